What follows belongs to an exercise in optimizing a design on an open flow for small area; a production flow would make more cautious choices.
At most, simulation tests tie the RTL to the original design; equivalence was not proved.
The runs stand in the order in which they began. Some may have run side by side, so a run need not build on the results above it, and the first need not be the original design.
Not every run is shown, and edits may drop behaviour that the tests do not exercise.
The RTL of run 3 was laid out without a check of its function.
Power is estimated from default activity; no workload was simulated.

<file path="design/flow/design.v">
module axi4_lite_regfile_slave #(
  parameter int ADDRESS    = 32,
  parameter int DATA_WIDTH = 32,
  parameter int NUM_REGS   = 32
) (
  input  logic                    ACLK,
  input  logic                    ARESETN,
  input  logic [ADDRESS-1:0]      S_AWADDR,
  input  logic                    S_AWVALID,
  output logic                    S_AWREADY,
  input  logic [DATA_WIDTH-1:0]   S_WDATA,
  input  logic [DATA_WIDTH/8-1:0] S_WSTRB,
  input  logic                    S_WVALID,
  output logic                    S_WREADY,
  output logic [1:0]              S_BRESP,
  output logic                    S_BVALID,
  input  logic                    S_BREADY,
  input  logic [ADDRESS-1:0]      S_ARADDR,
  input  logic                    S_ARVALID,
  output logic                    S_ARREADY,
  output logic [DATA_WIDTH-1:0]   S_RDATA,
  output logic [1:0]              S_RRESP,
  output logic                    S_RVALID,
  input  logic                    S_RREADY
);
  localparam int SW    = DATA_WIDTH / 8;
  localparam int OFS   = $clog2(SW);
  localparam int IDX_W = (NUM_REGS > 1) ? $clog2(NUM_REGS) : 1;
  localparam logic [ADDRESS-1:0] NREGS_A = ADDRESS'(NUM_REGS);
  localparam logic [1:0] RESP_OKAY   = 2'b00;
  localparam logic [1:0] RESP_SLVERR = 2'b10;
  typedef enum logic [1:0] {IDLE, WR_ACCEPT, WR_RESP, RD_RESP} state_t;
  typedef struct packed {
    logic [ADDRESS-1:0]    addr;
    logic [DATA_WIDTH-1:0] data;
    logic [SW-1:0]         strb;
  } wr_req_t;
  state_t                state;
  wr_req_t               held_q, wr_eff;
  logic                  aw_held, w_held, last_wr;
  logic                  bvalid_q, rvalid_q;
  logic [1:0]            bresp_q, rresp_q;
  logic [DATA_WIDTH-1:0] rdata_q;
  logic                  wr_req, rd_req, grant_wr, grant_rd;
  logic                  aw_hs, w_hs, ar_hs, do_wr, wr_ok, rd_ok;
  logic [ADDRESS-1:0]    wr_word, rd_word;
  logic [IDX_W-1:0]      wr_idx, rd_idx;
  logic [SW-1:0]         lane_we;
  logic [SW-1:0][7:0]    rd_lane;
  logic [SW-1:0][NUM_REGS-1:0][7:0] mem;
  always_comb begin
    wr_req   = S_AWVALID | S_WVALID;
    rd_req   = S_ARVALID;
    grant_wr = wr_req & (~rd_req | ~last_wr);
    grant_rd = rd_req & ~grant_wr;
    ar_hs    = (state == IDLE) & grant_rd;
    aw_hs    = (state == WR_ACCEPT) & ~aw_held & S_AWVALID;
    w_hs     = (state == WR_ACCEPT) & ~w_held & S_WVALID;
    do_wr    = (state == WR_ACCEPT) & (aw_held | aw_hs) & (w_held | w_hs);
  end
  always_comb begin
    wr_eff.addr = aw_held ? held_q.addr : S_AWADDR;
    wr_eff.data = w_held  ? held_q.data : S_WDATA;
    wr_eff.strb = w_held  ? held_q.strb : S_WSTRB;
  end
  assign wr_word = wr_eff.addr >> OFS;
  assign rd_word = S_ARADDR >> OFS;
  assign wr_ok   = wr_word < NREGS_A;
  assign rd_ok   = rd_word < NREGS_A;
  assign wr_idx  = wr_word[IDX_W-1:0];
  assign rd_idx  = rd_word[IDX_W-1:0];
  genvar b;
  generate
    for (b = 0; b < SW; b++) begin : g_lane
      assign lane_we[b] = do_wr & wr_ok & wr_eff.strb[b];
      assign rd_lane[b] = mem[b][rd_idx];
    end
  endgenerate
  always_ff @(posedge ACLK or negedge ARESETN) begin
    if (!ARESETN) mem <= '0;
    else
      for (int i = 0; i < SW; i++)
        for (int r = 0; r < NUM_REGS; r++)
          if (lane_we[i] && wr_idx == IDX_W'(r)) mem[i][r] <= wr_eff.data[8*i +: 8];
  end
  always_ff @(posedge ACLK or negedge ARESETN) begin
    if (!ARESETN) begin
      state    <= IDLE;
      held_q   <= '0;
      aw_held  <= 1'b0;
      w_held   <= 1'b0;
      last_wr  <= 1'b0;
      bvalid_q <= 1'b0;
      bresp_q  <= RESP_OKAY;
      rvalid_q <= 1'b0;
      rresp_q  <= RESP_OKAY;
      rdata_q  <= '0;
    end else begin
      case (state)
        IDLE: begin
          if (grant_wr) begin
            state   <= WR_ACCEPT;
            last_wr <= 1'b1;
          end else if (grant_rd) begin
            state    <= RD_RESP;
            last_wr  <= 1'b0;
            rvalid_q <= 1'b1;
            rdata_q  <= rd_ok ? DATA_WIDTH'(rd_lane) : '0;
            rresp_q  <= rd_ok ? RESP_OKAY : RESP_SLVERR;
          end
        end
        WR_ACCEPT: begin
          if (do_wr) begin
            state    <= WR_RESP;
            aw_held  <= 1'b0;
            w_held   <= 1'b0;
            bvalid_q <= 1'b1;
            bresp_q  <= wr_ok ? RESP_OKAY : RESP_SLVERR;
          end else begin
            if (aw_hs) begin
              aw_held     <= 1'b1;
              held_q.addr <= S_AWADDR;
            end
            if (w_hs) begin
              w_held      <= 1'b1;
              held_q.data <= S_WDATA;
              held_q.strb <= S_WSTRB;
            end
          end
        end
        WR_RESP: begin
          if (S_BREADY) begin
            state    <= IDLE;
            bvalid_q <= 1'b0;
            bresp_q  <= RESP_OKAY;
          end
        end
        RD_RESP: begin
          if (S_RREADY) begin
            state    <= IDLE;
            rvalid_q <= 1'b0;
            rresp_q  <= RESP_OKAY;
            rdata_q  <= '0;
          end
        end
        default: state <= IDLE;
      endcase
    end
  end
  assign S_AWREADY = (state == WR_ACCEPT) & ~aw_held;
  assign S_WREADY  = (state == WR_ACCEPT) & ~w_held;
  assign S_ARREADY = ar_hs;
  assign S_BVALID  = bvalid_q;
  assign S_BRESP   = bresp_q;
  assign S_RVALID  = rvalid_q;
  assign S_RRESP   = rresp_q;
  assign S_RDATA   = rdata_q;
endmodule
</file>
<file path="design/flow/run.sh">
#!/bin/bash
# synth_recipe.tcl (not shown) runs the flow's synth.tcl, then flattens the netlist and writes it again
# the make line also repeats each setting of config.mk as NAME=value (left out here)
make -C /OpenROAD-flow-scripts/flow DESIGN_CONFIG=/design/flow/config.mk WORK_HOME=/design/flow/orfs CLKGATE_MAP_FILE= SYNTH_SCRIPT=/design/flow/synth_recipe.tcl finish
</file>
<file path="design/flow/config.mk">
export PLATFORM = sky130hd
export DESIGN_NAME = axi4_lite_regfile_slave
export DESIGN_NICKNAME = axi4_lite_regfile_slave
export VERILOG_FILES = /design/flow/design.v
export SDC_FILE = /design/flow/constraint.sdc
export NUM_CORES = 4
export LEC_CHECK = 0
export CAP_MARGIN = 20
export CORE_MARGIN = 2
export CORE_UTILIZATION = 40
export SLEW_MARGIN = 20
</file>
<file path="design/flow/constraint.sdc">
create_clock -name core_clock -period 5.0 [get_ports {ACLK}]
set_input_delay 1.0000 -clock core_clock [delete_from_list [all_inputs] [get_ports {ACLK}]]
set_output_delay 1.0000 -clock core_clock [all_outputs]
set_load 0.01 [all_outputs]
</file>
==> run_results.csv, run 1 <==
group,metric,value,unit
critical_path,start_kind,"primary input",
grt,gr-total-overflow,0,
timing,fmax,255,MHz
clock_network,ctsResizeCount,0,
placement,port_buffers,141,
critical_path,endpoint,"S_ARREADY",
yosys,synthArstFlopShare,1.00,
power,power_frac_comb,0.150,
yosys,syn_area,0.0524,sq mm
clock_network,insertion_delay,0.74,ns
grt,antenna_found_initial,3,
critical_path,reg2reg_from,"aw_held",
power,p_clk_frac,0.416,
routing,vias,31500,
floorplan,die_y,366,microns
clock_network,h-tree-depth,3,
clock_network,hold_buffers,0,
finish,layout_common_cells,"dfrtp_1, mux2_2, mux2i_1",
clock_network,cts_setup_buffers,0,
power,p_seq_frac,0.435,
power,power_density,373,mW/mm^2
yosys,synth_warnings,1,
grt,grt_max_degree,103,
critical_path,reg2regPathDepth,6,
yosys,avgSynthCellArea,14.7,sq um
critical_path,cp-end-kind,"output port",
critical_path,critPathKind,"primary input to output port",
finish,fillers,11600,
clock_network,clock_tree.buffer_depth,3,
clock_network,cts-root-buf,"clkbuf_16",
timing,skew,0.0228,ns
critical_path,r2r-end,"mem[332]",
grt,grt_usage,0.217,
timing,hold_viol,0,
timing,rsz0062_at_grt,"no",
critical_path,required,4.00,ns
floorplan,core,0.130,sq mm
power,swShare,0.289,
yosys,ys_seq_area_frac,0.540,
finish,drive_above_1_share,0.439,
critical_path,critPathArrivalTime,2.93,ns
yosys,synth_ff_type,"dfrtp_1",
power,intPower,0.0160,W
routing,initialDrtViolationCount,2380,
timing,tns,0,ns
placement,placed_area,0.0561,sq mm
run_status,status,"no timing/DRC/antenna violations",
timing,setup_violations,0,
yosys,synthCells,3569,
placement,dpl.hpwl,93600,microns
placement,place.gp.congestion,0.829,
floorplan,start_util,0.404,
yosys,synth_edf_count,0,
finish,final_util,0.464,
power,p_switching,0.00651,W
routing,routedWlPerCell,26.2,microns
grt,grt_pass1_vias,32600,
yosys,ys_types,46,
power,leakagePower,29.1,nW
clock_network,cts_tree,"built",
routing,drtAntennaViolNets,0,
finish,final_common_cell,"dfrtp_1",
floorplan,dieArea,0.134,sq mm
power,ir_drop,0.286,mV
job,cap_violations,0,
floorplan,rows,132,
finish,fin_nets,3783,
routing,drt_wl_total,145000,microns
floorplan,fp.dieW,366,microns
grt,grt_pass1_wl,219000,microns
clock_network,cts.clk_slew.worst_paths,0.06,ns
min_path,hp-class,"primary input to async pin",
clock_network,clock-sinks,1131,
critical_path,crit_start,"S_AWVALID",
finish,final_area,0.0602,sq mm
clock_network,cts_made_buffers,120,
floorplan,ios,148,
timing,fin_crit_sh,0.785,
routing,viasPerCell,5.70,
timing,slew_viol_final,0,
timing,relSlewSlack,0.239,
finish,syn_to_final_growth,14.9,%
timing,tightest_slew,1.14,ns
critical_path,regToRegSetupSlack,1.25,ns
timing,timing.final.crit_period,3.93,ns
routing,route.detailed.drc,0,
critical_path,worstPathMaxFanout,7,
routing,drt_pass1_iterations,5,
yosys,yosys_register_bits,1131,
==> registers in the layout, summed over array words and instances (netlist names) <==
name,count
aw_held,1
w_held,1
rdata_q,32
bvalid_q,1
held_q,66
rresp_q,1
rvalid_q,1
bresp_q,1
last_wr,1
mem,1024
state,2
==> worst min-delay path by stage <==
| stage | startpoint | endpoint | slack [ns] | depth (start not counted) |
|---|---|---|---|---|
| floorplan | last_wr | last_wr | 0.44 | 2 |
| global placement | mem[509] | mem[509] | 0.47 | 1 |
| detailed placement | last_wr | last_wr | 0.47 | 2 |
| CTS | ARESETN | mem[795] | 0.29 | 1 |
| global route | ARESETN | mem[859] | 0.32 | 1 |
| finish | ARESETN | mem[795] | 0.30 | 1 |
==> critical path: stages <==
cell and delay (ns):
clkdlybuf4s50_1 0.52, o21bai_1 0.26, nand3_1 0.12, buf_4 0.21, inv_1 0.21, clkdlybuf4s50_1 0.60
==> cell families (layout without fill, tap and decap cells) <==
| group | after synthesis | count (layout) | share of synthesized area |
|---|---|---|---|
| other cells | 1 | 4 | 0.0000716 |
| buf+inv | 271 | 477 | 0.0225 |
| simple gates | 345 | 345 | 0.0410 |
| flops | 1131 | 1131 | 0.540 |
| compound gates | 310 | 310 | 0.0399 |
| mux | 1511 | 1511 | 0.356 |
==> Yosys cell counts (2+ instances only) <==
master | n | area, sq um
nor2_1 | 95 | 357
nor3_4 | 40 | 651
mux2_4 | 96 | 1440
o21ai_1 | 16 | 80.1
mux2_1 | 77 | 867
nand2_2 | 4 | 25.0
buf_1 | 17 | 63.8
o22ai_1 | 63 | 394
and3b_1 | 2 | 17.5
a21oi_1 | 36 | 180
nand2_1 | 47 | 176
buf_12 | 4 | 80.1
nor3b_1 | 4 | 30.0
nand2b_1 | 14 | 87.6
nand3_1 | 87 | 435
buf_6 | 3 | 33.8
inv_1 | 4 | 15.0
a31oi_1 | 33 | 206
o31ai_1 | 2 | 15.0
nand4_1 | 3 | 18.8
a22oi_1 | 64 | 480
clkbuf_1 | 194 | 728
mux4_2 | 133 | 3000
o41ai_1 | 31 | 272
nor2b_1 | 7 | 43.8
nor3_1 | 6 | 30.0
o21ai_0 | 28 | 140
nor4_1 | 17 | 106
mux2i_1 | 159 | 1590
nand3b_1 | 3 | 22.5
a32oi_1 | 32 | 280
o22a_1 | 2 | 17.5
buf_4 | 5 | 37.5
and2_1 | 4 | 25.0
buf_2 | 43 | 215
mux2_2 | 1046 | 11800
dfrtp_1 | 1131 | 28300
nand3_2 | 9 | 90.1
==> routing by layer <==
layer  up-vias  GRT usage  part of all wire
met3       232     0.0363             0.049
li1      13600          -                 -
met4         0     0.0650             0.030
met1     16900      0.307              0.45
met2       780      0.342              0.47
met5         -          0                 0
==> stage by stage <==
step | total power, W | setup WS [ns] | hold WS, ns | cells
finish | 0.0225 | 1.07 | 0.302 | 5520
detailed placement | 0.0133 | 0.616 | 0.467 | 5296
floorplan | 0.0118 | 2.14 | 0.441 | 3570
global placement | 0.0133 | 0.714 | 0.466 | 5296
global route | 0.0234 | 1.01 | 0.316 | 5520
CTS | 0.0227 | 1.06 | 0.295 | 5518
==> final cells by class <==
class                           count  area, sq um  area share
Sequential cell                  1131        28300       0.470
Clock buffer                      185         3670      0.0610
Tap cell                         1742         2180      0.0362
Inverter                            4         15.0    0.000249
Clock inverter                     37          475     0.00790
Multi-Input combinational cell   2168        23000       0.382
Antenna cell                        2         5.00   0.0000831
Timing Repair Buffer              251         2550      0.0424
==> power groups by stage <==
stage                     Combinational (W)  Clock (W)  Sequential, W
after floorplan                     0.00203          0        0.00979
after detailed placement            0.00340          0        0.00994
final                               0.00337    0.00935        0.00977
after global routing                0.00362    0.00995        0.00982
after CTS                           0.00341    0.00955        0.00978
after global placement              0.00337          0        0.00993
==> run 2, diff against run 1 <==
==> design/flow/design.v (replaced) <==
module axi4_lite_regfile_slave #(
  parameter int ADDRESS    = 32,
  parameter int DATA_WIDTH = 32,
  parameter int NUM_REGS   = 32
) (
  input  logic                    ACLK,
  input  logic                    ARESETN,
  input  logic [ADDRESS-1:0]      S_AWADDR,
  input  logic                    S_AWVALID,
  output logic                    S_AWREADY,
  input  logic [DATA_WIDTH-1:0]   S_WDATA,
  input  logic [DATA_WIDTH/8-1:0] S_WSTRB,
  input  logic                    S_WVALID,
  output logic                    S_WREADY,
  output logic [1:0]              S_BRESP,
  output logic                    S_BVALID,
  input  logic                    S_BREADY,
  input  logic [ADDRESS-1:0]      S_ARADDR,
  input  logic                    S_ARVALID,
  output logic                    S_ARREADY,
  output logic [DATA_WIDTH-1:0]   S_RDATA,
  output logic [1:0]              S_RRESP,
  output logic                    S_RVALID,
  input  logic                    S_RREADY
);
  localparam int SW    = DATA_WIDTH / 8;
  localparam int OFS   = $clog2(SW);
  localparam int IDX_W = (NUM_REGS > 1) ? $clog2(NUM_REGS) : 1;
  localparam logic [ADDRESS-1:0] NREGS_A = ADDRESS'(NUM_REGS);
  logic st_wa, st_wr, st_rr;           
  logic aw_held, w_held, last_wr;
  logic idle;
  logic [IDX_W-1:0]      idx_q;        
  logic                  ok_q;         
  logic [DATA_WIDTH-1:0] wd_q;
  logic [SW-1:0]         ws_q;
  logic [NUM_REGS-1:0]                 valid;
  logic [SW-1:0][NUM_REGS-1:0][7:0]   mem;    
  logic wr_req, grant_wr, grant_rd, aw_hs, w_hs, do_wr;
  logic [ADDRESS-1:0] aw_word, ar_word;
  logic aw_ok, ar_ok;
  assign idle     = ~st_wa & ~st_wr & ~st_rr;
  assign wr_req   = S_AWVALID | S_WVALID;
  assign grant_wr = wr_req & (~S_ARVALID | ~last_wr);
  assign grant_rd = S_ARVALID & ~grant_wr;
  assign aw_hs    = st_wa & ~aw_held & S_AWVALID;
  assign w_hs     = st_wa & ~w_held & S_WVALID;
  assign do_wr    = st_wa & (aw_held | S_AWVALID) & (w_held | S_WVALID);
  assign aw_word = S_AWADDR >> OFS;
  assign ar_word = S_ARADDR >> OFS;
  assign aw_ok   = aw_word < NREGS_A;
  assign ar_ok   = ar_word < NREGS_A;
  always_ff @(posedge ACLK or negedge ARESETN) begin
    if (!ARESETN) begin
      st_wa   <= 1'b0;
      st_wr   <= 1'b0;
      st_rr   <= 1'b0;
      aw_held <= 1'b0;
      w_held  <= 1'b0;
      last_wr <= 1'b0;
    end else begin
      if (idle) begin
        if (grant_wr) begin
          st_wa   <= 1'b1;
          last_wr <= 1'b1;
        end else if (grant_rd) begin
          st_rr   <= 1'b1;
          last_wr <= 1'b0;
        end
      end
      if (st_wa) begin
        if (do_wr) begin
          st_wa   <= 1'b0;
          st_wr   <= 1'b1;
          aw_held <= 1'b0;
          w_held  <= 1'b0;
        end else begin
          if (aw_hs) aw_held <= 1'b1;
          if (w_hs)  w_held  <= 1'b1;
        end
      end
      if (st_wr && S_BREADY) st_wr <= 1'b0;
      if (st_rr && S_RREADY) st_rr <= 1'b0;
    end
  end
  always_ff @(posedge ACLK) begin
    if (idle) begin
      idx_q <= ar_word[IDX_W-1:0];
      ok_q  <= ar_ok;
    end else if (st_wa && !aw_held) begin
      idx_q <= aw_word[IDX_W-1:0];
      ok_q  <= aw_ok;
    end
    if (st_wa && !w_held) begin
      wd_q <= S_WDATA;
      ws_q <= S_WSTRB;
    end
  end
  logic [IDX_W-1:0]    rot, pos;
  logic [NUM_REGS-1:0] dec;
  logic                prev_wr, window;
  always_ff @(posedge ACLK) rot <= rot + 1'b1;
  assign pos = idx_q + rot;
  always_comb for (int p = 0; p < NUM_REGS; p++) dec[p] = (pos == IDX_W'(p));
  always_ff @(posedge ACLK or negedge ARESETN)
    if (!ARESETN) prev_wr <= 1'b0;
    else          prev_wr <= st_wr;
  assign window = (st_wr | prev_wr) & ok_q;
  function automatic logic pol_of(input int p);
    pol_of = (((p + 1) / 2) % 2) == 1;
  endfunction
  logic [NUM_REGS-1:0][DATA_WIDTH-1:0] ring;
  logic [NUM_REGS-1:0]                 vring;
  logic [SW-1:0][7:0]                  wd_m;
  genvar b, p;
  generate
    for (b = 0; b < SW; b++) begin : g_wd
      assign wd_m[b] = ws_q[b] ? wd_q[8*b +: 8] : 8'h00;
    end
    for (p = 0; p < NUM_REGS; p++) begin : g_pos
      localparam int PP = (p + NUM_REGS - 1) % NUM_REGS;
      localparam logic POL = pol_of(p);
      if (p % 2 == 1) begin : g_ins
        logic ins;
        logic [SW-1:0] lane;
        assign ins = window & dec[PP];
        for (b = 0; b < SW; b++) begin : g_lane
          assign lane[b] = ins & (ws_q[b] | ~vring[PP]);
        end
        always_ff @(posedge ACLK)
          for (int j = 0; j < SW; j++)
            ring[p][8*j +: 8] <= lane[j] ? (wd_m[j] ^ {8{POL}}) : ~ring[PP][8*j +: 8];
        always_ff @(posedge ACLK or negedge ARESETN)
          if (!ARESETN) vring[p] <= 1'b0;
          else          vring[p] <= vring[PP] | ins;
      end else begin : g_pass
        always_ff @(posedge ACLK) ring[p] <= ring[PP];
        always_ff @(posedge ACLK or negedge ARESETN)
          if (!ARESETN) vring[p] <= 1'b0;
          else          vring[p] <= vring[PP];
      end
    end
  endgenerate
  always_comb begin
    S_RDATA = '0;
    for (int i = 0; i < NUM_REGS; i++)
      S_RDATA = S_RDATA | ((ring[i] ^ {DATA_WIDTH{pol_of(i)}}) & {DATA_WIDTH{dec[i] & vring[i] & ok_q}});
  end
  assign S_AWREADY = st_wa & ~aw_held;
  assign S_WREADY  = st_wa & ~w_held;
  assign S_ARREADY = idle & grant_rd;
  assign S_BVALID  = st_wr;
  assign S_BRESP   = {~ok_q, 1'b0};
  assign S_RVALID  = st_rr;
  assign S_RRESP   = {~ok_q, 1'b0};
endmodule
==> run 2 against run 1 <==
Net effect:
- final cell count fell by 7.5%
- synthesized area fell by 30%
- maximum frequency fell by 23%
- largest power group unchanged
- critical endpoint is now S_RDATA[19]
- core utilization rose by 7.2 points
- non-clock buffer count rose by 427
- sequential share of layout area fell by 0.26 points
- clock power fell by 8.0%
- synthesized cell count fell by 7.4%
- critical path type is now flip-flop to output port
- worst setup slack got worse by 1.2 ns
- wire length rose by 36%
- now fails the layout checks on negative setup slack
==> run_results.csv, run 2 <==
group,metric,value,unit
clock_network,insertion_delay,0.71,ns
routing,drt_pass1_iterations,9,
yosys,synth_ff_type,"dfxtp_1",
timing,rsz0062_at_grt,"yes",
clock_network,cts_made_buffers,109,
yosys,synth_top_area_frac,0.562,
yosys,ys_seq_area_frac,0.623,
floorplan,fp.dieW,307,microns
timing,fin_ws,-0.121,ns
timing,skew,0.0299,ns
yosys,synthArstFlopShare,0.0351,
placement,place.gp.congestion,1.03,
routing,drt_wl_total,197000,microns
critical_path,crit_top_cell,"buf_6",
critical_path,cp-end-kind,"output port",
grt,antenna_found_initial,6,
floorplan,dieArea,0.0941,sq mm
grt,grt_usage,0.405,
clock_network,clock-sinks,1110,
timing,fmax,195,MHz
finish,drive_above_1_share,0.250,
grt,gr-total-overflow,0,
finish,fillers,7974,
yosys,synth_warnings,1,
grt,grt_pass1_vias,33600,
finish,fin_nets,3941,
power,swShare,0.341,
critical_path,crit_chain,"ha_4 -> fa_2 -> buf_6 -> xnor2_4 -> buf_6 -> o31ai_1 -> a2111oi_2 -> or4b_1 -> or4_4 -> buf_6",
yosys,synthCells,3304,
timing,slew_viol_final,0,
run_status,violations,"negative setup slack",
yosys,synth_area_leaders,"dfxtp_1, o22ai_1, a22oi_1",
clock_network,cts.clk_slew.worst_paths,0.06,ns
yosys,synth_edf_count,42,
critical_path,start_kind,"flip-flop",
power,p_seq_frac,0.483,
floorplan,rows,111,
power,p_switching,0.0104,W
critical_path,crit_family,"simple AND/OR/NAND/NOR gates",
finish,largest_register_ffs,1024,
placement,place_ws,-0.294,ns
clock_network,h-tree-depth,3,
routing,viasPerCell,6.89,
placement,placed_area,0.0424,sq mm
timing,setup_violations,20,
floorplan,die_y,307,microns
critical_path,worstPathMaxFanout,10,
power,ir_drop,0.315,mV
placement,port_buffers,141,
placement,dpl.hpwl,129000,microns
grt,grt_max_degree,40,
critical_path,regToRegSetupSlack,0.59,ns
power,power_frac_comb,0.235,
critical_path,critPathKind,"flip-flop to output port",
routing,vias,35200,
clock_network,clock_tree.buffer_depth,3,
yosys,ys_types,87,
power,intPower,0.0201,W
yosys,yosysMostFrequentCell,"dfxtp_1",
finish,layout_common_cells,"dfxtp_1, buf_4, o22ai_1",
timing,relSlewSlack,0.179,
timing,hold_viol,0,
clock_network,cts_tree,"built",
critical_path,cp_slowest_cell,"or4b_1",
clock_network,cts-root-buf,"clkbuf_16",
run_status,status,"failed layout checks",
critical_path,critPathArrivalTime,4.12,ns
finish,largest_register,"ring",
power,leakagePower,18.4,nW
finish,final_common_cell,"dfxtp_1",
timing,timing.final.crit_period,5.12,ns
timing,fin_crit_sh,1.02,
yosys,yosys.area.top_type,"dfxtp_1",
routing,routedWlPerCell,38.5,microns
floorplan,core,0.0912,sq mm
critical_path,path_buf_inv,3,
finish,final_util,0.535,
timing,tightest_slew,1.22,ns
floorplan,start_util,0.402,
critical_path,required,4.00,ns
job,cap_violations,0,
power,p_clk_frac,0.282,
yosys,yosys_register_bits,1110,
routing,initialDrtViolationCount,6389,
critical_path,cpPeakStageDelay,0.51,ns
timing,holdWs,0.339,ns
routing,drtAntennaViolNets,0,
finish,top_regs,"ring (1024), vring (32), wd_q (32)",
min_path,hp-class,"flip-flop to flip-flop",
grt,grt_pass1_wl,265000,microns
finish,final_area,0.0489,sq mm
finish,syn_to_final_growth,33.3,%
yosys,synthTopCellsByCount,"dfxtp_1, o22ai_1, a22oi_1, nor2_1, clkbuf_1",
floorplan,ios,148,
power,power_density,624,mW/mm^2
routing,route.detailed.drc,0,
yosys,syn_area,0.0367,sq mm
clock_network,hold_buffers,0,
yosys,avgSynthCellArea,11.1,sq um
-- run 2: changes by cell type after synthesis, sizes merged, moves of 90 or more --
cell,delta
mux2,-1215
dfrtp,-1092
dfxtp,+1029
o22ai,+331
a22oi,+220
mux2i,-154
mux4,-133
nor2,+131
a21oi,+98
nand2,+90
nand3,-90
-- run 2: kinds of logic (layout without fill, tap and decap cells) --
family | count (synthesis) | count (layout) | synth area share
DFF | 1110 | 1110 | 0.623
and+or+nand+nor | 568 | 568 | 0.0759
xor gates and xnor gates | 7 | 7 | 0.00218
buffers and inverters | 288 | 896 | 0.0319
adders and majority gates | 6 | 6 | 0.00225
muxes | 9 | 9 | 0.00270
other | 1 | 7 | 0.000102
AOI/OAI and AO/OA | 1315 | 1315 | 0.262
-- run 2: power groups by stage --
stage	combinational (W)	clock [W]	sequential, W
floorplan	0.00281	0	0.0138
global placement	0.00591	0	0.0146
detailed placement	0.00594	0	0.0146
CTS	0.00665	0.00858	0.0145
global route	0.00723	0.00895	0.0149
finish	0.00717	0.00860	0.0147
-- run 2: final cells by class --
cell class | instances | area, sq um | area share
clock inverters | 33 | 460 | 0.00943
diodes | 5 | 12.5 | 0.000256
clock buffers | 163 | 3240 | 0.0663
flip-flops and latches | 1110 | 22800 | 0.467
multi-input cells | 1907 | 14000 | 0.287
repair buffers | 678 | 6710 | 0.137
well taps | 1186 | 1480 | 0.0304
inverters | 22 | 82.6 | 0.00169
-- run 2: worst paths after layout --
kind	start	end	cells past startpoint
worst max-delay path	idx_q[0]	S_RDATA[19]	10
worst min-delay path	ring[831]	ring[863]	0
worst max register to register	idx_q[0]	ring[230]	12
worst min register to register	ring[831]	ring[863]	0
max in group asynchronous	ARESETN	vring[25]	1
min in group asynchronous	ARESETN	st_wr	1
-- run 2: what timing repair did --
item,CTS,global route
resized for setup,366,70
endpoints found under the setup margin,32,32
cloned,6,1
pin swaps,85,38
setup buffers,101,36
-- run 2: metrics by stage --
step / total power, W / std cells / TNS [ns]
3_5_place_dp: 0.0205 / 4761 / -0.347
2_1_floorplan: 0.0166 / 3305 / 0
3_3_place_gp: 0.0205 / 4761 / -0.474
4_1_cts: 0.0298 / 5062 / -2.22
5_1_grt: 0.0311 / 5101 / -2.44
6_report: 0.0305 / 5104 / -1.15
-- run 2: routing by layer --
| metal | up-vias | track usage | wire [microns] |
|---|---|---|---|
| met5 | - | 0 | 38 |
| met4 | 6 | 0.299 | 17500 |
| met3 | 948 | 0.140 | 28100 |
| met2 | 3205 | 0.566 | 78600 |
| met1 | 17100 | 0.513 | 72300 |
| li1 | 13900 | - | - |
==> run 3, diff against run 2 <==
--- a/design/flow/design.v
+++ b/design/flow/design.v
@@ -30,7 +30,7 @@
   logic st_wa, st_wr, st_rr;           
   logic aw_held, w_held, last_wr;
   logic idle;
-  logic [IDX_W-1:0]      idx_q;        
+  logic [IDX_W-1:0]      pos_q;        
   logic                  ok_q;         
   logic [DATA_WIDTH-1:0] wd_q;
   logic [SW-1:0]         ws_q;
@@ -85,10 +85,8 @@
   end
   always_ff @(posedge ACLK) begin
     if (idle) begin
-      idx_q <= ar_word[IDX_W-1:0];
       ok_q  <= ar_ok;
     end else if (st_wa && !aw_held) begin
-      idx_q <= aw_word[IDX_W-1:0];
       ok_q  <= aw_ok;
     end
     if (st_wa && !w_held) begin
@@ -96,12 +94,15 @@
       ws_q <= S_WSTRB;
     end
   end
-  logic [IDX_W-1:0]    rot, pos;
+  logic [IDX_W-1:0]    rot, ld_idx;
   logic [NUM_REGS-1:0] dec;
   logic                prev_wr, window;
   always_ff @(posedge ACLK) rot <= rot + 1'b1;
-  assign pos = idx_q + rot;
-  always_comb for (int p = 0; p < NUM_REGS; p++) dec[p] = (pos == IDX_W'(p));
+  assign ld_idx = idle ? ar_word[IDX_W-1:0] : aw_word[IDX_W-1:0];
+  always_ff @(posedge ACLK)
+    if (idle || (st_wa && !aw_held)) pos_q <= ld_idx + rot + 1'b1;
+    else                             pos_q <= pos_q + 1'b1;
+  always_comb for (int p = 0; p < NUM_REGS; p++) dec[p] = (pos_q == IDX_W'(p));
   always_ff @(posedge ACLK or negedge ARESETN)
     if (!ARESETN) prev_wr <= 1'b0;
     else          prev_wr <= st_wr;
==> run 3 against run 2 <==
Net effect:
- the layout still fails its checks (negative setup slack)
- via count fell by 9.1%
- final cell count decreased by 8.7%
- clock power is 2.3% lower
- synthesized area is 2.4% lower
==> run_results.csv, run 3 <==
group,metric,value,unit
timing,rsz0062_at_grt,"yes",
finish,fin_nets,3519,
finish,layout_common_cells,"dfxtp_1, o22ai_1, a22oi_1",
finish,largest_register,"ring",
floorplan,dieArea,0.0918,sq mm
finish,largest_register_ffs,1024,
routing,vias,31900,
run_status,violations,"negative setup slack",
clock_network,cts_made_buffers,107,
critical_path,r2r-end,"ring[893]",
power,power_frac_comb,0.162,
timing,timing.final.crit_period,5.06,ns
critical_path,critPathKind,"flip-flop to output port",
finish,fillers,7972,
routing,drt_wl_total,169000,microns
grt,grt_usage,0.359,
critical_path,cp_slowest_cell,"nor2_4",
timing,setup_violations,4,
yosys,synth_ff_type,"dfxtp_1",
timing,hold_viol,0,
routing,routedWlPerCell,36.3,microns
yosys,ys_seq_area_frac,0.637,
critical_path,path_buf_inv,2,
routing,route.detailed.drc,0,
critical_path,crit_chain,"inv_1 -> ha_2 -> nand3b_1 -> nor2_4 -> a2111oi_0 -> and4_1 -> nand3_1 -> clkdlybuf4s50_1",
critical_path,cpPeakStageDelay,0.90,ns
finish,drive_above_1_share,0.147,
power,power_density,603,mW/mm^2
min_path,hold_depth,0,
min_path,hp-class,"flip-flop to flip-flop",
finish,instances_no_fill,4659,
yosys,yosys_register_bits,1110,
yosys,yosys.area.top_type,"dfxtp_1",
grt,antenna_found_initial,5,
critical_path,reg2regPathDepth,7,
placement,place_ws,0.521,ns
grt,gr-total-overflow,0,
yosys,synth_area_leaders,"dfxtp_1, a22oi_1, o22ai_1",
yosys,synthTopCellsByCount,"dfxtp_1, o22ai_1, a22oi_1, nor3_1, clkbuf_1",
power,ir_drop,0.358,mV
critical_path,regToRegSetupSlack,1.41,ns
timing,fin_ws,-0.0618,ns
grt,grt_max_degree,40,
min_path,hold_start,"ring[50]",
critical_path,worstPathMaxFanout,17,
run_status,status,"failed layout checks",
power,p_switching,0.00831,W
floorplan,die_y,303,microns
timing,relSlewSlack,0.171,
critical_path,required,4.00,ns
timing,slew_viol_final,0,
critical_path,crit_start,"pos_q[0]",
finish,top_regs,"ring (1024), vring (32), wd_q (32)",
yosys,syn_area,0.0358,sq mm
power,leakagePower,16.4,nW
yosys,synth_edf_count,37,
yosys,synth_warnings,1,
floorplan,fp.dieW,303,microns
floorplan,core,0.0885,sq mm
power,intPower,0.0181,W
yosys,synthArstFlopShare,0.0351,
grt,grt_pass1_vias,30400,
routing,drt_pass1_iterations,6,
critical_path,reg2reg_from,"pos_q[0]",
finish,final_common_cell,"dfxtp_1",
clock_network,clock-sinks,1110,
finish,syn_to_final_growth,22.1,%
floorplan,rows,109,
critical_path,cp-end-kind,"output port",
yosys,synthCells,3155,
yosys,yosysMostFrequentCell,"dfxtp_1",
critical_path,critPathArrivalTime,4.06,ns
routing,drtAntennaViolNets,0,
placement,placed_cells,4438,
yosys,synth_top_area_frac,0.579,
critical_path,start_kind,"flip-flop",
placement,place.gp.congestion,0.977,
floorplan,start_util,0.404,
placement,port_buffers,141,
timing,fin_crit_sh,1.01,
yosys,avgSynthCellArea,11.3,sq um
power,swShare,0.315,
routing,initialDrtViolationCount,6182,
routing,viasPerCell,6.86,
floorplan,ios,148,
yosys,ys_types,75,
placement,dpl.hpwl,104000,microns
clock_network,insertion_delay,0.70,ns
critical_path,crit_family,"simple AND/OR/NAND/NOR gates",
grt,grt_pass1_wl,231000,microns
timing,skew,0.0297,ns
finish,final_util,0.494,
power,p_clk_frac,0.319,
clock_network,cts.clk_slew.worst_paths,0.07,ns
clock_network,h-tree-depth,3,
clock_network,clock_tree.buffer_depth,3,
timing,tightest_slew,1.23,ns
clock_network,hold_buffers,0,
power,p_seq_frac,0.519,
clock_network,cts-root-buf,"clkbuf_16",
timing,fmax,198,MHz
clock_network,cts_tree,"built",
min_path,min_to,"ring[82]",
job,cap_violations,0,
==> run 3: changes by cell type in the layout (fill, tap and decap cells not counted), sizes merged, moves of 48 or more <==
cell	before	now
a211oi	55	7
a21oi	134	65
buf	564	237
nand2	141	65
nand3	6	57
nor2	226	46
nor3	26	253
o22ai	394	330
==> run 3: final cells by class <==
type / instances / area, sq um / area share
inverters: 63 / 236 / 0.00541
clock buffers: 171 / 3380 / 0.0773
well taps: 1165 / 1460 / 0.0334
multi-input cells: 1741 / 11900 / 0.273
repair buffers: 377 / 3580 / 0.0819
diodes: 2 / 5.00 / 0.000115
clock inverters: 30 / 300 / 0.00687
flip-flops and latches: 1110 / 22800 / 0.522
==> run 3: repair_timing <==
action | 4_1_cts | 5_1_grt
resized for setup | 21 | 46
pin swaps | 4 | 1
gates cloned | 0 | 0
setup endpoints to repair | 30 | 25
setup buffers | 14 | 4
==> run 3: routing by layer <==
metal  track usage  share of wire
met2         0.503           0.40
met3         0.126           0.15
met5             0        0.00023
met4         0.210          0.072
met1         0.475           0.37
==> run 3: per-stage QoR <==
stage	power (W)	cell area, sq um	hold slack, ns	TNS (ns)
final	0.0264	43700	0.339	-0.132
after global routing	0.0270	43700	0.349	-0.156
after floorplan	0.0153	35800	0.325	0
after CTS	0.0260	43500	0.346	0
after global placement	0.0176	39600	0.331	0
after detailed placement	0.0177	39600	0.333	0
==> run 3: kinds of logic (layout without fill, tap and decap cells) <==
kind of cell               count (synthesis)  count (layout)  synth area share
muxes                                      5               5           0.00150
DFF                                     1110            1110             0.637
adders and majority gates                 12              12           0.00441
buffers and inverters                    305             641            0.0373
AOI/OAI and AO/OA                       1036            1036             0.209
and+or+nand+nor                          678             678             0.108
xor gates and xnor gates                   8               8           0.00234
other                                      1               4          0.000105
==> run 3: how the worst max path moves through the flow <==
stage	endpoint	slack, ns	cells after the start
finish	S_RDATA[4]	-0.06	8
global route	S_RDATA[28]	-0.05	8
CTS	S_RDATA[6]	0.002	8
detailed placement	S_RDATA[31]	0.52	9
global placement	S_RDATA[31]	0.46	9
floorplan	S_RDATA[20]	1.19	13
==> run 3: power groups by stage <==
| stage | Combinational (W) | Sequential [W] | Clock [W] |
|---|---|---|---|
| after floorplan | 0.00237 | 0.0129 | 0 |
| after global placement | 0.00398 | 0.0137 | 0 |
| after detailed placement | 0.00402 | 0.0137 | 0 |
| after CTS | 0.00406 | 0.0135 | 0.00838 |
| after global routing | 0.00440 | 0.0138 | 0.00878 |
| final | 0.00428 | 0.0137 | 0.00840 |
==> run 4, diff against run 3 <==
--- a/design/flow/design.v
+++ b/design/flow/design.v
@@ -30,7 +30,6 @@
   logic st_wa, st_wr, st_rr;           
   logic aw_held, w_held, last_wr;
   logic idle;
-  logic [IDX_W-1:0]      pos_q;        
   logic                  ok_q;         
   logic [DATA_WIDTH-1:0] wd_q;
   logic [SW-1:0]         ws_q;
@@ -94,15 +93,28 @@
       ws_q <= S_WSTRB;
     end
   end
-  logic [IDX_W-1:0]    rot, ld_idx;
-  logic [NUM_REGS-1:0] dec;
-  logic                prev_wr, window;
+  localparam int LO_W = 2;
+  localparam int HI_W = IDX_W - LO_W;
+  logic [IDX_W-1:0]      rot, ld_idx, ld_pos;
+  logic [2**LO_W-1:0]    pa_q;
+  logic [2**HI_W-1:0]    pb_q;
+  logic [NUM_REGS-1:0]   dec;
+  logic                  ld, prev_wr, window;
   always_ff @(posedge ACLK) rot <= rot + 1'b1;
+  assign ld     = idle | (st_wa & ~aw_held);
   assign ld_idx = idle ? ar_word[IDX_W-1:0] : aw_word[IDX_W-1:0];
-  always_ff @(posedge ACLK)
-    if (idle || (st_wa && !aw_held)) pos_q <= ld_idx + rot + 1'b1;
-    else                             pos_q <= pos_q + 1'b1;
-  always_comb for (int p = 0; p < NUM_REGS; p++) dec[p] = (pos_q == IDX_W'(p));
+  assign ld_pos = ld_idx + rot + 1'b1;
+  always_ff @(posedge ACLK) begin
+    if (ld) begin
+      for (int i = 0; i < 2**LO_W; i++) pa_q[i] <= (ld_pos[LO_W-1:0] == LO_W'(i));
+      for (int i = 0; i < 2**HI_W; i++) pb_q[i] <= (ld_pos[IDX_W-1:LO_W] == HI_W'(i));
+    end else begin
+      pa_q <= {pa_q[2**LO_W-2:0], pa_q[2**LO_W-1]};
+      if (pa_q[2**LO_W-1]) pb_q <= {pb_q[2**HI_W-2:0], pb_q[2**HI_W-1]};
+    end
+  end
+  always_comb
+    for (int p = 0; p < NUM_REGS; p++) dec[p] = pa_q[p % 2**LO_W] & pb_q[p / 2**LO_W];
   always_ff @(posedge ACLK or negedge ARESETN)
     if (!ARESETN) prev_wr <= 1'b0;
     else          prev_wr <= st_wr;
--- a/design/flow/config.mk
+++ b/design/flow/config.mk
@@ -8,4 +8,5 @@
 export CAP_MARGIN = 20
 export CORE_MARGIN = 2
 export CORE_UTILIZATION = 40
+export CTS_BUF_LIST = sky130_fd_sc_hd__clkbuf_4 sky130_fd_sc_hd__clkbuf_8
 export SLEW_MARGIN = 20
==> run 4 against run 3 <==
Net effect:
- critical path type unchanged
- highest routed layer unchanged
- count of clock-buffer cells in the layout is 108 higher
- global-route usage decreased by 3.9 points
- still fails the layout checks on negative setup slack
- final area down 4.4%
- non-clock buffer count decreased by 95
==> run_results.csv, run 4 <==
group,metric,value,unit
timing,slew_viol_final,0,
yosys,synthArstFlopShare,0.0349,
floorplan,fp.dieW,298,microns
finish,largest_register,"ring",
grt,antenna_found_initial,5,
floorplan,ios,148,
critical_path,cp_slowest_cell,"or4_1",
critical_path,reg2regPathDepth,6,
yosys,ys_seq_area_frac,0.664,
finish,largest_register_ffs,1024,
timing,timing.final.crit_period,5.01,ns
yosys,yosys.area.top_type,"dfxtp_1",
yosys,synth_ff_type,"dfxtp_1",
critical_path,crit_top_cell,"buf_12",
yosys,avgSynthCellArea,11.6,sq um
critical_path,worstPathMaxFanout,50,
clock_network,cts-root-buf,"clkbuf_8",
critical_path,path_buf_inv,3,
routing,viasPerCell,6.62,
timing,fin_ws,-0.00930,ns
finish,top_regs,"ring (1024), vring (32), wd_q (32)",
routing,route.detailed.drc,0,
critical_path,cpPeakStageDelay,0.65,ns
yosys,synth_warnings,1,
critical_path,regToRegSetupSlack,1.81,ns
clock_network,h-tree-depth,4,
timing,fmax,200,MHz
routing,vias,29900,
yosys,yosys_register_bits,1117,
grt,grt_usage,0.320,
routing,drt_wl_total,148000,microns
finish,layout_common_cells,"dfxtp_1, o22ai_1, a22oi_1",
yosys,synth_edf_count,45,
clock_network,cts_tree,"built",
timing,holdWs,0.322,ns
timing,fin_crit_sh,1.00,
finish,drive_above_1_share,0.159,
placement,place.gp.congestion,0.950,
floorplan,die_y,298,microns
routing,routedWlPerCell,32.7,microns
timing,tightest_slew,1.20,ns
critical_path,reg2reg_from,"pa_q[0]",
critical_path,crit_cells,7,
grt,grt_pass1_vias,29700,
finish,final_area,0.0417,sq mm
critical_path,critPathKind,"flip-flop to output port",
floorplan,rows,107,
grt,grt_max_degree,50,
critical_path,start_kind,"flip-flop",
yosys,synth_top_area_frac,0.597,
yosys,syn_area,0.0346,sq mm
grt,gr-total-overflow,0,
yosys,synthTopCellsByCount,"dfxtp_1, o22ai_1, a22oi_1, nand2_1, nor2_1",
yosys,ys_types,57,
timing,skew,0.0408,ns
floorplan,dieArea,0.0890,sq mm
clock_network,insertion_delay,0.85,ns
power,power_density,704,mW/mm^2
job,cap_violations,0,
critical_path,crit_start,"ok_q",
yosys,yosysMostFrequentCell,"dfxtp_1",
finish,fin_nets,3336,
yosys,synthCells,2977,
floorplan,start_util,0.405,
timing,rsz0062_at_grt,"no",
timing,relSlewSlack,0.194,
clock_network,cts.clk_slew.worst_paths,0.06,ns
run_status,violations,"negative setup slack",
power,leakagePower,15.8,nW
timing,setup_violations,1,
finish,syn_to_final_growth,20.5,%
critical_path,endpoint,"S_RDATA[19]",
critical_path,required,4.00,ns
clock_network,clock_tree.buffer_depth,3,
critical_path,cp-end-kind,"output port",
routing,initialDrtViolationCount,4950,
critical_path,crit_chain,"buf_12 -> and4_2 -> buf_12 -> a221oi_2 -> o2111ai_1 -> or4_1 -> clkdlybuf4s50_1",
grt,grt_pass1_wl,207000,microns
floorplan,core,0.0855,sq mm
routing,drtAntennaViolNets,0,
clock_network,clock-sinks,1117,
placement,port_buffers,141,
power,ir_drop,0.297,mV
run_status,status,"failed layout checks",
routing,drt_pass1_iterations,8,
min_path,hp-class,"primary input to async pin",
placement,placed_area,0.0377,sq mm
timing,hold_viol,0,
finish,final_common_cell,"dfxtp_1",
clock_network,cts_made_buffers,176,
critical_path,critPathArrivalTime,4.01,ns
yosys,synth_area_leaders,"dfxtp_1, o22ai_1, a22oi_1",
placement,dpl.hpwl,83800,microns
critical_path,crit_family,"simple AND/OR/NAND/NOR gates",
critical_path,r2r-end,"ring[191]",
## run 4: cell count changes in the layout (fill, tap and decap cells not counted), sizes merged, moves of 53 or more
cell,change
o21ai,+53
clkbuf,+108
nor2,+72
buf,-95
nor3,-246
a2111oi,-61
nand2,+111
## run 4: final cells by class
cell class	instances	area, sq um
diodes	3	7.51
clock buffers	279	3460
clock inverters	40	443
fillers	7477	43800
inverters	18	67.6
multi-input cells	1628	10700
flip-flops and latches	1117	23000
well taps	1144	1430
repair buffers	282	2590
## run 4: cells by family after synthesis
group           count (synthesis)  share of synthesized area
compound gates               1121                      0.225
flops                        1117                      0.664
simple gates                  482                     0.0708
buf+inv                       234                     0.0327
xor+xnor                       10                    0.00253
fa+ha+maj                       6                    0.00238
mux                             6                    0.00184
other cells                     1                   0.000108
## run 4: worst min-delay path by stage
| stage | endpoint | slack [ns] |
|---|---|---|
| floorplan | ring[206] | 0.33 |
| global placement | ring[719] | 0.33 |
| detailed placement | ring[91] | 0.33 |
| CTS | last_wr | 0.31 |
| global route | ring[897] | 0.33 |
| finish | st_wr | 0.32 |
## run 4: routing by layer
layer  global-route usage  share of wire  vias to the layer above  wire length [microns]
met2                0.467           0.42                     2936                  61500
met3                0.111           0.15                      732                  21700
met4                0.185          0.066                        6                   9780
li1                     -              -                    12000                      -
met1                0.410           0.37                    14200                  54500
met5                    0        0.00058                        -                     85
## run 4: through the flow
step                utilization  total power (W)  setup WS, ns  setup TNS [ns]  cells
finish                    0.488           0.0294      -0.00930        -0.00930   4511
global route              0.488           0.0304       0.00321               0   4510
CTS                       0.487           0.0290       0.00462               0   4503
detailed placement        0.441           0.0206         0.750               0   4184
global placement          0.440           0.0204         0.809               0   4179
floorplan                     -           0.0178          1.82               0   2978
## run 4: power breakdown
| part | total (W) | switching, W | internal, W |
|---|---|---|---|
| Combinational | 0.00478 | 0.00286 | 0.00192 |
| Sequential | 0.0161 | 0.00282 | 0.0133 |
| Clock | 0.00848 | 0.00367 | 0.00481 |
| Total | 0.0294 | 0.00935 | 0.0200 |
## run 4: timing repair
item,4_1_cts,5_1_grt
endpoints found under the setup margin,12,10
pin swaps,2,1
resized for setup,8,9
setup buffers,0,4
hold buffers,0,0
cloned,0,1
==> run 5, diff against run 4 <==
--- a/design/flow/config.mk
+++ b/design/flow/config.mk
@@ -8,5 +8,4 @@
 export CAP_MARGIN = 20
 export CORE_MARGIN = 2
 export CORE_UTILIZATION = 40
-export CTS_BUF_LIST = sky130_fd_sc_hd__clkbuf_4 sky130_fd_sc_hd__clkbuf_8
 export SLEW_MARGIN = 20
==> run 5 against run 4 <==
Net effect:
- register-to-register slack lost 0.02 ns
- maximum frequency grew 0.93%
- clock skew shrank 0.0054 ns
- die area is the same
- combinational power is essentially flat
- critical path depth is the same
- now clean on timing, DRC and antenna
- worst hold slack lost 0.12 ns
- via count shrank 2.0%
- sequential cell count is the same
- critical path type unchanged
- sequential power is essentially flat
- count of clock-buffer cells in the layout shrank 115
==> run_results.csv, run 5 <==
group,metric,value,unit
run_status,status,"no timing/DRC/antenna violations",
yosys,synthCells,2977,
floorplan,fp.dieW,298,microns
critical_path,critPathArrivalTime,3.96,ns
clock_network,hold_buffers,0,
finish,syn_to_final_growth,19.7,%
yosys,synthArstFlopShare,0.0349,
clock_network,cts_setup_buffers,0,
placement,port_buffers,141,
yosys,synth_compound_area_frac,0.225,
critical_path,reg2reg_from,"st_wr",
power,power,0.0292,W
floorplan,start_util,0.405,
clock_network,h-tree-depth,3,
floorplan,die_y,298,microns
timing,skew,0.0354,ns
finish,final_common_cell,"dfxtp_1",
yosys,yosys.area.top_type,"dfxtp_1",
floorplan,ios,148,
routing,drt_pass1_iterations,9,
timing,fin_ws,0.0370,ns
routing,route.detailed.drc,0,
clock_network,cts_tree,"built",
grt,grt_max_degree,50,
timing,fmax,201,MHz
routing,drtAntennaViolNets,0,
yosys,synth_edf_count,45,
yosys,synth_warnings,1,
timing,timing.final.crit_period,4.96,ns
yosys,synth_area_leaders,"dfxtp_1, o22ai_1, a22oi_1",
finish,top_regs,"ring (1024), vring (32), wd_q (32)",
power,ir_drop,0.349,mV
critical_path,critPathKind,"flip-flop to output port",
yosys,synth_mux_area_frac,0.00184,
yosys,synth_comb_area_leader,"compound AO/OA/AOI/OAI gates",
clock_network,cts.clk_slew.worst_paths,0.06,ns
yosys,synth-simple-area-share,0.0708,
floorplan,dieArea,0.0890,sq mm
yosys,avgSynthCellArea,11.6,sq um
floorplan,core,0.0855,sq mm
critical_path,crit_chain,"and4_2 -> buf_4 -> a22oi_1 -> o211ai_1 -> nor4_1 -> nand4_1 -> clkdlybuf4s50_1",
clock_network,cts_made_buffers,109,
placement,dpl.hpwl,83800,microns
routing,drt_wl_total,146000,microns
yosys,synthXorXnorAreaFrac,0.00253,
critical_path,regToRegSetupSlack,1.79,ns
critical_path,worstPathMaxFanout,21,
grt,grt_usage,0.316,
job,cap_violations,0,
min_path,hp-class,"primary input to async pin",
yosys,synthAdderAreaFrac,0.00238,
timing,holdWs,0.205,ns
routing,initialDrtViolationCount,4941,
yosys,ys_seq_area_frac,0.664,
power,power_density,706,mW/mm^2
finish,largest_register_ffs,1024,
yosys,synth_top_area_frac,0.597,
grt,gr-total-overflow,0,
yosys,syn_area,0.0346,sq mm
timing,setup_violations,0,
clock_network,insertion_delay,0.68,ns
finish,drive_above_1_share,0.119,
critical_path,cp-end-kind,"output port",
timing,fin_crit_sh,0.993,
yosys,yosysMostFrequentCell,"dfxtp_1",
yosys,synth_ff_type,"dfxtp_1",
timing,tightest_slew,1.26,ns
routing,viasPerCell,6.67,
clock_network,clock_tree.buffer_depth,3,
grt,grt_pass1_vias,29200,
timing,slew_viol_final,0,
placement,place_ws,0.750,ns
power,leakagePower,15.5,nW
clock_network,cts-root-buf,"clkbuf_16",
critical_path,start_kind,"flip-flop",
critical_path,required,4.00,ns
finish,fin_nets,3265,
timing,hold_viol,0,
grt,antenna_found_initial,4,
yosys,synthTopCellsByCount,"dfxtp_1, o22ai_1, a22oi_1, nand2_1, nor2_1",
yosys,yosys_register_bits,1117,
routing,routedWlPerCell,33.2,microns
routing,vias,29300,
timing,relSlewSlack,0.155,
timing,tns,0,ns
critical_path,cp_slowest_cell,"and4_2",
yosys,ys_types,57,
grt,grt_pass1_wl,205000,microns
clock_network,clock-sinks,1117,
critical_path,r2r-end,"pb_q[7]",
clock_network,ctsResizeCount,0,
critical_path,cpPeakStageDelay,1.18,ns
critical_path,reg2regPathDepth,10,
timing,rsz0062_at_grt,"no",
finish,largest_register,"ring",
floorplan,rows,107,
finish,layout_common_cells,"dfxtp_1, o22ai_1, a22oi_1",
placement,place.gp.congestion,0.950,
## run 5: area by class of cell
cell class                 count  area [sq um]
clock inverter                38           385
tap                         1144          1430
fill                        7491         44100
antenna                        3          7.51
timing repair buffer         279          2560
multi-input combinational   1627         10700
sequential                  1117         23000
inverter                      18          67.6
clock buffer                 164          3280
## run 5: report_power, final
group / leakage, nW / switching, W / internal (W)
Sequential: 9.78 / 0.00282 / 0.0133
Clock: 1.82 / 0.00351 / 0.00484
Combinational: 3.88 / 0.00285 / 0.00192
## run 5: metrics by stage
step | instance area (sq um) | instances | util
3_5_place_dp | 37700 | 4184 | 0.441
6_report | 41500 | 4390 | 0.485
5_1_grt | 41400 | 4387 | 0.484
4_1_cts | 41400 | 4386 | 0.484
3_3_place_gp | 37600 | 4179 | 0.440
2_1_floorplan | 34600 | 2978 | -
## run 5: kinds of logic (layout without fill, tap and decap cells)
group / count (synthesis) / in the layout
fa+ha+maj: 6 / 6
mux: 6 / 6
flops: 1117 / 1117
buf+inv: 234 / 499
simple gates: 482 / 482
compound gates: 1121 / 1121
other cells: 1 / 5
xor+xnor: 10 / 10
## run 5: critical path, delay by kind of cell (launching register included)
| family | cells | cell delay, ns |
|---|---|---|
| flops | 1 | 0.68 |
| simple gates | 3 | 1.39 |
| buf+inv | 2 | 0.93 |
| compound gates | 2 | 0.30 |
## run 5: per-layer routing
metal | GRT usage | up-vias | share of wire
met1 | 0.408 | 14200 | 0.38
met3 | 0.103 | 691 | 0.14
met5 | 0 | - | 0.00032
met4 | 0.184 | 8 | 0.064
met2 | 0.463 | 2653 | 0.42
li1 | - | 11800 | -
## run 5: how the worst max path moves through the flow
stage	start	cells after the start	endpoint
2_1_floorplan	st_wa	1	S_WREADY
3_3_place_gp	pa_q[2]	7	S_RDATA[23]
3_5_place_dp	ok_q	7	S_RDATA[1]
4_1_cts	ok_q	7	S_RDATA[1]
5_1_grt	ok_q	8	S_RDATA[1]
6_report	pa_q[0]	7	S_RDATA[6]
==> run 6, diff against run 5 <==
--- a/design/flow/design.v
+++ b/design/flow/design.v
@@ -33,8 +33,6 @@
   logic                  ok_q;         
   logic [DATA_WIDTH-1:0] wd_q;
   logic [SW-1:0]         ws_q;
-  logic [NUM_REGS-1:0]                 valid;
-  logic [SW-1:0][NUM_REGS-1:0][7:0]   mem;    
   logic wr_req, grant_wr, grant_rd, aw_hs, w_hs, do_wr;
   logic [ADDRESS-1:0] aw_word, ar_word;
   logic aw_ok, ar_ok;
@@ -99,15 +97,16 @@
   logic [2**LO_W-1:0]    pa_q;
   logic [2**HI_W-1:0]    pb_q;
   logic [NUM_REGS-1:0]   dec;
-  logic                  ld, prev_wr, window;
+  logic                  ld, ld_ok, prev_wr, window;
   always_ff @(posedge ACLK) rot <= rot + 1'b1;
   assign ld     = idle | (st_wa & ~aw_held);
   assign ld_idx = idle ? ar_word[IDX_W-1:0] : aw_word[IDX_W-1:0];
+  assign ld_ok  = idle ? ar_ok : aw_ok;
   assign ld_pos = ld_idx + rot + 1'b1;
   always_ff @(posedge ACLK) begin
     if (ld) begin
       for (int i = 0; i < 2**LO_W; i++) pa_q[i] <= (ld_pos[LO_W-1:0] == LO_W'(i));
-      for (int i = 0; i < 2**HI_W; i++) pb_q[i] <= (ld_pos[IDX_W-1:LO_W] == HI_W'(i));
+      for (int i = 0; i < 2**HI_W; i++) pb_q[i] <= (ld_pos[IDX_W-1:LO_W] == HI_W'(i)) & ld_ok;
     end else begin
       pa_q <= {pa_q[2**LO_W-2:0], pa_q[2**LO_W-1]};
       if (pa_q[2**LO_W-1]) pb_q <= {pb_q[2**HI_W-2:0], pb_q[2**HI_W-1]};
@@ -118,47 +117,88 @@
   always_ff @(posedge ACLK or negedge ARESETN)
     if (!ARESETN) prev_wr <= 1'b0;
     else          prev_wr <= st_wr;
-  assign window = (st_wr | prev_wr) & ok_q;
+  assign window = st_wr | prev_wr;
+  logic clr1_n, clr2_n, clear;
+  always_ff @(posedge ACLK or negedge ARESETN)
+    if (!ARESETN) begin
+      clr1_n <= 1'b0;
+      clr2_n <= 1'b0;
+    end else begin
+      clr1_n <= 1'b1;
+      clr2_n <= clr1_n;
+    end
+  assign clear = ~clr1_n | ~clr2_n;
   function automatic logic pol_of(input int p);
     pol_of = (((p + 1) / 2) % 2) == 1;
   endfunction
   logic [NUM_REGS-1:0][DATA_WIDTH-1:0] ring;
-  logic [NUM_REGS-1:0]                 vring;
-  logic [SW-1:0][7:0]                  wd_m;
+  logic [DATA_WIDTH-1:0]               col_d, col_dn;    
+  logic [SW-1:0]                       ws_x;
+  logic [NUM_REGS-1:0]                 sel, sel_n;
+  assign col_d  = clear ? '0 : wd_q;
+  assign col_dn = ~col_d;
+  assign ws_x   = clear ? '1 : ws_q;
+  assign sel    = dec;
+  assign sel_n  = ~dec;
   genvar b, p;
   generate
-    for (b = 0; b < SW; b++) begin : g_wd
-      assign wd_m[b] = ws_q[b] ? wd_q[8*b +: 8] : 8'h00;
-    end
     for (p = 0; p < NUM_REGS; p++) begin : g_pos
       localparam int PP = (p + NUM_REGS - 1) % NUM_REGS;
       localparam logic POL = pol_of(p);
       if (p % 2 == 1) begin : g_ins
         logic ins;
-        logic [SW-1:0] lane;
-        assign ins = window & dec[PP];
-        for (b = 0; b < SW; b++) begin : g_lane
-          assign lane[b] = ins & (ws_q[b] | ~vring[PP]);
+        logic [SW-1:0] lane, lane_n;
+        logic [DATA_WIDTH-1:0] d;
+        assign ins    = (window & dec[PP]) | clear;
+        assign lane   = {SW{ins}} & ws_x;
+        assign lane_n = ~lane;
+        for (b = 0; b < DATA_WIDTH; b++) begin : g_bit
+          axil_ring_ins u_ins (
+            .prev(ring[PP][b]), .lane(lane[b/8]), .lane_n(lane_n[b/8]),
+            .xn(POL ? col_d[b] : col_dn[b]), .d(d[b])
+          );
         end
-        always_ff @(posedge ACLK)
-          for (int j = 0; j < SW; j++)
-            ring[p][8*j +: 8] <= lane[j] ? (wd_m[j] ^ {8{POL}}) : ~ring[PP][8*j +: 8];
-        always_ff @(posedge ACLK or negedge ARESETN)
-          if (!ARESETN) vring[p] <= 1'b0;
-          else          vring[p] <= vring[PP] | ins;
+        always_ff @(posedge ACLK) ring[p] <= d;
       end else begin : g_pass
         always_ff @(posedge ACLK) ring[p] <= ring[PP];
-        always_ff @(posedge ACLK or negedge ARESETN)
-          if (!ARESETN) vring[p] <= 1'b0;
-          else          vring[p] <= vring[PP];
-      end
+      end
+    end
+    for (b = 0; b < DATA_WIDTH; b++) begin : g_rd
+      logic [NUM_REGS/2-1:0] tq, ts;    
+      logic [NUM_REGS/2-1:0] iq, is_n;  
+      logic [5:0]            t_n;       
+      logic [7:0]            i_h;       
+      logic [1:0]            t_h;
+      logic [1:0]            o_h;
+      for (p = 0; p < NUM_REGS / 4; p++) begin : g_grp
+        assign tq[2*p]     = ring[4*p][b];
+        assign tq[2*p+1]   = ring[4*p+3][b];
+        assign ts[2*p]     = sel[4*p];
+        assign ts[2*p+1]   = sel[4*p+3];
+        assign iq[2*p]     = ring[4*p+1][b];
+        assign iq[2*p+1]   = ring[4*p+2][b];
+        assign is_n[2*p]   = sel_n[4*p+1];
+        assign is_n[2*p+1] = sel_n[4*p+2];
+      end
+      for (p = 0; p < 5; p++) begin : g_t3
+        axil_aoi222 u (
+          .a1(ts[3*p]), .a2(tq[3*p]), .b1(ts[3*p+1]), .b2(tq[3*p+1]),
+          .c1(ts[3*p+2]), .c2(tq[3*p+2]), .y(t_n[p])
+        );
+      end
+      axil_nand2 u_t1 (.a(ts[15]), .b(tq[15]), .y(t_n[5]));
+      for (p = 0; p < 8; p++) begin : g_i2
+        axil_oai22 u (
+          .a1(is_n[2*p]), .a2(iq[2*p]), .b1(is_n[2*p+1]), .b2(iq[2*p+1]), .y(i_h[p])
+        );
+      end
+      axil_nand3 u_j0 (.a(t_n[0]), .b(t_n[1]), .c(t_n[2]), .y(t_h[0]));
+      axil_nand3 u_j1 (.a(t_n[3]), .b(t_n[4]), .c(t_n[5]), .y(t_h[1]));
+      axil_or4   u_j2 (.a(i_h[0]), .b(i_h[1]), .c(i_h[2]), .d(i_h[3]), .y(o_h[0]));
+      axil_or4   u_j3 (.a(i_h[4]), .b(i_h[5]), .c(i_h[6]), .d(i_h[7]), .y(o_h[1]));
+      axil_or4   u_j4 (.a(o_h[0]), .b(o_h[1]), .c(t_h[0]), .d(t_h[1]), .y(S_RDATA[b]));
     end
   endgenerate
-  always_comb begin
-    S_RDATA = '0;
-    for (int i = 0; i < NUM_REGS; i++)
-      S_RDATA = S_RDATA | ((ring[i] ^ {DATA_WIDTH{pol_of(i)}}) & {DATA_WIDTH{dec[i] & vring[i] & ok_q}});
-  end
   assign S_AWREADY = st_wa & ~aw_held;
   assign S_WREADY  = st_wa & ~w_held;
   assign S_ARREADY = idle & grant_rd;
@@ -167,3 +207,42 @@
   assign S_RVALID  = st_rr;
   assign S_RRESP   = {~ok_q, 1'b0};
 endmodule
+module axil_ring_ins (
+  input  logic prev,
+  input  logic lane,
+  input  logic lane_n,
+  input  logic xn,
+  output logic d
+);
+  assign d = ~((lane_n | xn) & (lane | prev));
+endmodule
+module axil_aoi222 (
+  input  logic a1, a2, b1, b2, c1, c2,
+  output logic y
+);
+  assign y = ~((a1 & a2) | (b1 & b2) | (c1 & c2));
+endmodule
+module axil_oai22 (
+  input  logic a1, a2, b1, b2,
+  output logic y
+);
+  assign y = ~((a1 | a2) & (b1 | b2));
+endmodule
+module axil_nand2 (
+  input  logic a, b,
+  output logic y
+);
+  assign y = ~(a & b);
+endmodule
+module axil_nand3 (
+  input  logic a, b, c,
+  output logic y
+);
+  assign y = ~(a & b & c);
+endmodule
+module axil_or4 (
+  input  logic a, b, c, d,
+  output logic y
+);
+  assign y = a | b | c | d;
+endmodule
==> design/flow/flow/run.sh (new file) <==
#!/bin/bash
# Standard ORFS layout with three changes: port buffers use buf_2 instead of the default
# delay-buffer cell, and CTS clusters more sinks per leaf buffer without dummy loads.
set -euo pipefail
export BUFFER_PORTS_ARGS="-buffer_cell sky130_fd_sc_hd__buf_2"
export CTS_ARGS="-sink_clustering_enable -repair_clock_nets -dont_use_dummy_load -sink_clustering_size 20 -sink_clustering_max_diameter 100"
bash standard.sh finish > make.log 2>&1
==> design/flow/standard.sh (new file) <==
#!/bin/bash
# synth_recipe.tcl (not shown) runs the flow's synth.tcl, then flattens the netlist and writes it again
# the make line also repeats each setting of config.mk as NAME=value (left out here)
make -C /OpenROAD-flow-scripts/flow DESIGN_CONFIG=/design/flow/config.mk WORK_HOME=/design/flow/orfs CLKGATE_MAP_FILE= SYNTH_SCRIPT=/design/flow/synth_recipe.tcl "${@:-finish}"
--- a/design/flow/config.mk
+++ b/design/flow/config.mk
@@ -9,3 +9,4 @@
 export CORE_MARGIN = 2
 export CORE_UTILIZATION = 40
 export SLEW_MARGIN = 20
+export SYNTH_HIERARCHICAL = 1
removed: design/flow/run.sh
==> run 6 against run 5 <==
Net effect:
- worst hold slack worse by 0.0051 ns
- non-clock buffer count is 52 lower
- worst setup slack better by 0.23 ns
- critical path depth is 1 lower
- via count is 11% lower
- largest power group unchanged
==> run_results.csv, run 6 <==
group,metric,value,unit
power,p_switching,0.00685,W
critical_path,r2r-end,"pb_q[7]",
timing,relSlewSlack,0.133,
yosys,synth_top_area_frac,0.651,
routing,viasPerCell,6.69,
finish,final_common_cell,"dfxtp_1",
timing,setup_violations,0,
yosys,synth_area_leaders,"dfxtp_1, o22ai_1, a222oi_1",
grt,grt_use_met3,0.0567,
grt,grt_pass1_wl,169000,microns
floorplan,core,0.0789,sq mm
routing,routedWlPerCell,30.3,microns
finish,top_regs,"ring (1024), wd_q (32), pb_q (8)",
grt,grt_usage,0.277,
finish,syn_to_final_growth,13.0,%
clock_network,clock-sinks,1087,
grt,antenna_found_initial,1,
critical_path,critPathKind,"flip-flop to output port",
placement,port_buffers,141,
yosys,avgSynthCellArea,12.2,sq um
critical_path,required,4.00,ns
floorplan,ios,148,
placement,dpl.hpwl,72900,microns
timing,fin_ws,0.265,ns
run_status,status,"no timing/DRC/antenna violations",
job,cap_violations,0,
clock_network,insertion_delay,0.65,ns
yosys,synthTopCellsByCount,"dfxtp_1, o22ai_1, a222oi_1, inv_1, nand2_1",
timing,skew,0.0417,ns
critical_path,worstPathMaxFanout,13,
power,p_clk_frac,0.235,
finish,largest_register,"ring",
placement,place_ws,1.03,ns
floorplan,rows,103,
finish,fillers,7227,
critical_path,regToRegSetupSlack,1.46,ns
power,intPower,0.0137,W
power,power_frac_comb,0.230,
clock_network,cts-root-buf,"clkbuf_16",
routing,drt_pass1_iterations,10,
clock_network,cts_tree,"built",
routing,initialDrtViolationCount,4366,
yosys,syn_area,0.0318,sq mm
grt,grt_busiest_layer,"met2",
clock_network,cts_made_buffers,60,
timing,fin_crit_sh,0.947,
clock_network,clock_tree.buffer_depth,3,
placement,place.gp.congestion,0.885,
finish,fin_nets,2968,
finish,final_util,0.455,
floorplan,fp.dieW,286,microns
routing,drt_wl_total,118000,microns
yosys,synthCells,2597,
timing,fmax,211,MHz
floorplan,start_util,0.403,
critical_path,cp-end-kind,"output port",
yosys,synth_ff_type,"dfxtp_1",
timing,slew_viol_final,0,
grt,grt_util_met1,0.378,
clock_network,h-tree-depth,2,
timing,hold_viol,0,
clock_network,cts_setup_buffers,0,
grt,gr-total-overflow,0,
yosys,yosys_register_bits,1087,
critical_path,critPathArrivalTime,3.74,ns
clock_network,ctsResizeCount,0,
critical_path,start_kind,"flip-flop",
power,leakagePower,14.0,nW
timing,timing.final.crit_period,4.74,ns
routing,drtAntennaViolNets,0,
clock_network,hold_buffers,0,
floorplan,die_y,286,microns
clock_network,cts.clk_slew.worst_paths,0.09,ns
yosys,ys_seq_area_frac,0.700,
critical_path,reg2reg_from,"st_wr",
power,swShare,0.334,
routing,vias,26100,
routing,route.detailed.drc,0,
yosys,yosys.area.top_type,"dfxtp_1",
power,p_seq_frac,0.535,
timing,tns,0,ns
finish,layout_common_cells,"dfxtp_1, o22ai_1, a222oi_1",
yosys,synth_warnings,7,
grt,grt_pass1_vias,25700,
finish,antenna_cells,0,
timing,tightest_slew,1.30,ns
timing,rsz0062_at_grt,"no",
floorplan,dieArea,0.0817,sq mm
yosys,ys_types,41,
power,power_density,571,mW/mm^2
finish,drive_above_1_share,0.110,
yosys,synth_edf_count,45,
yosys,yosysMostFrequentCell,"dfxtp_1",
critical_path,reg2regPathDepth,9,
yosys,synthArstFlopShare,0.00828,
grt,gr-usage-met2,0.421,
finish,largest_register_ffs,1024,
power,ir_drop,0.529,mV
grt,grt_max_degree,42,
min_path,hp-class,"primary input to async pin",
## run 6: cell types whose count changed after synthesis, moves of 39 or more
cell and delta:
or4_1 +79, buf_1 -39, buf_2 -59, a221oi_1 -48
inv_1 +86, a222oi_1 +160, a22oi_1 -306, o21ai_0 -67
nand2_1 -72, nor2_1 -106, o22ai_1 +397, clkbuf_1 -57
nand3_1 +60
## run 6: kinds of logic (layout without fill, tap and decap cells)
logic type | after synthesis | in the layout | share of synthesized area
flip-flops | 1087 | 1087 | 0.700
AO/OA/AOI/OAI | 1022 | 1022 | 0.218
AND/OR/NAND/NOR | 330 | 330 | 0.0572
buffers and inverters | 138 | 391 | 0.0169
adder cells (fa/ha/maj) | 8 | 8 | 0.00338
XOR/XNOR | 7 | 7 | 0.00283
multiplexers | 3 | 3 | 0.00134
other | 2 | 3 | 0.000236
## run 6: how the worst max path moves through the flow
| stage | from | end | depth (start not counted) |
|---|---|---|---|
| after floorplan | pb_q[5] | S_RDATA[0] | 5 |
| after global placement | pb_q[0] | S_RDATA[6] | 6 |
| after detailed placement | pb_q[0] | S_RDATA[6] | 6 |
| after CTS | pb_q[0] | S_RDATA[20] | 6 |
| after global routing | pb_q[0] | S_RDATA[13] | 6 |
| final | pb_q[0] | S_RDATA[13] | 6 |
## run 6: metrics by stage
| step | instance area (sq um) | power, W | hold slack [ns] | std cells |
|---|---|---|---|---|
| floorplan | 31800 | 0.0131 | 0.330 | 2598 |
| global placement | 34400 | 0.0156 | 0.333 | 3841 |
| detailed placement | 34400 | 0.0157 | 0.336 | 3841 |
| CTS | 35900 | 0.0204 | 0.180 | 3901 |
| global route | 35900 | 0.0211 | 0.199 | 3901 |
| finish | 35900 | 0.0205 | 0.200 | 3901 |
## run 6: final cells by class
type | count | area [sq um] | area share
Timing Repair Buffer | 227 | 1410 | 0.0394
Multi-Input combinational cell | 1373 | 9050 | 0.252
Clock buffer | 60 | 1500 | 0.0418
Tap cell | 1050 | 1310 | 0.0366
Inverter | 104 | 390 | 0.0109
Sequential cell | 1087 | 22300 | 0.620
## run 6: power by group through the flow
stage               clock, W  combinational, W  sequential [W]
floorplan                  0           0.00242          0.0107
global placement           0           0.00452          0.0111
detailed placement         0           0.00455          0.0111
CTS                  0.00486           0.00457          0.0109
global route         0.00518           0.00485          0.0111
finish               0.00482           0.00472          0.0110
## run 6: modules after synthesis, one instance, submodules excluded
module,flip-flops and latches,cells inside
axil_nand3,0,1
axil_nand2,0,1
axi4_lite_regfile_slave,1087,1477
axil_aoi222,0,1
axil_ring_ins,0,1
axil_or4,0,1
axil_oai22,0,1
## run 6: metal layers
metal	vias up	wire [microns]
li1	10900	-
met1	12700	46200
met2	2088	50700
met3	442	15200
met4	2	6070
met5	-	13
## run 6: worst max-delay path, cell delays in order, from the launching register on
cell	delay [ns]
edfxtp_1	0.72
nand2_1	0.56
buf_4	0.33
o22ai_1	0.09
or4_1	0.56
or4_1	0.62
buf_2	0.19
==> run 7, diff against run 6 <==
==> design/flow/flow/run.sh (replaced) <==
#!/bin/bash
# Standard ORFS layout with three changes: port buffers use buf_1 instead of the default
# delay-buffer cell, and CTS clusters more sinks per leaf buffer without dummy loads.
set -euo pipefail
export BUFFER_PORTS_ARGS="-buffer_cell sky130_fd_sc_hd__buf_1"
export CTS_ARGS="-sink_clustering_enable -repair_clock_nets -dont_use_dummy_load -sink_clustering_size 20 -sink_clustering_max_diameter 100"
bash standard.sh finish > make.log 2>&1
--- a/design/flow/config.mk
+++ b/design/flow/config.mk
@@ -7,6 +7,6 @@
 export LEC_CHECK = 0
 export CAP_MARGIN = 20
 export CORE_MARGIN = 2
-export CORE_UTILIZATION = 40
+export CORE_UTILIZATION = 60
 export SLEW_MARGIN = 20
 export SYNTH_HIERARCHICAL = 1
==> run 7 against run 6 <==
Net effect:
- die area fell by 33%
- worst setup slack gained 0.011 ns
- via count is 0.31% lower
- maximum frequency grew 0.24%
- synthesized cell count unchanged
- clock power is essentially flat
- non-clock buffer count down 28
- clock skew rose by 0.0043 ns
- worst hold slack better by 0.11 ns
- critical endpoint unchanged
==> run_results.csv, run 7 <==
group,metric,value,unit
run_status,status,"no timing/DRC/antenna violations",
timing,fin_ws,0.276,ns
clock_network,ctsResizeCount,0,
timing,fmax,212,MHz
yosys,synth_compound_area_frac,0.218,
grt,grt_pass1_vias,25000,
critical_path,reg2reg_from,"st_wr",
power,intPower,0.0136,W
finish,final_common_cell,"dfxtp_1",
routing,drt_pass1_iterations,8,
finish,syn_to_final_growth,10.7,%
critical_path,critPathArrivalTime,3.72,ns
critical_path,required,4.00,ns
yosys,ys_seq_area_frac,0.700,
power,power_density,576,mW/mm^2
placement,port_buffers,141,
yosys,synth_warnings,7,
yosys,syn_area,0.0318,sq mm
power,p_switching,0.00669,W
finish,largest_register_ffs,1024,
floorplan,dieArea,0.0548,sq mm
yosys,yosys.area.top_type,"dfxtp_1",
routing,initialDrtViolationCount,4674,
yosys,avgSynthCellArea,12.2,sq um
finish,drive_above_1_share,0.0556,
finish,largest_register,"ring",
yosys,synth_top_area_frac,0.651,
finish,layout_common_cells,"dfxtp_1, o22ai_1, a222oi_1",
critical_path,cp-end-kind,"output port",
job,cap_violations,0,
timing,slew_viol_final,0,
yosys,synthXorXnorAreaFrac,0.00283,
grt,gr-total-overflow,0,
floorplan,die_y,234,microns
floorplan,fp.dieW,234,microns
routing,route.detailed.drc,0,
floorplan,start_util,0.606,
timing,holdWs,0.307,ns
routing,vias,26000,
clock_network,cts_made_buffers,60,
yosys,synth_edf_count,45,
routing,drt_wl_total,111000,microns
clock_network,cts_tree,"built",
routing,viasPerCell,7.41,
yosys,synthArstFlopShare,0.00828,
clock_network,cts.clk_slew.worst_paths,0.08,ns
power,p_seq_frac,0.542,
yosys,synthCells,2597,
power,p_clk_frac,0.237,
yosys,yosys_register_bits,1087,
finish,fin_nets,2940,
power,power_frac_comb,0.221,
placement,place.gp.congestion,0.899,
power,power,0.0203,W
power,ir_drop,0.529,mV
placement,dpl.hpwl,68200,microns
timing,fin_crit_sh,0.945,
clock_network,cts_setup_buffers,0,
grt,antenna_found_initial,1,
timing,tns,0,ns
routing,drtAntennaViolNets,0,
critical_path,worstPathMaxFanout,17,
clock_network,hold_buffers,0,
grt,grt_max_degree,65,
clock_network,insertion_delay,0.66,ns
floorplan,core,0.0524,sq mm
yosys,synthTopCellsByCount,"dfxtp_1, o22ai_1, a222oi_1, inv_1, nand2_1",
min_path,hp-class,"primary input to async pin",
clock_network,cts-root-buf,"clkbuf_16",
timing,hold_viol,0,
grt,grt_usage,0.391,
floorplan,rows,84,
timing,rsz0062_at_grt,"no",
yosys,synth_comb_area_leader,"compound AO/OA/AOI/OAI gates",
power,swShare,0.330,
timing,relSlewSlack,0.123,
timing,timing.final.crit_period,4.72,ns
yosys,synth-simple-area-share,0.0572,
routing,routedWlPerCell,31.6,microns
finish,final_util,0.671,
yosys,ys_types,41,
yosys,synth_ff_type,"dfxtp_1",
clock_network,h-tree-depth,2,
timing,skew,0.0460,ns
timing,setup_violations,0,
clock_network,clock-sinks,1087,
yosys,yosysMostFrequentCell,"dfxtp_1",
floorplan,ios,148,
grt,grt_pass1_wl,157000,microns
yosys,synthAdderAreaFrac,0.00339,
critical_path,start_kind,"flip-flop",
yosys,synth_mux_area_frac,0.00134,
power,leakagePower,13.5,nW
critical_path,crit_start,"pb_q[1]",
yosys,synth_area_leaders,"dfxtp_1, o22ai_1, a222oi_1",
finish,top_regs,"ring (1024), wd_q (32), pb_q (8)",
placement,place_ws,1.10,ns
timing,tightest_slew,1.32,ns
critical_path,critPathKind,"flip-flop to output port",
clock_network,clock_tree.buffer_depth,3,
-- run 7: cell types whose count changed in the layout (fill, tap and decap cells not counted) --
cell / previous run / this run
and2_2: 12 / 9
buf_2: 141 / 0
and2_4: 5 / 8
nand2_1: 99 / 87
diode_2: 0 / 1
nand2_2: 5 / 17
buf_4: 81 / 47
buf_12: 5 / 11
a21oi_2: 0 / 1
a21oi_1: 68 / 67
buf_1: 0 / 141
-- run 7: layout make-up --
| type | instances | area (sq um) |
|---|---|---|
| Sequential cell | 1087 | 22300 |
| Fill cell | 3988 | 17200 |
| Multi-Input combinational cell | 1373 | 9080 |
| Clock buffer | 60 | 1500 |
| Timing Repair Buffer | 199 | 1100 |
| Tap cell | 688 | 861 |
| Inverter | 104 | 390 |
| Antenna cell | 1 | 2.50 |
-- run 7: cells by family (layout without fill, tap and decap cells) --
kind of cell    count (synthesis)  in the layout
mux                             3              3
other cells                     2              4
xor+xnor                        7              7
simple gates                  330            330
buf+inv                       138            363
compound gates               1022           1022
flops                        1087           1087
fa+ha+maj                       8              8
-- run 7: per-stage QoR --
stage | instance area [sq um] | std cells
floorplan | 31800 | 2598
CTS | 35200 | 3511
finish | 35200 | 3512
global route | 35200 | 3511
detailed placement | 33700 | 3451
global placement | 33700 | 3451
-- run 7: critical path: stages (launching register included) --
cell	delay, ns
edfxtp_1	0.69
nand2_2	0.67
buf_12	0.27
o22ai_1	0.10
or4_1	0.53
or4_1	0.61
buf_1	0.17
-- run 7: power by group through the flow --
stage               combinational, W  sequential, W  clock (W)
global placement             0.00420         0.0111          0
finish                       0.00449         0.0110    0.00479
detailed placement           0.00425         0.0111          0
global route                 0.00458         0.0111    0.00511
CTS                          0.00427         0.0109    0.00479
floorplan                    0.00242         0.0107          0
-- run 7: path summary, 6_finish.rpt --
path                                     to  cells after the start  slack [ns]
worst max-delay path            S_RDATA[13]                      6        0.28
worst min-delay path                 clr1_n                      1        0.31
worst max register to register      pb_q[7]                     10        1.22
worst min register to register    ring[978]                      0        0.32
max in group asynchronous           aw_held                      1        4.30
min in group core_clock           ring[978]                      0        0.32
-- run 7: metal layers --
| layer | up-vias | global-route usage | wire length, microns |
|---|---|---|---|
| met3 | 402 | 0.104 | 16200 |
| met4 | 2 | 0.173 | 5370 |
| li1 | 10800 | - | - |
| met1 | 12600 | 0.542 | 42400 |
| met5 | - | 0 | 11 |
| met2 | 2166 | 0.575 | 47000 |
-- run 7: modules after synthesis (local to each module, per instance) --
| module | flip-flops and latches | copies in the design | cells |
|---|---|---|---|
| axi4_lite_regfile_slave | 1087 | 1 | 1477 |
| axil_aoi222 | 0 | 160 | 1 |
| axil_nand2 | 0 | 32 | 1 |
| axil_nand3 | 0 | 64 | 1 |
| axil_oai22 | 0 | 256 | 1 |
| axil_or4 | 0 | 96 | 1 |
| axil_ring_ins | 0 | 512 | 1 |
==> run 8, diff against run 7 <==
--- a/design/flow/config.mk
+++ b/design/flow/config.mk
@@ -7,6 +7,6 @@
 export LEC_CHECK = 0
 export CAP_MARGIN = 20
 export CORE_MARGIN = 2
-export CORE_UTILIZATION = 60
+export CORE_UTILIZATION = 75
 export SLEW_MARGIN = 20
 export SYNTH_HIERARCHICAL = 1
==> run 8 against run 7 <==
Net effect:
- final area is 1.1% lower
- worst setup slack worse by 0.15 ns
- still clean on timing, DRC and antenna
- non-clock buffer count is 4 lower
==> run_results.csv, run 8 <==
group,metric,value,unit
grt,grt_usage,0.489,
finish,drive_above_1_share,0.0443,
critical_path,cp-end-kind,"output port",
finish,largest_register,"ring",
timing,slew_viol_final,0,
clock_network,cts.clk_slew.worst_paths,0.08,ns
critical_path,required,4.00,ns
yosys,synthXorXnorAreaFrac,0.00283,
yosys,yosys.area.top_type,"dfxtp_1",
grt,antenna_found_initial,1,
yosys,ys_types,41,
yosys,synth_comb_area_leader,"compound AO/OA/AOI/OAI gates",
clock_network,insertion_delay,0.66,ns
power,p_switching,0.00670,W
yosys,synth-simple-area-share,0.0572,
power,leakagePower,13.4,nW
yosys,yosysMostFrequentCell,"dfxtp_1",
yosys,synth_top_area_frac,0.651,
finish,largest_register_ffs,1024,
critical_path,crit_top_cell,"or4_1",
power,power_frac_comb,0.221,
timing,timing.final.crit_period,4.88,ns
yosys,syn_area,0.0318,sq mm
finish,syn_to_final_growth,9.55,%
yosys,synth_ff_type,"dfxtp_1",
timing,fin_ws,0.122,ns
clock_network,h-tree-depth,2,
yosys,yosys_register_bits,1087,
job,cap_violations,0,
clock_network,clock_tree.buffer_depth,3,
routing,drtAntennaViolNets,0,
placement,place.gp.congestion,1.00,
grt,gr-total-overflow,0,
placement,port_buffers,141,
floorplan,dieArea,0.0440,sq mm
finish,antenna_cells,0,
yosys,synth_warnings,7,
routing,initialDrtViolationCount,5370,
critical_path,crit_chain,"nand2_1 -> buf_12 -> o22ai_1 -> or4_1 -> or4_1 -> buf_1",
timing,hold_viol,0,
critical_path,critPathKind,"flip-flop to output port",
finish,final_common_cell,"dfxtp_1",
clock_network,cts_made_buffers,60,
placement,place_ws,0.982,ns
clock_network,cts_setup_buffers,0,
critical_path,cpPeakStageDelay,0.89,ns
grt,grt_pass1_wl,160000,microns
routing,drt_wl_total,111000,microns
routing,drt_pass1_iterations,8,
yosys,synthAdderAreaFrac,0.00339,
yosys,ys_seq_area_frac,0.700,
floorplan,ios,148,
power,power_density,581,mW/mm^2
routing,route.detailed.drc,0,
timing,skew,0.0533,ns
critical_path,worstPathMaxFanout,16,
timing,setup_violations,0,
yosys,synth_area_leaders,"dfxtp_1, o22ai_1, a222oi_1",
clock_network,ctsResizeCount,0,
routing,vias,26900,
floorplan,die_y,210,microns
critical_path,crit_family,"simple AND/OR/NAND/NOR gates",
yosys,synthTopCellsByCount,"dfxtp_1, o22ai_1, a222oi_1, inv_1, nand2_1",
clock_network,cts-root-buf,"clkbuf_16",
yosys,synth_compound_area_frac,0.218,
timing,fmax,205,MHz
yosys,avgSynthCellArea,12.2,sq um
clock_network,cts_tree,"built",
yosys,synth_edf_count,45,
min_path,hp-class,"flip-flop to flip-flop",
timing,fin_crit_sh,0.976,
power,p_seq_frac,0.544,
finish,fin_nets,2936,
timing,tns,0,ns
timing,rsz0062_at_grt,"no",
routing,viasPerCell,8.02,
critical_path,start_kind,"flip-flop",
yosys,synth_mux_area_frac,0.00134,
floorplan,start_util,0.760,
floorplan,fp.dieW,210,microns
grt,grt_pass1_vias,26900,
critical_path,cp_slowest_cell,"nand2_1",
power,swShare,0.331,
floorplan,rows,75,
clock_network,clock-sinks,1087,
timing,relSlewSlack,0.130,
floorplan,core,0.0419,sq mm
finish,top_regs,"ring (1024), wd_q (32), pb_q (8)",
finish,layout_common_cells,"dfxtp_1, o22ai_1, a222oi_1",
grt,grt_max_degree,65,
power,p_clk_frac,0.236,
clock_network,hold_buffers,0,
routing,routedWlPerCell,33.0,microns
finish,fillers,2353,
critical_path,path_buf_inv,2,
yosys,synthArstFlopShare,0.00828,
power,intPower,0.0135,W
critical_path,critPathArrivalTime,3.88,ns
power,ir_drop,0.571,mV
run_status,status,"no timing/DRC/antenna violations",
placement,dpl.hpwl,68700,microns
yosys,synthCells,2597,
timing,tightest_slew,1.31,ns
run 8: cell count changes in the layout (fill, tap and decap cells not counted), moves of 4 or more:
cell,previous run,this run
and2_1,8,22
and2_2,9,3
and2_4,8,0
buf_12,11,3
buf_4,47,51
nand2_1,87,103
nand2_2,17,0
run 8: logic make-up (layout without fill, tap and decap cells):
| kind of cell | after synthesis | count (layout) |
|---|---|---|
| flip-flops | 1087 | 1087 |
| AO/OA/AOI/OAI | 1022 | 1022 |
| AND/OR/NAND/NOR | 330 | 330 |
| buffers and inverters | 138 | 359 |
| adder cells (fa/ha/maj) | 8 | 8 |
| XOR/XNOR | 7 | 7 |
| multiplexers | 3 | 3 |
| other | 2 | 3 |
run 8: Yosys stat by module (local to each module, per instance):
module	copies in the design	cell area, sq um	cells inside
axi4_lite_regfile_slave	1	24200	1477
axil_aoi222	160	10.0	1
axil_nand2	32	3.75	1
axil_nand3	64	5.00	1
axil_oai22	256	6.26	1
axil_or4	96	7.51	1
axil_ring_ins	512	6.26	1
run 8: layout make-up:
cell class	count	area, sq um	share of cell area
clock buffers	60	1500	0.0431
inverters	104	390	0.0112
multi-input cells	1373	9030	0.259
flip-flops and latches	1087	22300	0.639
well taps	539	674	0.0194
repair buffers	195	972	0.0279
run 8: through the flow:
stage	hold slack, ns	instances	cell area [sq um]	utilization	total power (W)
2_1_floorplan	0.330	2598	31800	-	0.0131
3_3_place_gp	0.332	3298	33300	0.796	0.0150
3_5_place_dp	0.336	3298	33300	0.796	0.0152
4_1_cts	0.317	3358	34800	0.832	0.0198
5_1_grt	0.309	3358	34800	0.832	0.0206
6_report	0.314	3358	34800	0.832	0.0202
run 8: power groups by stage:
stage	logic [W]	clock network (W)	registers (W)
floorplan	0.00242	0	0.0107
global placement	0.00402	0	0.0110
detailed placement	0.00411	0	0.0111
CTS	0.00415	0.00470	0.0109
global route	0.00449	0.00500	0.0111
finish	0.00447	0.00477	0.0110
run 8: routing by layer:
layer	share of wire	vias to the layer above	global-route usage	routed length [microns]
met5	0.00012	-	0	13
met2	0.42	2880	0.706	46200
met1	0.33	12500	0.631	36800
met4	0.071	2	0.293	7850
li1	-	10800	-	-
met3	0.18	747	0.180	19900
run 8: path summary, 6_finish.rpt:
check                          start          end  slack [ns]  cells after the start
setup reg to reg               st_wr      pb_q[3]        0.98                      9
min in group asynchronous    ARESETN      prev_wr        0.32                      1
setup / recovery             pb_q[5]  S_RDATA[20]        0.12                      6
max in group asynchronous    ARESETN       clr2_n        4.26                      1
hold / removal             ring[884]    ring[916]        0.31                      0
hold reg to reg            ring[884]    ring[916]        0.31                      0
==> run 9, diff against run 8 <==
==> design/flow/flow/run.sh (replaced) <==
#!/bin/bash
# Standard ORFS layout with three changes: port buffers use buf_1 instead of the default
# delay-buffer cell, and CTS clusters more sinks per leaf buffer without dummy loads.
set -euo pipefail
export BUFFER_PORTS_ARGS="-buffer_cell sky130_fd_sc_hd__buf_1"
export CTS_ARGS="-sink_clustering_enable -repair_clock_nets -dont_use_dummy_load -sink_clustering_size 15 -sink_clustering_max_diameter 60 -buf_list sky130_fd_sc_hd__clkbuf_8"
bash standard.sh finish > make.log 2>&1
--- a/design/flow/config.mk
+++ b/design/flow/config.mk
@@ -7,6 +7,6 @@
 export LEC_CHECK = 0
 export CAP_MARGIN = 20
 export CORE_MARGIN = 2
-export CORE_UTILIZATION = 75
+export CORE_UTILIZATION = 60
 export SLEW_MARGIN = 20
 export SYNTH_HIERARCHICAL = 1
==> run 9 against run 8 <==
Net effect:
- still clean on timing, DRC and antenna
- sequential share of layout area about the same
- worst hold slack got worse by 0.046 ns
- die area up 24%
- maximum frequency grew 2.6%
- sequential power is essentially flat
- non-clock buffer count increased by 4
- final area hardly changed
- synthesized cell count is the same
- first-iteration DRC count shrank 18%
- via count decreased by 3.0%
- largest cell class unchanged
- largest power group unchanged
==> run_results.csv, run 9 <==
group,metric,value,unit
run_status,status,"no timing/DRC/antenna violations",
clock_network,ctsResizeCount,0,
critical_path,regToRegSetupSlack,1.23,ns
yosys,yosysMostFrequentCell,"dfxtp_1",
yosys,synthArstFlopShare,0.00828,
finish,syn_to_final_growth,9.55,%
yosys,syn_area,0.0318,sq mm
critical_path,cpPeakStageDelay,0.70,ns
finish,fillers,4029,
grt,gr-total-overflow,0,
routing,drtAntennaViolNets,0,
finish,layout_common_cells,"dfxtp_1, o22ai_1, a222oi_1",
routing,drt_pass1_iterations,8,
job,cap_violations,0,
yosys,yosys.area.top_type,"dfxtp_1",
yosys,synth_top_area_frac,0.651,
clock_network,cts_tree,"built",
timing,tns,0,ns
placement,place.gp.congestion,0.899,
finish,largest_register_ffs,1024,
timing,tightest_slew,1.28,ns
critical_path,reg2regPathDepth,10,
finish,final_common_cell,"dfxtp_1",
min_path,hp-class,"primary input to async pin",
finish,top_regs,"ring (1024), wd_q (32), pb_q (8)",
finish,drive_above_1_share,0.0629,
floorplan,rows,84,
timing,skew,0.0369,ns
timing,fin_crit_sh,0.951,
power,leakagePower,13.4,nW
grt,antenna_found_initial,1,
timing,relSlewSlack,0.145,
floorplan,dieArea,0.0548,sq mm
timing,timing.final.crit_period,4.76,ns
finish,fin_nets,2962,
critical_path,crit_start,"pb_q[1]",
clock_network,clock_tree.buffer_depth,3,
yosys,synth_area_leaders,"dfxtp_1, o22ai_1, a222oi_1",
grt,grt_pass1_wl,158000,microns
routing,viasPerCell,7.39,
yosys,synth_edf_count,45,
clock_network,clock-sinks,1087,
routing,vias,26100,
critical_path,r2r-end,"pb_q[7]",
floorplan,ios,148,
yosys,synth_warnings,7,
timing,fin_ws,0.245,ns
yosys,ys_types,41,
floorplan,start_util,0.606,
finish,final-seq-area,0.0223,sq mm
yosys,synth_ff_type,"dfxtp_1",
power,power_density,562,mW/mm^2
clock_network,cts.clk_slew.worst_paths,0.09,ns
critical_path,reg2reg_from,"st_wr",
finish,largest_register,"ring",
yosys,avgSynthCellArea,12.2,sq um
placement,place_ws,1.10,ns
routing,drt_wl_total,111000,microns
timing,setup_violations,0,
clock_network,insertion_delay,0.71,ns
grt,grt_usage,0.392,
routing,route.detailed.drc,0,
clock_network,h-tree-depth,3,
routing,initialDrtViolationCount,4381,
yosys,yosys_register_bits,1087,
timing,hold_viol,0,
critical_path,critPathKind,"flip-flop to output port",
critical_path,crit_chain,"nand2_2 -> buf_12 -> o22ai_1 -> or4_1 -> or4_1 -> buf_1",
critical_path,start_kind,"flip-flop",
critical_path,required,4.00,ns
timing,slew_viol_final,0,
finish,multi_input_comb_area,0.00908,sq mm
critical_path,critPathArrivalTime,3.76,ns
timing,rsz0062_at_grt,"no",
timing,holdWs,0.268,ns
critical_path,endpoint,"S_RDATA[13]",
routing,routedWlPerCell,31.4,microns
floorplan,die_y,234,microns
finish,final_area,0.0348,sq mm
critical_path,crit_top_cell,"or4_1",
floorplan,fp.dieW,234,microns
floorplan,core,0.0524,sq mm
clock_network,hold_buffers,0,
yosys,synthCells,2597,
critical_path,worstPathMaxFanout,17,
clock_network,cts_setup_buffers,0,
power,power,0.0196,W
placement,port_buffers,141,
critical_path,cp_slowest_cell,"edfxtp_1",
power,ir_drop,0.536,mV
grt,grt_max_degree,65,
placement,dpl.hpwl,68200,microns
clock_network,cts_made_buffers,82,
yosys,ys_seq_area_frac,0.700,
clock_network,cts-root-buf,"clkbuf_8",
timing,fmax,210,MHz
grt,grt_pass1_vias,25100,
placement,placed_area,0.0337,sq mm
yosys,synthTopCellsByCount,"dfxtp_1, o22ai_1, a222oi_1, inv_1, nand2_1",
critical_path,cp-end-kind,"output port",
-- run 9: cell counts after synthesis --
Identical to the previous run, type by type.
-- run 9: layout make-up --
class / instances / area share
well taps: 688 / 0.0247
multi-input cells: 1373 / 0.261
diodes: 1 / 0.0000719
inverters: 104 / 0.0112
repair buffers: 199 / 0.0317
flip-flops and latches: 1087 / 0.639
clock buffers: 82 / 0.0324
-- run 9: cells by family (layout without fill, tap and decap cells) --
kind of cell | count (synthesis) | after routing | share of synthesized area
simple gates | 330 | 330 | 0.0572
buf+inv | 138 | 385 | 0.0169
compound gates | 1022 | 1022 | 0.218
other cells | 2 | 4 | 0.000236
mux | 3 | 3 | 0.00134
flops | 1087 | 1087 | 0.700
fa+ha+maj | 8 | 8 | 0.00338
xor+xnor | 7 | 7 | 0.00283
-- run 9: modules after synthesis (local to each module, per instance) --
module                   cell area, sq um  copies in the design  cells
axil_oai22                           6.26                   256      1
axil_aoi222                          10.0                   160      1
axil_nand3                           5.00                    64      1
axil_or4                             7.51                    96      1
axil_ring_ins                        6.26                   512      1
axil_nand2                           3.75                    32      1
axi4_lite_regfile_slave             24200                     1   1477
-- run 9: critical path: cells and delay by family (launching register included) --
family,cells,cell delay (ns)
simple gates,3,1.80
flops,1,0.70
buf+inv,2,0.44
compound gates,1,0.09
-- run 9: per-stage QoR --
stage / cells / utilization
2_1_floorplan: 2598 / -
3_3_place_gp: 3451 / 0.642
3_5_place_dp: 3451 / 0.642
5_1_grt: 3533 / 0.664
4_1_cts: 3533 / 0.664
6_report: 3534 / 0.664
-- run 9: power by group --
part / switching, W / total, W / internal, W / leakage (nW)
Combinational: 0.00309 / 0.00447 / 0.00138 / 3.64
Sequential: 0.000906 / 0.0110 / 0.0101 / 9.13
Clock: 0.00264 / 0.00411 / 0.00147 / 0.590
Total: 0.00664 / 0.0196 / 0.0129 / 13.4
-- run 9: how the worst min path moves through the flow --
stage / start / endpoint / slack [ns] / depth (start not counted)
floorplan: ring[224] / ring[256] / 0.33 / 0
global placement: ring[246] / ring[278] / 0.33 / 0
detailed placement: ring[677] / ring[709] / 0.33 / 0
CTS: ARESETN / clr1_n / 0.25 / 1
global route: ARESETN / clr1_n / 0.31 / 1
finish: ARESETN / clr1_n / 0.27 / 1
-- run 9: routing by layer --
metal | vias to the layer above | GRT usage | part of all wire
li1 | 10900 | - | -
met4 | 2 | 0.181 | 0.043
met5 | - | 0 | 0.000099
met1 | 12600 | 0.542 | 0.39
met2 | 2227 | 0.572 | 0.43
met3 | 364 | 0.110 | 0.14
==> run 10, diff against run 9 <==
==> design/flow/flow/run.sh (replaced) <==
#!/bin/bash
# Standard ORFS layout with three changes: port buffers use buf_1 instead of the default
# delay-buffer cell, and CTS clusters more sinks per leaf buffer without dummy loads.
set -euo pipefail
export BUFFER_PORTS_ARGS="-buffer_cell sky130_fd_sc_hd__buf_1"
export CTS_ARGS="-sink_clustering_enable -repair_clock_nets -dont_use_dummy_load -sink_clustering_size 10 -sink_clustering_max_diameter 40 -buf_list sky130_fd_sc_hd__clkbuf_4"
bash standard.sh finish > make.log 2>&1
--- a/design/flow/config.mk
+++ b/design/flow/config.mk
@@ -7,6 +7,6 @@
 export LEC_CHECK = 0
 export CAP_MARGIN = 20
 export CORE_MARGIN = 2
-export CORE_UTILIZATION = 60
+export CORE_UTILIZATION = 75
 export SLEW_MARGIN = 20
 export SYNTH_HIERARCHICAL = 1
==> run 10 against run 9 <==
Net effect:
- now fails the layout checks on negative setup slack
- maximum frequency shrank 6.8%
- first-iteration DRC count is 20% higher
- wire length shrank 1.7%
- synthesized cell count did not move
- synthesized area unchanged
- non-clock buffer count down 3
- final area fell by 1.6%
- worst hold slack lost 0.045 ns
- sequential share of layout area is 1.1 points higher
- clock power is 9.2% lower
- critical endpoint is now S_RDATA[5]
- largest power group unchanged
==> run_results.csv, run 10 <==
group,metric,value,unit
yosys,yosys.area.top_type,"dfxtp_1",
finish,largest_register,"ring",
timing,tns,-0.125,ns
yosys,yosysMostFrequentCell,"dfxtp_1",
power,power_density,559,mW/mm^2
finish,syn_to_final_growth,7.75,%
floorplan,dieArea,0.0440,sq mm
critical_path,crit_start,"pb_q[2]",
placement,dpl.hpwl,68700,microns
clock_network,cts-root-buf,"clkbuf_4",
floorplan,die_y,210,microns
routing,drt_pass1_iterations,12,
critical_path,cp-end-kind,"output port",
critical_path,required,4.00,ns
finish,fin_nets,2998,
min_path,hold_start,"S_WDATA[19]",
grt,antenna_found_initial,3,
clock_network,cts_made_buffers,121,
power,swShare,0.346,
placement,place_ws,0.982,ns
critical_path,r2r-end,"pb_q[3]",
finish,top_regs,"ring (1024), wd_q (32), pb_q (8)",
finish,largest_register_ffs,1024,
grt,grt_usage,0.482,
power,power_frac_comb,0.232,
routing,vias,27000,
yosys,synthCells,2597,
yosys,avgSynthCellArea,12.2,sq um
grt,grt_pass1_wl,158000,microns
power,ir_drop,0.602,mV
yosys,synth_edf_count,45,
critical_path,reg2reg_from,"st_wr",
timing,slew_viol_final,0,
yosys,synth_top_area_frac,0.651,
routing,viasPerCell,7.89,
yosys,synth_ff_type,"dfxtp_1",
power,leakagePower,13.2,nW
grt,grt_max_degree,65,
yosys,synth_warnings,7,
critical_path,reg2regPathDepth,9,
timing,fmax,196,MHz
finish,final_common_cell,"dfxtp_1",
critical_path,path_buf_inv,2,
timing,timing.final.crit_period,5.11,ns
finish,layout_common_cells,"dfxtp_1, o22ai_1, a222oi_1",
power,power,0.0191,W
routing,initialDrtViolationCount,5259,
yosys,yosys_register_bits,1087,
critical_path,crit_family,"simple AND/OR/NAND/NOR gates",
grt,grt_pass1_vias,26800,
critical_path,cp_slowest_cell,"edfxtp_1",
timing,skew,0.0597,ns
timing,tightest_slew,1.25,ns
yosys,synthTopCellsByCount,"dfxtp_1, o22ai_1, a222oi_1, inv_1, nand2_1",
placement,place.gp.congestion,1.00,
clock_network,insertion_delay,0.95,ns
timing,holdWs,0.223,ns
min_path,min_to,"wd_q[19]",
routing,routedWlPerCell,31.8,microns
clock_network,h-tree-depth,3,
critical_path,worstPathMaxFanout,17,
yosys,ys_types,41,
min_path,hold_depth,1,
floorplan,start_util,0.760,
critical_path,cpPeakStageDelay,0.68,ns
min_path,hp-class,"primary input to flip-flop",
timing,fin_crit_sh,1.02,
clock_network,clock-sinks,1087,
power,p_seq_frac,0.573,
timing,setup_violations,3,
floorplan,ios,148,
critical_path,start_kind,"flip-flop",
timing,fin_ws,-0.105,ns
floorplan,core,0.0419,sq mm
yosys,syn_area,0.0318,sq mm
critical_path,critPathKind,"flip-flop to output port",
finish,drive_above_1_share,0.0642,
job,cap_violations,0,
critical_path,regToRegSetupSlack,1.02,ns
run_status,status,"failed layout checks",
yosys,ys_seq_area_frac,0.700,
floorplan,rows,75,
timing,rsz0062_at_grt,"no",
critical_path,crit_chain,"and2_1 -> buf_4 -> a222oi_1 -> nand3_1 -> or4_1 -> buf_1",
yosys,synthArstFlopShare,0.00828,
finish,fillers,2503,
timing,hold_viol,0,
power,p_clk_frac,0.195,
run_status,violations,"negative setup slack",
routing,drt_wl_total,109000,microns
routing,drtAntennaViolNets,0,
clock_network,clock_tree.buffer_depth,3,
timing,relSlewSlack,0.165,
clock_network,cts.clk_slew.worst_paths,0.10,ns
power,intPower,0.0125,W
floorplan,fp.dieW,210,microns
placement,port_buffers,141,
clock_network,cts_tree,"built",
routing,route.detailed.drc,0,
critical_path,critPathArrivalTime,4.11,ns
grt,gr-total-overflow,0,
yosys,synth_area_leaders,"dfxtp_1, o22ai_1, a222oi_1",
power,p_switching,0.00662,W
run 10: changes by cell type in the layout (fill, tap and decap cells not counted), sizes merged:
cell	previous run	this run
buf	199	195
clkbuf	82	121
diode	1	6
dlygate4sd3	0	1
run 10: power groups by stage:
stage	combinational [W]	clock, W	sequential, W
floorplan	0.00242	0	0.0107
global placement	0.00402	0	0.0110
detailed placement	0.00411	0	0.0111
CTS	0.00412	0.00368	0.0109
global route	0.00447	0.00399	0.0111
finish	0.00444	0.00373	0.0110
run 10: kinds of logic (layout without fill, tap and decap cells):
logic type / after synthesis / after routing / share of synthesized area
muxes: 3 / 3 / 0.00134
buffers and inverters: 138 / 421 / 0.0169
xor gates and xnor gates: 7 / 7 / 0.00283
adders and majority gates: 8 / 8 / 0.00338
and+or+nand+nor: 330 / 330 / 0.0572
DFF: 1087 / 1087 / 0.700
AOI/OAI and AO/OA: 1022 / 1022 / 0.218
other: 2 / 9 / 0.000236
run 10: layout make-up:
class / instances / area, sq um / area share
Multi-Input combinational cell: 1373 / 9030 / 0.264
Clock buffer: 121 / 908 / 0.0265
Sequential cell: 1087 / 22300 / 0.650
Timing Repair Buffer: 196 / 982 / 0.0287
Antenna cell: 6 / 15.0 / 0.000438
Tap cell: 539 / 674 / 0.0197
Inverter: 104 / 390 / 0.0114
run 10: Yosys stat by module (local to each module, per instance):
module                   cells  flops+latches  cell area [sq um]
axil_or4                     1              0               7.51
axil_ring_ins                1              0               6.26
axil_nand2                   1              0               3.75
axil_nand3                   1              0               5.00
axi4_lite_regfile_slave   1477           1087              24200
axil_aoi222                  1              0               10.0
axil_oai22                   1              0               6.26
run 10: timing repair:
action / 4_1_cts / 5_1_grt
resized for setup: 1 / 1
endpoints found under the hold margin: 3 / 0
hold buffers: 1 / 0
setup buffers: 0 / 0
setup endpoints to repair: 1 / 1
run 10: layer usage:
layer,global-route usage,up-vias,routed length (microns)
li1,-,11000,-
met1,0.632,12500,37100
met2,0.686,2774,45100
met3,0.182,723,19000
met4,0.282,4,7490
met5,0,-,111
run 10: worst max path at each step:
stage / cells past startpoint / to
2_1_floorplan: 5 / S_RDATA[0]
3_3_place_gp: 6 / S_RDATA[24]
3_5_place_dp: 6 / S_RDATA[20]
4_1_cts: 6 / S_RDATA[5]
5_1_grt: 6 / S_RDATA[12]
6_report: 6 / S_RDATA[5]
run 10: through the flow:
step,instance area [sq um],instances,util
4_1_cts,34200,3420,0.818
5_1_grt,34200,3422,0.818
2_1_floorplan,31800,2598,-
6_report,34300,3426,0.818
3_5_place_dp,33300,3298,0.796
3_3_place_gp,33300,3298,0.796
==> run 11, diff against run 10 <==
==> design/flow/flow/run.sh (replaced) <==
#!/bin/bash
# Standard ORFS layout with three changes: port buffers use buf_1 instead of the default
# delay-buffer cell, and CTS clusters more sinks per leaf buffer without dummy loads.
set -euo pipefail
export BUFFER_PORTS_ARGS="-buffer_cell sky130_fd_sc_hd__buf_1"
export CTS_ARGS="-sink_clustering_enable -repair_clock_nets -dont_use_dummy_load -sink_clustering_size 15 -sink_clustering_max_diameter 60 -buf_list sky130_fd_sc_hd__clkbuf_8"
bash standard.sh finish > make.log 2>&1
==> run 11 against run 10 <==
Net effect:
- now clean on timing, DRC and antenna
- global-route usage increased by 0.15 points
- sequential cell count unchanged
- final cell count decreased by 1.3%
- register-to-register slack improved by 0.04 ns
- clock power increased by 9.1%
- core utilization increased by 0.47 points
- final area increased by 0.57%
- highest routed layer unchanged
==> run_results.csv, run 11 <==
group,metric,value,unit
run_status,status,"no timing/DRC/antenna violations",
critical_path,reg2reg_from,"st_wr",
power,leakagePower,13.3,nW
routing,vias,26900,
yosys,synth_comb_area_leader,"compound AO/OA/AOI/OAI gates",
floorplan,fp.dieW,210,microns
min_path,hp-class,"primary input to async pin",
timing,timing.final.crit_period,4.87,ns
grt,grt_pass1_wl,158000,microns
clock_network,cts-root-buf,"clkbuf_8",
grt,gr-total-overflow,0,
timing,relSlewSlack,0.147,
yosys,synth_edf_count,45,
finish,layout_common_cells,"dfxtp_1, o22ai_1, a222oi_1",
critical_path,cpPeakStageDelay,0.86,ns
yosys,synthAdderAreaFrac,0.00339,
critical_path,critPathKind,"flip-flop to output port",
power,ir_drop,0.595,mV
yosys,ys_seq_area_frac,0.700,
timing,slew_viol_final,0,
routing,drt_wl_total,109000,microns
clock_network,cts_setup_buffers,0,
grt,grt_pass1_vias,26700,
routing,drtAntennaViolNets,0,
timing,tns,0,ns
timing,tightest_slew,1.28,ns
finish,fin_nets,2958,
timing,setup_violations,0,
critical_path,crit_top_cell,"or4_1",
yosys,synthTopCellsByCount,"dfxtp_1, o22ai_1, a222oi_1, inv_1, nand2_1",
floorplan,ios,148,
grt,grt_max_degree,65,
critical_path,cp_slowest_cell,"nand2_1",
routing,route.detailed.drc,0,
clock_network,insertion_delay,0.70,ns
yosys,syn_area,0.0318,sq mm
yosys,synth_warnings,7,
yosys,synthCells,2597,
power,power_density,566,mW/mm^2
routing,routedWlPerCell,32.3,microns
critical_path,start_kind,"flip-flop",
timing,rsz0062_at_grt,"no",
power,power,0.0195,W
placement,place.gp.congestion,1.00,
clock_network,ctsResizeCount,0,
job,cap_violations,0,
critical_path,required,4.00,ns
yosys,synth-simple-area-share,0.0572,
yosys,yosys_register_bits,1087,
yosys,synth_mux_area_frac,0.00134,
yosys,synth_top_area_frac,0.651,
finish,largest_register,"ring",
floorplan,die_y,210,microns
yosys,synth_area_leaders,"dfxtp_1, o22ai_1, a222oi_1",
clock_network,h-tree-depth,3,
floorplan,core,0.0419,sq mm
floorplan,rows,75,
finish,syn_to_final_growth,8.37,%
routing,drt_pass1_iterations,11,
timing,hold_viol,0,
yosys,synth_compound_area_frac,0.218,
yosys,synth_ff_type,"dfxtp_1",
grt,grt_usage,0.484,
timing,skew,0.0419,ns
finish,top_regs,"ring (1024), wd_q (32), pb_q (8)",
timing,fmax,205,MHz
floorplan,start_util,0.760,
clock_network,cts_tree,"built",
routing,initialDrtViolationCount,5748,
clock_network,cts.clk_slew.worst_paths,0.09,ns
timing,fin_crit_sh,0.974,
finish,final_common_cell,"dfxtp_1",
clock_network,hold_buffers,0,
clock_network,clock-sinks,1087,
finish,drive_above_1_share,0.0510,
routing,viasPerCell,7.95,
critical_path,crit_chain,"nand2_1 -> buf_12 -> o22ai_1 -> or4_1 -> or4_1 -> buf_1",
clock_network,cts_made_buffers,82,
yosys,yosysMostFrequentCell,"dfxtp_1",
yosys,avgSynthCellArea,12.2,sq um
yosys,synthArstFlopShare,0.00828,
critical_path,critPathArrivalTime,3.87,ns
finish,antenna_cells,0,
floorplan,dieArea,0.0440,sq mm
grt,antenna_found_initial,2,
clock_network,clock_tree.buffer_depth,3,
yosys,ys_types,41,
finish,largest_register_ffs,1024,
placement,port_buffers,141,
yosys,synthXorXnorAreaFrac,0.00283,
critical_path,crit_start,"pb_q[5]",
critical_path,cp-end-kind,"output port",
critical_path,worstPathMaxFanout,16,
placement,dpl.hpwl,68700,microns
yosys,yosys.area.top_type,"dfxtp_1",
-- run 11: changes by cell type in the layout (fill, tap and decap cells not counted), sizes merged --
| cell | before | now |
|---|---|---|
| clkbuf | 121 | 82 |
| diode | 6 | 0 |
| dlygate4sd3 | 1 | 0 |
-- run 11: per-layer routing --
layer	GRT usage	wire length, microns	vias to the layer above	part of all wire
li1	-	-	10900	-
met1	0.638	36800	12500	0.34
met2	0.699	46000	2776	0.42
met3	0.166	19200	698	0.18
met4	0.278	7190	4	0.066
met5	0	23	-	0.00021
-- run 11: logic make-up (layout without fill, tap and decap cells) --
kind of cell,Yosys count,in the layout
buffers and inverters,138,381
and+or+nand+nor,330,330
adders and majority gates,8,8
other,2,3
muxes,3,3
DFF,1087,1087
AOI/OAI and AO/OA,1022,1022
xor gates and xnor gates,7,7
-- run 11: path summary, 6_finish.rpt --
check                               to  slack, ns  cells past startpoint
setup / recovery           S_RDATA[24]       0.13                      6
hold / removal                   st_rr       0.28                      1
setup reg to reg               pb_q[3]       1.06                      9
hold reg to reg              ring[777]       0.33                      0
max in group asynchronous      prev_wr       4.31                      1
min in group core_clock      ring[777]       0.33                      0
-- run 11: where the power goes --
| part | total [W] | switching, W | leakage (nW) | internal [W] |
|---|---|---|---|---|
| clock network | 0.00407 | 0.00260 | 0.590 | 0.00147 |
| logic | 0.00444 | 0.00309 | 3.54 | 0.00135 |
| registers | 0.0110 | 0.000919 | 9.13 | 0.0101 |
-- run 11: cell type report --
| type | instances | area (sq um) |
|---|---|---|
| clock buffer | 82 | 1130 |
| fill | 2419 | 7400 |
| inverter | 104 | 390 |
| multi-input combinational | 1373 | 9030 |
| sequential | 1087 | 22300 |
| tap | 539 | 674 |
| timing repair buffer | 195 | 972 |
-- run 11: per-module statistics from Yosys, one instance, submodules excluded --
module | cells inside | times used | area (sq um)
axil_nand3 | 1 | 64 | 5.00
axil_nand2 | 1 | 32 | 3.75
axil_oai22 | 1 | 256 | 6.26
axil_ring_ins | 1 | 512 | 6.26
axil_or4 | 1 | 96 | 7.51
axi4_lite_regfile_slave | 1477 | 1 | 24200
axil_aoi222 | 1 | 160 | 10.0
-- run 11: stage by stage --
stage / util / setup WS [ns] / cell area, sq um / cells / hold WS (ns)
finish: 0.823 / 0.128 / 34400 / 3380 / 0.278
CTS: 0.823 / 0.274 / 34400 / 3380 / 0.267
floorplan: - / 1.63 / 31800 / 2598 / 0.330
detailed placement: 0.796 / 0.982 / 33300 / 3298 / 0.336
global placement: 0.796 / 1.02 / 33300 / 3298 / 0.332
global route: 0.823 / 0.171 / 34400 / 3380 / 0.306
-- run 11: critical path: cells and delay by family, from the launching register on --
| family | cells | cell delay (ns) |
|---|---|---|
| flip-flops | 1 | 0.65 |
| AO/OA/AOI/OAI | 1 | 0.10 |
| AND/OR/NAND/NOR | 3 | 1.97 |
| buffers and inverters | 2 | 0.45 |
==> run 12, diff against run 11 <==
==> design/flow/flow/run.sh (replaced) <==
#!/bin/bash
# Standard ORFS layout with three changes: port buffers use buf_1 instead of the default
# delay-buffer cell, and CTS clusters more sinks per leaf buffer without dummy loads.
set -euo pipefail
export BUFFER_PORTS_ARGS="-buffer_cell sky130_fd_sc_hd__buf_1"
export CTS_ARGS="-sink_clustering_enable -repair_clock_nets -dont_use_dummy_load -sink_clustering_size 18 -sink_clustering_max_diameter 60 -buf_list sky130_fd_sc_hd__clkbuf_8"
bash standard.sh finish > make.log 2>&1
==> run 12 against run 11 <==
Net effect:
- wire length fell by 0.36%
- first-iteration DRC count fell by 10%
- non-clock buffer count did not move
- sequential power barely moved
- count of clock-buffer cells in the layout fell by 12
- final cell count fell by 0.30%
- sequential cell count did not move
- final area fell by 0.48%
- die area did not move
- clock power fell by 6.4%
- critical path type unchanged
- largest cell class unchanged
- largest power group unchanged
- highest routed layer unchanged
==> run_results.csv, run 12 <==
group,metric,value,unit
yosys,synth_area_leaders,"dfxtp_1, o22ai_1, a222oi_1",
timing,tns,0,ns
placement,port_buffers,141,
grt,antenna_found_initial,2,
critical_path,critPathKind,"flip-flop to output port",
clock_network,cts_tree,"built",
yosys,synthTopCellsByCount,"dfxtp_1, o22ai_1, a222oi_1, inv_1, nand2_1",
yosys,ys_seq_area_frac,0.700,
yosys,synthArstFlopShare,0.00828,
grt,grt_util_met1,0.628,
run_status,status,"no timing/DRC/antenna violations",
yosys,synth_warnings,7,
timing,slew_viol_final,0,
floorplan,core,0.0419,sq mm
min_path,hp-class,"primary input to async pin",
finish,fillers,2476,
placement,place.gp.congestion,1.00,
timing,relSlewSlack,0.154,
job,cap_violations,0,
grt,grt_pass1_vias,26400,
timing,fmax,204,MHz
critical_path,crit_chain,"nand2_1 -> buf_12 -> o22ai_1 -> or4_1 -> or4_1 -> buf_1",
finish,drive_above_1_share,0.0467,
routing,initialDrtViolationCount,5174,
routing,route.detailed.drc,0,
yosys,ys_types,41,
critical_path,start_kind,"flip-flop",
yosys,syn_area,0.0318,sq mm
timing,hold_viol,0,
grt,grt_pass1_wl,157000,microns
routing,drt_pass1_iterations,9,
critical_path,cp-end-kind,"output port",
yosys,synthAdderAreaFrac,0.00339,
grt,grt_usage,0.480,
critical_path,cp_slowest_cell,"nand2_1",
clock_network,cts_made_buffers,70,
floorplan,ios,148,
clock_network,hold_buffers,0,
yosys,yosysMostFrequentCell,"dfxtp_1",
critical_path,cpPeakStageDelay,0.85,ns
timing,tightest_slew,1.27,ns
power,power,0.0192,W
timing,skew,0.0526,ns
timing,timing.final.crit_period,4.91,ns
floorplan,start_util,0.760,
yosys,synth_top_area_frac,0.651,
grt,grt_max_degree,65,
timing,fin_crit_sh,0.981,
clock_network,cts-root-buf,"clkbuf_8",
routing,drt_wl_total,109000,microns
critical_path,critPathArrivalTime,3.91,ns
grt,grt_busiest_layer,"met2",
timing,rsz0062_at_grt,"no",
finish,layout_common_cells,"dfxtp_1, o22ai_1, a222oi_1",
finish,final_common_cell,"dfxtp_1",
finish,largest_register,"ring",
finish,largest_register_ffs,1024,
grt,grt_use_met3,0.175,
floorplan,rows,75,
clock_network,clock_tree.buffer_depth,3,
placement,dpl.hpwl,68700,microns
yosys,synth_edf_count,45,
critical_path,crit_top_cell,"or4_1",
clock_network,ctsResizeCount,0,
floorplan,die_y,210,microns
yosys,yosys.area.top_type,"dfxtp_1",
grt,gr-usage-met2,0.691,
finish,syn_to_final_growth,7.85,%
floorplan,fp.dieW,210,microns
yosys,synth_mux_area_frac,0.00134,
power,leakagePower,13.2,nW
grt,gr-total-overflow,0,
critical_path,required,4.00,ns
critical_path,worstPathMaxFanout,16,
yosys,synth-simple-area-share,0.0572,
floorplan,dieArea,0.0440,sq mm
routing,drtAntennaViolNets,0,
clock_network,insertion_delay,0.69,ns
finish,top_regs,"ring (1024), wd_q (32), pb_q (8)",
clock_network,cts.clk_slew.worst_paths,0.11,ns
yosys,synthCells,2597,
finish,fin_nets,2946,
yosys,synth_comb_area_leader,"compound AO/OA/AOI/OAI gates",
clock_network,cts_setup_buffers,0,
routing,viasPerCell,7.95,
power,ir_drop,0.581,mV
timing,setup_violations,0,
critical_path,reg2regPathDepth,9,
routing,routedWlPerCell,32.3,microns
power,power_density,561,mW/mm^2
yosys,avgSynthCellArea,12.2,sq um
yosys,synth_ff_type,"dfxtp_1",
yosys,synth_compound_area_frac,0.218,
yosys,yosys_register_bits,1087,
clock_network,clock-sinks,1087,
finish,final_util,0.819,
routing,vias,26800,
clock_network,h-tree-depth,3,
yosys,synthXorXnorAreaFrac,0.00283,
-- run 12: critical path, delay by kind of cell (launching register included) --
family	cells	cell delay, ns
buffers and inverters	2	0.43
AOI/OAI and AO/OA	1	0.14
and+or+nand+nor	3	1.98
DFF	1	0.65
-- run 12: logic make-up after synthesis --
kind of cell    count (synthesis)
simple gates                  330
flops                        1087
other cells                     2
fa+ha+maj                       8
mux                             3
buf+inv                       138
xor+xnor                        7
compound gates               1022
-- run 12: final cells by class --
| class | count | area (sq um) | share of cell area |
|---|---|---|---|
| antenna | 2 | 5.00 | 0.000146 |
| clock buffer | 70 | 963 | 0.0281 |
| inverter | 104 | 390 | 0.0114 |
| multi-input combinational | 1373 | 9020 | 0.263 |
| sequential | 1087 | 22300 | 0.649 |
| tap | 539 | 674 | 0.0197 |
| timing repair buffer | 195 | 972 | 0.0284 |
-- run 12: report_power, final --
group | total (W) | internal, W | switching (W)
Combinational | 0.00443 | 0.00135 | 0.00308
Sequential | 0.0110 | 0.0101 | 0.000914
Clock | 0.00381 | 0.00127 | 0.00254
-- run 12: worst paths after layout --
kind                           start          end  slack [ns]
min                          ARESETN        st_rr        0.28
max                          pb_q[5]  S_RDATA[20]        0.09
max reg2reg                    st_wr      pb_q[3]        1.04
min in group core_clock    ring[245]    ring[277]        0.32
max in group asynchronous    ARESETN       clr1_n        4.31
min reg2reg                ring[245]    ring[277]        0.32
-- run 12: per-module statistics from Yosys (local to each module, per instance) --
module	times used	cells	flip-flops and latches	cell area, sq um
axil_ring_ins	512	1	0	6.26
axil_nand3	64	1	0	5.00
axil_nand2	32	1	0	3.75
axil_or4	96	1	0	7.51
axi4_lite_regfile_slave	1	1477	1087	24200
axil_oai22	256	1	0	6.26
axil_aoi222	160	1	0	10.0
-- run 12: per-layer routing --
metal / vias to the layer above / wire length [microns]
met5: - / 23
li1: 10800 / -
met3: 716 / 19000
met2: 2810 / 45000
met4: 4 / 7720
met1: 12400 / 37100
-- run 12: per-stage QoR --
step           hold slack [ns]  setup slack [ns]  area [sq um]  cells
2_1_floorplan            0.330              1.63         31800   2598
3_3_place_gp             0.332              1.02         33300   3298
3_5_place_dp             0.336             0.982         33300   3298
4_1_cts                  0.279             0.240         34300   3368
5_1_grt                  0.315             0.136         34300   3368
6_report                 0.282            0.0926         34300   3370
==> run 13, diff against run 12 <==
==> design/flow/flow/run.sh (replaced) <==
#!/bin/bash
# Standard ORFS layout with two changes: port buffers use buf_1 instead of the default
# delay-buffer cell, and CTS uses clkbuf_8 with larger sink clusters and no dummy loads.
set -euo pipefail
export BUFFER_PORTS_ARGS="-buffer_cell sky130_fd_sc_hd__buf_1"
export CTS_ARGS="-sink_clustering_enable -repair_clock_nets -dont_use_dummy_load -sink_clustering_size 18 -sink_clustering_max_diameter 60 -buf_list sky130_fd_sc_hd__clkbuf_8"
bash standard.sh finish > make.log 2>&1
==> run 13 against run 12 <==
Net effect:
- worst setup slack unchanged
- via count did not move
- sequential cell count is the same
- largest cell class unchanged
- synthesized cell count unchanged
- sequential share of layout area unchanged
- critical path depth is the same
==> run_results.csv, run 13 <==
group,metric,value,unit
floorplan,fp.dieW,210,microns
critical_path,cp-end-kind,"output port",
clock_network,clock-sinks,1087,
yosys,synth_top_area_frac,0.651,
floorplan,core,0.0419,sq mm
yosys,synth_warnings,7,
timing,slew_viol_final,0,
floorplan,start_util,0.760,
grt,grt_pass1_wl,157000,microns
clock_network,hold_buffers,0,
critical_path,start_kind,"flip-flop",
routing,routedWlPerCell,32.3,microns
clock_network,cts.clk_slew.worst_paths,0.11,ns
routing,viasPerCell,7.95,
routing,drtAntennaViolNets,0,
timing,setup_violations,0,
floorplan,rows,75,
timing,fin_crit_sh,0.981,
floorplan,die_y,210,microns
power,p_seq_frac,0.571,
clock_network,h-tree-depth,3,
yosys,yosys.area.top_type,"dfxtp_1",
power,p_clk_frac,0.198,
routing,drt_pass1_iterations,9,
yosys,synthTopCellsByCount,"dfxtp_1, o22ai_1, a222oi_1, inv_1, nand2_1",
grt,antenna_found_initial,2,
timing,skew,0.0526,ns
yosys,synthArstFlopShare,0.00828,
yosys,synth_edf_count,45,
yosys,yosysMostFrequentCell,"dfxtp_1",
clock_network,clock_tree.buffer_depth,3,
routing,drt_wl_total,109000,microns
timing,fmax,204,MHz
yosys,syn_area,0.0318,sq mm
power,leakagePower,13.2,nW
timing,timing.final.crit_period,4.91,ns
finish,fillers,2476,
placement,place.gp.congestion,1.00,
finish,top_regs,"ring (1024), wd_q (32), pb_q (8)",
run_status,status,"no timing/DRC/antenna violations",
critical_path,critPathArrivalTime,3.91,ns
yosys,avgSynthCellArea,12.2,sq um
grt,grt_usage,0.480,
yosys,synthCells,2597,
critical_path,critPathKind,"flip-flop to output port",
timing,tightest_slew,1.27,ns
finish,largest_register,"ring",
critical_path,crit_top_cell,"or4_1",
placement,dpl.hpwl,68700,microns
critical_path,crit_chain,"nand2_1 -> buf_12 -> o22ai_1 -> or4_1 -> or4_1 -> buf_1",
floorplan,ios,148,
grt,grt_pass1_vias,26400,
finish,fin_nets,2946,
routing,initialDrtViolationCount,5174,
min_path,hp-class,"primary input to async pin",
power,swShare,0.340,
yosys,ys_types,41,
placement,placed_cells,3298,
power,power_frac_comb,0.231,
finish,instances_no_fill,3370,
critical_path,required,4.00,ns
yosys,ys_seq_area_frac,0.700,
power,p_switching,0.00654,W
clock_network,ctsResizeCount,0,
clock_network,cts_tree,"built",
finish,syn_to_final_growth,7.85,%
floorplan,dieArea,0.0440,sq mm
critical_path,cp_slowest_cell,"nand2_1",
finish,largest_register_ffs,1024,
power,ir_drop,0.581,mV
timing,hold_viol,0,
finish,drive_above_1_share,0.0467,
clock_network,cts_setup_buffers,0,
routing,route.detailed.drc,0,
finish,final_common_cell,"dfxtp_1",
yosys,synth_area_leaders,"dfxtp_1, o22ai_1, a222oi_1",
power,power_density,561,mW/mm^2
routing,vias,26800,
clock_network,insertion_delay,0.69,ns
timing,rsz0062_at_grt,"no",
clock_network,cts_made_buffers,70,
grt,grt_max_degree,65,
finish,layout_common_cells,"dfxtp_1, o22ai_1, a222oi_1",
placement,port_buffers,141,
yosys,synth_ff_type,"dfxtp_1",
critical_path,worstPathMaxFanout,16,
job,cap_violations,0,
yosys,yosys_register_bits,1087,
timing,tns,0,ns
critical_path,cpPeakStageDelay,0.85,ns
timing,relSlewSlack,0.154,
grt,gr-total-overflow,0,
clock_network,cts-root-buf,"clkbuf_8",
power,intPower,0.0127,W
run 13: logic make-up after synthesis:
logic type,count (synthesis),share of synthesized area
adder cells (fa/ha/maj),8,0.00338
flip-flops,1087,0.700
AND/OR/NAND/NOR,330,0.0572
XOR/XNOR,7,0.00283
multiplexers,3,0.00134
buffers and inverters,138,0.0169
other,2,0.000236
AO/OA/AOI/OAI,1022,0.218
run 13: worst max-delay path: cells and delay by family, from the launching register on:
kind            cells  cell delay (ns)
simple gates        3             1.98
buf+inv             2             0.43
compound gates      1             0.14
flops               1             0.65
run 13: through the flow:
| step | worst slack (ns) | instance area (sq um) | total power, W | hold WS (ns) | utilization |
|---|---|---|---|---|---|
| floorplan | 1.63 | 31800 | 0.0131 | 0.330 | - |
| finish | 0.0926 | 34300 | 0.0192 | 0.282 | 0.819 |
| global placement | 1.02 | 33300 | 0.0150 | 0.332 | 0.796 |
| CTS | 0.240 | 34300 | 0.0188 | 0.279 | 0.819 |
| detailed placement | 0.982 | 33300 | 0.0152 | 0.336 | 0.796 |
| global route | 0.136 | 34300 | 0.0196 | 0.315 | 0.819 |
run 13: Yosys stat by module (local to each module, per instance):
module,cells,cell area (sq um),flip-flops and latches
axil_nand2,1,3.75,0
axil_aoi222,1,10.0,0
axil_nand3,1,5.00,0
axil_ring_ins,1,6.26,0
axi4_lite_regfile_slave,1477,24200,1087
axil_or4,1,7.51,0
axil_oai22,1,6.26,0
run 13: final timing paths:
kind	startpoint	slack (ns)	depth (start not counted)	endpoint
worst max-delay path	pb_q[5]	0.09	6	S_RDATA[20]
worst min-delay path	ARESETN	0.28	1	st_rr
worst max register to register	st_wr	1.04	9	pb_q[3]
worst min register to register	ring[245]	0.32	0	ring[277]
max in group asynchronous	ARESETN	4.31	1	clr1_n
min in group core_clock	ring[245]	0.32	0	ring[277]
run 13: area by class of cell:
type / instances / area [sq um] / area share
multi-input cells: 1373 / 9020 / 0.263
inverters: 104 / 390 / 0.0114
diodes: 2 / 5.00 / 0.000146
clock buffers: 70 / 963 / 0.0281
repair buffers: 195 / 972 / 0.0284
well taps: 539 / 674 / 0.0197
flip-flops and latches: 1087 / 22300 / 0.649
run 13: per-layer routing:
layer,share of wire,vias to the layer above,GRT usage
met2,0.41,2810,0.691
li1,-,10800,-
met4,0.071,4,0.283
met5,0.00021,-,0
met3,0.17,716,0.175
met1,0.34,12400,0.628
run 13: power by group through the flow:
stage,Clock [W],Sequential (W),Combinational [W]
6_report,0.00381,0.0110,0.00443
5_1_grt,0.00404,0.0111,0.00447
4_1_cts,0.00376,0.0109,0.00413
3_5_place_dp,0,0.0111,0.00411
3_3_place_gp,0,0.0110,0.00402
2_1_floorplan,0,0.0107,0.00242
==> run 14, diff against run 13 <==
--- a/design/flow/config.mk
+++ b/design/flow/config.mk
@@ -5,8 +5,8 @@
 export SDC_FILE = /design/flow/constraint.sdc
 export NUM_CORES = 4
 export LEC_CHECK = 0
-export CAP_MARGIN = 20
+export CAP_MARGIN = 0
 export CORE_MARGIN = 2
 export CORE_UTILIZATION = 75
-export SLEW_MARGIN = 20
+export SLEW_MARGIN = 0
 export SYNTH_HIERARCHICAL = 1
==> run 14 against run 13 <==
Net effect:
- worst hold slack better by 0.010 ns
- final cell count about the same
- largest cell class unchanged
- maximum frequency grew 0.74%
- wire length shrank 0.18%
- global-route usage did not move
- clock power hardly changed
- clock skew down 0.0039 ns
- synthesized area unchanged
- via count shrank 0.29%
==> run_results.csv, run 14 <==
group,metric,value,unit
clock_network,cts_setup_buffers,0,
timing,skew,0.0488,ns
timing,setup_violations,0,
yosys,synthCells,2597,
timing,fin_crit_sh,0.974,
placement,placed_area,0.0333,sq mm
clock_network,cts_made_buffers,70,
clock_network,insertion_delay,0.69,ns
finish,fillers,2475,
floorplan,die_y,210,microns
timing,timing.final.crit_period,4.87,ns
yosys,synthTopCellsByCount,"dfxtp_1, o22ai_1, a222oi_1, inv_1, nand2_1",
placement,place.gp.congestion,1.00,
routing,viasPerCell,7.93,
timing,slew_viol_final,0,
routing,routed-wl-met3,18400,microns
yosys,synth_top_area_frac,0.651,
routing,routed-wl-met2,45300,microns
yosys,avgSynthCellArea,12.2,sq um
routing,vias,26700,
timing,hold_viol,0,
critical_path,worstPathMaxFanout,16,
placement,dpl.hpwl,68700,microns
clock_network,cts.clk_slew.worst_paths,0.10,ns
yosys,yosysMostFrequentCell,"dfxtp_1",
floorplan,rows,75,
clock_network,clock-sinks,1087,
grt,grt_usage,0.480,
floorplan,start_util,0.760,
floorplan,core,0.0419,sq mm
grt,grt_pass1_vias,26400,
yosys,synthArstFlopShare,0.00828,
floorplan,dieArea,0.0440,sq mm
critical_path,r2r-end,"pb_q[3]",
finish,layout_common_cells,"dfxtp_1, o22ai_1, a222oi_1",
critical_path,required,4.00,ns
routing,drtAntennaViolNets,0,
clock_network,hold_buffers,0,
critical_path,reg2reg_from,"st_wr",
critical_path,critPathKind,"flip-flop to output port",
critical_path,critPathArrivalTime,3.87,ns
finish,final_common_cell,"dfxtp_1",
clock_network,ctsResizeCount,0,
finish,fin_nets,2946,
routing,initialDrtViolationCount,5339,
job,cap_violations,0,
floorplan,ios,148,
critical_path,reg2regPathDepth,9,
critical_path,cp-end-kind,"output port",
finish,largest_register,"ring",
timing,relSlewSlack,0.151,
routing,drt_pass1_iterations,21,
timing,fmax,205,MHz
yosys,yosys_register_bits,1087,
power,power_density,561,mW/mm^2
grt,grt_pass1_wl,157000,microns
yosys,synth_area_leaders,"dfxtp_1, o22ai_1, a222oi_1",
finish,top_regs,"ring (1024), wd_q (32), pb_q (8)",
finish,syn_to_final_growth,7.81,%
routing,routedWlPerCell,32.2,microns
routing,routed.top_layer,"met5",
min_path,hp-class,"primary input to async pin",
floorplan,fp.dieW,210,microns
clock_network,cts_tree,"built",
timing,rsz0062_at_grt,"no",
clock_network,clock_tree.buffer_depth,3,
yosys,syn_area,0.0318,sq mm
power,leakagePower,13.2,nW
clock_network,cts-root-buf,"clkbuf_8",
routing,drt_wl_total,109000,microns
yosys,ys_seq_area_frac,0.700,
grt,grt_max_degree,65,
routing,wl_met1,37400,microns
yosys,synth_ff_type,"dfxtp_1",
yosys,synth_edf_count,45,
finish,drive_above_1_share,0.0460,
yosys,yosys.area.top_type,"dfxtp_1",
yosys,ys_types,41,
grt,gr-total-overflow,0,
grt,antenna_found_initial,2,
timing,tns,0,ns
run_status,status,"no timing/DRC/antenna violations",
timing,tightest_slew,1.27,ns
clock_network,h-tree-depth,3,
critical_path,regToRegSetupSlack,1.02,ns
placement,port_buffers,141,
finish,final_area,0.0343,sq mm
power,ir_drop,0.581,mV
routing,route.detailed.drc,0,
critical_path,start_kind,"flip-flop",
critical_path,crit_start,"pb_q[5]",
finish,largest_register_ffs,1024,
yosys,synth_warnings,7,
## run 14: logic make-up (layout without fill, tap and decap cells)
group / after synthesis / count (layout) / synth area share
mux: 3 / 3 / 0.00134
compound gates: 1022 / 1022 / 0.218
flops: 1087 / 1087 / 0.700
xor+xnor: 7 / 7 / 0.00283
buf+inv: 138 / 369 / 0.0169
simple gates: 330 / 330 / 0.0572
other cells: 2 / 4 / 0.000236
fa+ha+maj: 8 / 8 / 0.00338
## run 14: worst max-delay path by stage
stage,to,slack (ns)
5_1_grt,S_RDATA[20],0.14
3_5_place_dp,S_RDATA[20],0.98
4_1_cts,S_RDATA[20],0.24
3_3_place_gp,S_RDATA[24],1.02
6_report,S_RDATA[20],0.13
2_1_floorplan,S_RDATA[0],1.63
## run 14: layout make-up
class,count,area [sq um],area share
sequential,1087,22300,0.649
multi-input combinational,1373,9010,0.263
timing repair buffer,195,972,0.0284
clock buffer,70,963,0.0281
tap,539,674,0.0197
inverter,104,390,0.0114
antenna,1,2.50,0.0000730
## run 14: routing by layer
metal	track usage	vias to the layer above
li1	-	10900
met5	0	-
met1	0.628	12500
met4	0.283	4
met2	0.691	2664
met3	0.175	676
## run 14: through the flow
stage | utilization | cells | setup WS [ns] | hold WS [ns] | power, W
finish | 0.819 | 3369 | 0.129 | 0.292 | 0.0192
CTS | 0.819 | 3368 | 0.240 | 0.279 | 0.0188
floorplan | - | 2598 | 1.63 | 0.330 | 0.0131
global route | 0.819 | 3368 | 0.136 | 0.315 | 0.0196
detailed placement | 0.796 | 3298 | 0.982 | 0.336 | 0.0152
global placement | 0.796 | 3298 | 1.02 | 0.332 | 0.0150
## run 14: critical path, stage by stage (launching register included)
cell      delay, ns
edfxtp_1       0.64
nand2_1        0.85
buf_12         0.28
o22ai_1        0.13
or4_1          0.57
or4_1          0.54
buf_1          0.15
## run 14: where the power goes
part / total (W) / internal [W] / switching [W]
registers: 0.0110 / 0.0101 / 0.000908
logic: 0.00444 / 0.00135 / 0.00309
clock network: 0.00380 / 0.00127 / 0.00253
## run 14: modules after synthesis, one instance, submodules excluded
| module | flops+latches | cells |
|---|---|---|
| axil_aoi222 | 0 | 1 |
| axil_nand2 | 0 | 1 |
| axil_oai22 | 0 | 1 |
| axil_ring_ins | 0 | 1 |
| axil_or4 | 0 | 1 |
| axi4_lite_regfile_slave | 1087 | 1477 |
| axil_nand3 | 0 | 1 |

==> static timing again, ports no longer ideal <==
Ports are ideal in the flow. The routed layouts listed here were re-timed in OpenROAD. Step 1 assumes that a clkbuf_16 drives the clock port and a buf_2 every other input. Step 2 moves the port delays by t, midway between the first and last clock arrival at a register: inputs arrive t later, outputs are due t later. That takes back most of the time a late clock gives input paths. a / b / c = no drivers / after step 1 / after step 2; a / b = the first two.
run	shift t [ns]	slack for setup (ns)	worst setup path at the end	latest minus earliest clock arrival (ns)
run 1	0.800	1.075 / 1.048 / 0.630	input to register	0.024 / 0.023
run 2	0.768	-0.121 / -0.196 / 0.571	register to output	0.032 / 0.031
run 3	0.754	-0.062 / -0.134 / 0.619	register to output	0.030 / 0.031
run 4	0.899	-0.009 / -0.076 / 0.823	register to output	0.041 / 0.041
run 5	0.736	0.037 / -0.033 / 0.703	register to output	0.037 / 0.037
run 6	0.701	0.265 / 0.196 / 0.897	register to output	0.045 / 0.045
run 7	0.698	0.276 / 0.214 / 0.912	register to output	0.048 / 0.047
run 8	0.689	0.122 / 0.063 / 0.752	register to output	0.054 / 0.054
run 9	0.750	0.245 / 0.187 / 0.938	register to output	0.039 / 0.039
run 10	0.970	-0.105 / -0.157 / 0.813	register to output	0.060 / 0.061
run 11	0.730	0.128 / 0.072 / 0.802	register to output	0.048 / 0.048
run 12	0.722	0.093 / 0.037 / 0.759	register to output	0.056 / 0.056
run 13	0.722	0.093 / 0.037 / 0.759	register to output	0.056 / 0.056
run 14	0.723	0.129 / 0.073 / 0.796	register to output	0.050 / 0.050
For run 1, which loses most, drivers alone change the setup slack by -0.027 ns; drivers and shift together by -0.445 ns.
